Context: an optimization exercise on an open-source flow, tuned for small area, a short achievable clock period and few clock cycles per item. The choices shown serve that exercise and are no tape-out recipe.
RTL that was checked went through simulation tests only; none was proved equivalent to the original.
The runs stand in the order in which they began. Some may have run side by side, so a run need not build on the results above it, and the first need not be the original design.
The series may have gaps, and a smaller design here may also do less where the tests do not look.
No functional check of the RTL was part of runs 3 and 4.
Power figures rest on the tool's default switching activity, not on a simulated workload.

==> flow/config.mk <==
export PLATFORM = sky130hd
export DESIGN_NAME = execute_stage
export DESIGN_NICKNAME = execute_stage
export VERILOG_FILES = /design/flow/design.v
export SDC_FILE = /design/flow/constraint.sdc
export NUM_CORES = 4
export LEC_CHECK = 0
export CAP_MARGIN = 20
export CORE_MARGIN = 2
export CORE_UTILIZATION = 35
export SETUP_SLACK_MARGIN = 1.0
export SLEW_MARGIN = 20
==> flow/constraint.sdc <==
create_clock -name core_clock -period 10.0 [get_ports {clk}]
set_input_delay 2.0000 -clock core_clock [delete_from_list [all_inputs] [get_ports {clk}]]
set_output_delay 2.0000 -clock core_clock [all_outputs]
set_load 0.01 [all_outputs]
==> flow/design.v <==
package legv8_pkg;
  localparam int DATA_W_DEFAULT = 64;
  localparam logic [3:0] ALU_AND   = 4'b0000;
  localparam logic [3:0] ALU_ORR   = 4'b0001;
  localparam logic [3:0] ALU_ADD   = 4'b0010;
  localparam logic [3:0] ALU_SUB   = 4'b0110;
  localparam logic [3:0] ALU_PASSB = 4'b0111;
  localparam logic [3:0] ALU_EOR   = 4'b1010;
  localparam logic [3:0] ALU_NOR   = 4'b1100;
  localparam logic [3:0] ALU_LSL   = 4'b1000;
  localparam logic [3:0] ALU_LSR   = 4'b1001;
  localparam logic [3:0] ALU_MUL   = 4'b1111;
  localparam logic [1:0] FWD_RF    = 2'b00;
  localparam logic [1:0] FWD_WB    = 2'b01;
  localparam logic [1:0] FWD_EXMEM = 2'b10;
  typedef enum logic [1:0] {
    MUL_IDLE = 2'd0,
    MUL_BUSY = 2'd1,
    MUL_DONE = 2'd2
  } mul_state_t;
  typedef struct packed {
    logic       reg_write;
    logic       mem_read;
    logic       mem_write;
    logic       mem_to_reg;
    logic       branch;
    logic [4:0] rd;
  } ex_ctrl_t;
endpackage
import legv8_pkg::*;
module seq_multiplier
#(
  parameter int DATA_W   = legv8_pkg::DATA_W_DEFAULT,
  parameter int MUL_BITS = 1
) (
  input  logic              clk,
  input  logic              reset,
  input  logic              i_start,
  input  logic              i_abort,
  input  logic [DATA_W-1:0] i_op_a,
  input  logic [DATA_W-1:0] i_op_b,
  output logic              o_idle,
  output logic              o_busy,
  output logic              o_done,
  output logic [DATA_W-1:0] o_product
);
  localparam int N     = DATA_W / MUL_BITS;
  localparam int CNT_W = (N > 1) ? $clog2(N) : 1;
  legv8_pkg::mul_state_t        r_state;
  legv8_pkg::mul_state_t        w_state_next;
  logic [CNT_W-1:0]  r_cnt;
  logic [DATA_W-1:0] r_a;
  logic [DATA_W-1:0] r_b;
  logic [DATA_W-1:0] r_acc;
  logic [DATA_W-1:0] w_pp [MUL_BITS];
  logic [DATA_W-1:0] w_step_sum;
  logic              w_last;
  logic              w_accept;
  assign w_last   = (r_cnt == CNT_W'(N - 1));
  assign w_accept = (r_state == MUL_IDLE) && i_start && !i_abort;
  for (genvar gi = 0; gi < MUL_BITS; gi++) begin : g_pp
    assign w_pp[gi] = r_b[gi] ? (r_a << gi) : '0;
  end
  always_comb begin
    w_step_sum = r_acc;
    for (int k = 0; k < MUL_BITS; k++) begin
      w_step_sum = w_step_sum + w_pp[k];
    end
  end
  always_ff @(posedge clk) begin
    if (reset) begin
      r_state <= MUL_IDLE;
    end else begin
      r_state <= w_state_next;
    end
  end
  always_comb begin
    w_state_next = r_state;
    case (r_state)
      MUL_IDLE: if (w_accept) w_state_next = MUL_BUSY;
      MUL_BUSY: if (w_last) w_state_next = MUL_DONE;
      MUL_DONE: w_state_next = MUL_IDLE;
      default:  w_state_next = MUL_IDLE;
    endcase
    if (i_abort) begin
      w_state_next = MUL_IDLE;
    end
  end
  always_ff @(posedge clk) begin
    if (reset) begin
      r_cnt <= '0;
      r_a   <= '0;
      r_b   <= '0;
      r_acc <= '0;
    end else if (w_accept) begin
      r_cnt <= '0;
      r_a   <= i_op_a;
      r_b   <= i_op_b;
      r_acc <= '0;
    end else if (r_state == MUL_BUSY && !i_abort) begin
      r_acc <= w_step_sum;
      r_a   <= r_a << MUL_BITS;
      r_b   <= r_b >> MUL_BITS;
      r_cnt <= w_last ? '0 : r_cnt + CNT_W'(1);
    end else if (i_abort) begin
      r_cnt <= '0;
    end
  end
  assign o_idle    = (r_state == MUL_IDLE);
  assign o_busy    = (r_state == MUL_BUSY);
  assign o_done    = (r_state == MUL_DONE);
  assign o_product = r_acc;
endmodule
import legv8_pkg::*;
module execute_stage
#(
  parameter int DATA_W   = legv8_pkg::DATA_W_DEFAULT,
  parameter int MUL_BITS = 1
) (
  input  logic              clk,
  input  logic              reset,
  input  logic              ID_EX_Valid,
  input  logic              ID_EX_RegWrite,
  input  logic              ID_EX_MemRead,
  input  logic              ID_EX_MemWrite,
  input  logic              ID_EX_MemtoReg,
  input  logic              ID_EX_Branch,
  input  logic              ID_EX_ALUSrc,
  input  logic [3:0]        ID_EX_ALUOp,
  input  logic [4:0]        ID_EX_RegisterRd,
  input  logic [DATA_W-1:0] ID_EX_PC,
  input  logic [DATA_W-1:0] ID_EX_ReadData1,
  input  logic [DATA_W-1:0] ID_EX_ReadData2,
  input  logic [DATA_W-1:0] ID_EX_SignExtImm,
  input  logic [1:0]        ForwardA,
  input  logic [1:0]        ForwardB,
  input  logic [DATA_W-1:0] WB_WriteData,
  input  logic              flush,
  output logic              ex_stall,
  output logic              EX_MEM_Valid,
  output logic              EX_MEM_RegWrite,
  output logic              EX_MEM_MemRead,
  output logic              EX_MEM_MemWrite,
  output logic              EX_MEM_MemtoReg,
  output logic              EX_MEM_Branch,
  output logic              EX_MEM_Zero,
  output logic [4:0]        EX_MEM_RegisterRd,
  output logic [DATA_W-1:0] EX_MEM_ALUResult,
  output logic [DATA_W-1:0] EX_MEM_WriteData,
  output logic [DATA_W-1:0] EX_MEM_BranchTarget
);
  logic [DATA_W-1:0] w_op_a;
  logic [DATA_W-1:0] w_fwd_b;
  logic [DATA_W-1:0] w_op_b;
  logic [DATA_W-1:0] w_alu_result;
  logic [DATA_W-1:0] w_branch_target;
  logic [DATA_W-1:0] w_product;
  logic              w_mul_idle;
  logic              w_mul_busy;
  logic              w_mul_done;
  logic              w_mul_start;
  logic              w_bubble;
  legv8_pkg::ex_ctrl_t r_mul_ctrl;
  logic [DATA_W-1:0] r_mul_store;
  logic [DATA_W-1:0] r_mul_target;
  always_comb begin
    case (ForwardA)
      FWD_EXMEM: w_op_a = EX_MEM_ALUResult;
      FWD_WB:    w_op_a = WB_WriteData;
      default:   w_op_a = ID_EX_ReadData1;
    endcase
    case (ForwardB)
      FWD_EXMEM: w_fwd_b = EX_MEM_ALUResult;
      FWD_WB:    w_fwd_b = WB_WriteData;
      default:   w_fwd_b = ID_EX_ReadData2;
    endcase
  end
  assign w_op_b          = ID_EX_ALUSrc ? ID_EX_SignExtImm : w_fwd_b;
  assign w_branch_target = ID_EX_PC + (ID_EX_SignExtImm << 2);
  always_comb begin
    w_alu_result = '0;
    case (ID_EX_ALUOp)
      ALU_AND:   w_alu_result = w_op_a & w_op_b;
      ALU_ORR:   w_alu_result = w_op_a | w_op_b;
      ALU_ADD:   w_alu_result = w_op_a + w_op_b;
      ALU_SUB:   w_alu_result = w_op_a - w_op_b;
      ALU_PASSB: w_alu_result = w_op_b;
      ALU_EOR:   w_alu_result = w_op_a ^ w_op_b;
      ALU_NOR:   w_alu_result = ~(w_op_a | w_op_b);
      ALU_LSL:   w_alu_result = w_op_a << w_op_b[5:0];
      ALU_LSR:   w_alu_result = w_op_a >> w_op_b[5:0];
      default:   w_alu_result = '0;
    endcase
  end
  assign w_mul_start = ID_EX_Valid && (ID_EX_ALUOp == ALU_MUL) && !flush && w_mul_idle;
  assign ex_stall    = !reset && !flush && (w_mul_start || w_mul_busy);
  assign w_bubble    = flush || ex_stall || !(w_mul_done || ID_EX_Valid);
  seq_multiplier #(
    .DATA_W   (DATA_W),
    .MUL_BITS (MUL_BITS)
  ) u_mul (
    .clk       (clk),
    .reset     (reset),
    .i_start   (w_mul_start),
    .i_abort   (flush),
    .i_op_a    (w_op_a),
    .i_op_b    (w_op_b),
    .o_idle    (w_mul_idle),
    .o_busy    (w_mul_busy),
    .o_done    (w_mul_done),
    .o_product (w_product)
  );
  always_ff @(posedge clk) begin
    if (reset) begin
      r_mul_ctrl   <= '0;
      r_mul_store  <= '0;
      r_mul_target <= '0;
    end else if (w_mul_start) begin
      r_mul_ctrl   <= {ID_EX_RegWrite, ID_EX_MemRead, ID_EX_MemWrite,
                       ID_EX_MemtoReg, ID_EX_Branch, ID_EX_RegisterRd};
      r_mul_store  <= w_fwd_b;
      r_mul_target <= w_branch_target;
    end
  end
  always_ff @(posedge clk) begin
    if (reset) begin
      EX_MEM_Valid        <= 1'b0;
      EX_MEM_RegWrite     <= 1'b0;
      EX_MEM_MemRead      <= 1'b0;
      EX_MEM_MemWrite     <= 1'b0;
      EX_MEM_MemtoReg     <= 1'b0;
      EX_MEM_Branch       <= 1'b0;
      EX_MEM_Zero         <= 1'b0;
      EX_MEM_RegisterRd   <= '0;
      EX_MEM_ALUResult    <= '0;
      EX_MEM_WriteData    <= '0;
      EX_MEM_BranchTarget <= '0;
    end else if (w_bubble) begin
      EX_MEM_Valid        <= 1'b0;
      EX_MEM_RegWrite     <= 1'b0;
      EX_MEM_MemRead      <= 1'b0;
      EX_MEM_MemWrite     <= 1'b0;
      EX_MEM_MemtoReg     <= ID_EX_MemtoReg;
      EX_MEM_Branch       <= 1'b0;
      EX_MEM_Zero         <= (w_alu_result == '0);
      EX_MEM_RegisterRd   <= ID_EX_RegisterRd;
      EX_MEM_ALUResult    <= w_alu_result;
      EX_MEM_WriteData    <= w_fwd_b;
      EX_MEM_BranchTarget <= w_branch_target;
    end else if (w_mul_done) begin
      EX_MEM_Valid        <= 1'b1;
      EX_MEM_RegWrite     <= r_mul_ctrl.reg_write;
      EX_MEM_MemRead      <= r_mul_ctrl.mem_read;
      EX_MEM_MemWrite     <= r_mul_ctrl.mem_write;
      EX_MEM_MemtoReg     <= r_mul_ctrl.mem_to_reg;
      EX_MEM_Branch       <= r_mul_ctrl.branch;
      EX_MEM_Zero         <= (w_product == '0);
      EX_MEM_RegisterRd   <= r_mul_ctrl.rd;
      EX_MEM_ALUResult    <= w_product;
      EX_MEM_WriteData    <= r_mul_store;
      EX_MEM_BranchTarget <= r_mul_target;
    end else begin
      EX_MEM_Valid        <= 1'b1;
      EX_MEM_RegWrite     <= ID_EX_RegWrite;
      EX_MEM_MemRead      <= ID_EX_MemRead;
      EX_MEM_MemWrite     <= ID_EX_MemWrite;
      EX_MEM_MemtoReg     <= ID_EX_MemtoReg;
      EX_MEM_Branch       <= ID_EX_Branch;
      EX_MEM_Zero         <= (w_alu_result == '0);
      EX_MEM_RegisterRd   <= ID_EX_RegisterRd;
      EX_MEM_ALUResult    <= w_alu_result;
      EX_MEM_WriteData    <= w_fwd_b;
      EX_MEM_BranchTarget <= w_branch_target;
    end
  end
endmodule
==> flow/run.sh <==
#!/bin/bash
# synth_recipe.tcl (not shown) runs the flow's synth.tcl, then flattens the netlist and writes it again
# the make line also repeats each setting of config.mk as NAME=value (left out here)
make -C /OpenROAD-flow-scripts/flow DESIGN_CONFIG=/design/flow/config.mk WORK_HOME=/design/flow/orfs CLKGATE_MAP_FILE= SYNTH_SCRIPT=/design/flow/synth_recipe.tcl finish
==> impl_metrics.csv, run 1 <==
group,metric,value,unit
hold_path,hp-class,"flip-flop to flip-flop",
yosys,ys_types,90,
timing,layout_min_cycle_time,8.97,ns
grt,overflow,0,
die,die_w,370,µm
grt,grt_pass1_wl,450000,µm
detailed_routing,drt_wl_total,336000,µm
yosys,synth-edff-count,0,
power,power.total,9.95,mW
flow_run,max-cap-violations,0,
grt,grtUsageTotal,47.0,%
grt,antenna_found_initial,47,
cells_and_area,nNetsFinal,7984,
clock_network,clock_latency,0.72,ns
clock_network,cts_tree,"done",
timing,hold_viol,0,
timing,setup_viol_count_final,0,
clock_network,ctsHtreeMaxLevel,3,
yosys,async_flop_share,0,%
clock_network,clkSlewWorstSetupHoldPaths,0.07,ns
clock_network,cts-root-buf,"clkbuf_16",
worst_setup_path,critPathMaxStageDelay,0.78,ns
die,start_util,35.2,%
worst_setup_path,critPathKind,"input pin to flip-flop",
timing,finClkSkew,0.0487,ns
outcome,outcome,"timing/DRC/antenna clean",
place,routabilityCongestion,1.12,
detailed_routing,dr.pass1.iters,10,
cells_and_area,syn_to_final_growth,30.0,%
detailed_routing,via_per_inst,6.49,
power,p_leak,25.4,nW
detailed_routing,ant_nets,0,
yosys,ys.flop_type,"dfxtp_1",
grt,grt_max_degree,185,
place,numPortBuffers,547,
yosys,seq_area_frac_synth,23.1,%
timing,max_slew_margin,14.0,%
clock_network,cts-buffers-inserted,69,
timing,rsz0062_at_grt,"no",
detailed_routing,vias,59400,
yosys,syn_area_per_cell,7.18,µm²
detailed_routing,wl_per_cell,36.8,µm
timing,maxSlewViolCount,0,
die,pin_count,548,
place,place_hpwl,267000,µm
worst_setup_path,crit_path_frequent_cell,"buf_4",
worst_setup_path,cp_data_arrival_time,9.61,ns
clock_network,cts.sinks,542,
detailed_routing,drtIter0Drc,8255,
power,vdd_drop_max,0.106,mV
worst_setup_path,crit_fanout,23,
timing,whs,0.441,ns
timing,max_freq,112,MHz
die,fp.coreArea,0.133,mm²
clock_network,cts_max_path_buffers,3,
yosys,syn_inst,6530,
yosys,yosys_warnings,3,
power,powerDensity,163,mW/mm²
grt,grt_pass1_vias,54700,
die,rows,134,
yosys,synthesis.area,0.0469,mm²
worst_setup_path,cp.required,10.64,ns
worst_setup_path,startpoint_type,"input pin",
worst_setup_path,worstSetupEndpointType,"flip-flop",
cells_and_area,post-route-util,45.8,%
die,dieArea,0.137,mm²
die,die-height,370,µm
detailed_routing,route.detailed.drc,0,
yosys,synth-seq-cells,542,
cells_and_area,nFillCells,13700,
timing,period_share,89.7,%
cells_and_area,drive_gt1_share,13.2,%
timing,max_slew.worst_pin.slew,1.29,ns
worst_setup_path,slowest_stage,"nor4_1",
-- power by group --
group / switching [mW] / internal, mW / leakage, nW / total (mW)
clock: 1.15 / 1.66 / 1.21 / 2.82
combinational: 3.09 / 1.66 / 19.8 / 4.75
sequential: 0.109 / 2.27 / 4.42 / 2.38
-- worst paths after layout --
path	slack (ns)	startpoint	cells past startpoint	endpoint
setup / recovery	1.03	ForwardB[1]	29	EX_MEM_Zero
hold / removal	0.44	r_mul_target[13]	2	EX_MEM_BranchTarget[13]
setup reg to reg	2.83	EX_MEM_ALUResult[0]	22	EX_MEM_Zero
hold reg to reg	0.44	r_mul_target[13]	2	EX_MEM_BranchTarget[13]
-- cell type report --
| type | count | area [µm²] | area share (%) |
|---|---|---|---|
| flip-flops and latches | 542 | 10900 | 17.8 |
| multi-input cells | 5314 | 34100 | 55.9 |
| diodes | 25 | 62.6 | 0.103 |
| well taps | 1768 | 2210 | 3.63 |
| inverters | 182 | 687 | 1.13 |
| clock buffers | 97 | 1940 | 3.19 |
| clock inverters | 30 | 546 | 0.895 |
| repair buffers | 1192 | 10500 | 17.3 |
-- cell usage after synthesis (all sizes together), types with 22 or more instances --
library cell | n | area, µm²
o22ai | 67 | 419
o21bai | 30 | 225
xnor2 | 155 | 1360
nor2 | 815 | 3060
a21oi | 627 | 3140
a221oi | 121 | 1070
o211ai | 49 | 373
a2111oi | 64 | 562
nor3 | 96 | 480
and3 | 39 | 244
a211oi | 121 | 908
a221o | 88 | 881
a22oi | 103 | 773
nor2b | 32 | 200
a31oi | 45 | 282
nor4 | 33 | 206
inv | 180 | 676
xor2 | 54 | 473
nand2 | 960 | 3600
buf | 132 | 628
mux2i | 218 | 2180
mux2 | 40 | 450
nand4 | 60 | 375
a21o | 136 | 1020
and2 | 79 | 494
o21ai | 393 | 1980
ha | 337 | 4220
nand3 | 85 | 425
dfxtp | 542 | 10900
o221ai | 38 | 333
o21a | 59 | 443
clkbuf | 360 | 1350
nand2b | 32 | 200
or3 | 22 | 138
a311oi | 78 | 683
-- critical path, delay by kind of cell --
kind / cells / cell delay [ns]
XOR/XNOR: 2 / 0.94
adder cells (fa/ha/maj): 2 / 0.67
buffers and inverters: 10 / 1.81
AO/OA/AOI/OAI: 8 / 1.76
AND/OR/NAND/NOR: 7 / 2.41
-- per-layer routing --
| layer | share of wire (%) | vias up | GRT usage [%] |
|---|---|---|---|
| met4 | 8.6 | 32 | 33.3 |
| met1 | 38 | 28700 | 56.7 |
| met3 | 13 | 1080 | 17.3 |
| li1 | - | 25400 | - |
| met5 | 0.086 | - | 0.559 |
| met2 | 41 | 4203 | 68.7 |
-- through the flow --
step	TNS, ns	instance area, µm²	setup slack [ns]	instances
5_1_grt	0	60900	0.970	9130
3_5_place_dp	-0.812	57700	-0.812	8981
4_1_cts	0	60500	1.01	9112
2_1_floorplan	0	46900	1.02	6530
6_report	0	60900	1.03	9150
3_3_place_gp	-1.79	57700	-1.10	8978
-- flip-flops by register name, indices dropped and copies added, names as in the netlist, 2 cells and up --
name / flops
u_mul.r_cnt: 6
r_mul_ctrl: 10
u_mul.r_state: 2
EX_MEM_RegisterRd: 5
u_mul.r_acc: 64
EX_MEM_WriteData: 64
r_mul_store: 64
EX_MEM_ALUResult: 64
u_mul.r_a: 64
r_mul_target: 64
u_mul.r_b: 64
EX_MEM_BranchTarget: 64
-- timing repair --
action                                  CTS  global route
hold endpoints to repair                  0             0
endpoints found under the setup margin    6             5
hold buffers                              0             0
pin swaps                                 9            22
resized for setup                        54            73
setup buffers                             4            10
-- cells by family (layout without fill, tap and decap cells) --
kind of cell	Yosys count	count (layout)	synth area share, %
AND/OR/NAND/NOR	2322	2322	21.2
AO/OA/AOI/OAI	2177	2177	30.9
buffers and inverters	674	1501	5.68
flip-flops	542	542	23.1
adder cells (fa/ha/maj)	340	340	9.12
multiplexers	265	265	5.95
XOR/XNOR	210	210	3.95
other	0	25	0
-- layout by cell type, fill, tap and decap left out, types with 60 or more instances in the layout --
| master | instances |
|---|---|
| o22ai_1 | 67 |
| a21o_1 | 136 |
| and2_1 | 78 |
| a211oi_1 | 114 |
| nor2_1 | 797 |
| mux2i_1 | 216 |
| dfxtp_1 | 542 |
| clkbuf_16 | 70 |
| nand2_1 | 954 |
| xnor2_1 | 154 |
| nand3_1 | 83 |
| o21ai_1 | 72 |
| ha_1 | 332 |
| inv_1 | 172 |
| buf_4 | 618 |
| nor3_1 | 86 |
| nand4_1 | 60 |
| a22oi_1 | 102 |
| o21ai_0 | 297 |
| a21oi_1 | 621 |
| a311oi_1 | 78 |
| a221o_1 | 81 |
| a221oi_1 | 114 |
| a2111oi_0 | 60 |
| clkdlybuf4s50_1 | 544 |
Testbench counts, summed over its fixed seeds: cycles 49,455, instrs 4,800.
==> run 2, diff against run 1 <==
==> flow/design.v (replaced) <==
package legv8_pkg;
  localparam int DATA_W_DEFAULT = 64;
  localparam logic [3:0] ALU_AND   = 4'b0000;
  localparam logic [3:0] ALU_ORR   = 4'b0001;
  localparam logic [3:0] ALU_ADD   = 4'b0010;
  localparam logic [3:0] ALU_SUB   = 4'b0110;
  localparam logic [3:0] ALU_PASSB = 4'b0111;
  localparam logic [3:0] ALU_EOR   = 4'b1010;
  localparam logic [3:0] ALU_NOR   = 4'b1100;
  localparam logic [3:0] ALU_LSL   = 4'b1000;
  localparam logic [3:0] ALU_LSR   = 4'b1001;
  localparam logic [3:0] ALU_MUL   = 4'b1111;
  localparam logic [1:0] FWD_RF    = 2'b00;
  localparam logic [1:0] FWD_WB    = 2'b01;
  localparam logic [1:0] FWD_EXMEM = 2'b10;
endpackage
module mul_booth_step (
  input  logic [63:0] i_mcand,
  input  logic [63:0] i_p,
  input  logic [7:0]  i_one,
  input  logic [7:0]  i_two,
  input  logic [7:0]  i_neg,
  output logic [63:0] o_p,
  output logic        o_zero
);
  logic [8:0][63:0] w_row;
  always_comb begin
    for (int j = 0; j < 8; j++) begin
      for (int m = 0; m < 64; m++) begin
        if (m < 2 * j) begin
          w_row[j][m] = 1'b0;
        end else if (m == 2 * j) begin
          w_row[j][m] = (i_one[j] & i_mcand[0]) ^ i_neg[j];
        end else begin
          w_row[j][m] = ((i_one[j] & i_mcand[m-2*j]) | (i_two[j] & i_mcand[m-2*j-1])) ^ i_neg[j];
        end
      end
    end
    w_row[8] = {i_p[47:0], 16'b0};
    for (int j = 0; j < 8; j++) begin
      w_row[8][2*j] = i_neg[j];
    end
  end
  logic [63:0] s1, c1, s2, c2, s3, c3, s4, c4, s5, c5, s6, c6, s7, c7;
  csa64 u_c1 (.x(w_row[0]), .y(w_row[1]), .z(w_row[2]), .s(s1), .c(c1));
  csa64 u_c2 (.x(w_row[3]), .y(w_row[4]), .z(w_row[5]), .s(s2), .c(c2));
  csa64 u_c3 (.x(w_row[6]), .y(w_row[7]), .z(w_row[8]), .s(s3), .c(c3));
  csa64 u_c4 (.x(s1), .y(c1), .z(s2), .s(s4), .c(c4));
  csa64 u_c5 (.x(c2), .y(s3), .z(c3), .s(s5), .c(c5));
  csa64 u_c6 (.x(s4), .y(c4), .z(s5), .s(s6), .c(c6));
  csa64 u_c7 (.x(s6), .y(c6), .z(c5), .s(s7), .c(c7));
  assign o_p = s7 + c7;
  assign o_zero = &(~((s7 ^ c7) ^ {s7[62:0] | c7[62:0], 1'b0}));
endmodule
module csa64 (
  input  logic [63:0] x,
  input  logic [63:0] y,
  input  logic [63:0] z,
  output logic [63:0] s,
  output logic [63:0] c
);
  logic [63:0] w_maj;
  assign s     = x ^ y ^ z;
  assign w_maj = (x & y) | (x & z) | (y & z);
  assign c     = {w_maj[62:0], 1'b0};
endmodule
import legv8_pkg::*;
module execute_stage
#(
  parameter int DATA_W = legv8_pkg::DATA_W_DEFAULT
) (
  input  logic              clk,
  input  logic              reset,
  input  logic              ID_EX_Valid,
  input  logic              ID_EX_RegWrite,
  input  logic              ID_EX_MemRead,
  input  logic              ID_EX_MemWrite,
  input  logic              ID_EX_MemtoReg,
  input  logic              ID_EX_Branch,
  input  logic              ID_EX_ALUSrc,
  input  logic [3:0]        ID_EX_ALUOp,
  input  logic [4:0]        ID_EX_RegisterRd,
  input  logic [DATA_W-1:0] ID_EX_PC,
  input  logic [DATA_W-1:0] ID_EX_ReadData1,
  input  logic [DATA_W-1:0] ID_EX_ReadData2,
  input  logic [DATA_W-1:0] ID_EX_SignExtImm,
  input  logic [1:0]        ForwardA,
  input  logic [1:0]        ForwardB,
  input  logic [DATA_W-1:0] WB_WriteData,
  input  logic              flush,
  output logic              ex_stall,
  output logic              EX_MEM_Valid,
  output logic              EX_MEM_RegWrite,
  output logic              EX_MEM_MemRead,
  output logic              EX_MEM_MemWrite,
  output logic              EX_MEM_MemtoReg,
  output logic              EX_MEM_Branch,
  output logic              EX_MEM_Zero,
  output logic [4:0]        EX_MEM_RegisterRd,
  output logic [DATA_W-1:0] EX_MEM_ALUResult,
  output logic [DATA_W-1:0] EX_MEM_WriteData,
  output logic [DATA_W-1:0] EX_MEM_BranchTarget
);
  logic fa_ex, fa_wb, fa_rf, fb_ex, fb_wb, fb_rf;
  logic [63:0] w_op_a, w_fwd_b, w_op_b;
  assign fa_ex = (ForwardA == FWD_EXMEM);
  assign fa_wb = (ForwardA == FWD_WB);
  assign fa_rf = !fa_ex && !fa_wb;
  assign fb_ex = (ForwardB == FWD_EXMEM);
  assign fb_wb = (ForwardB == FWD_WB);
  assign fb_rf = !fb_ex && !fb_wb;
  assign w_op_a  = ({64{fa_ex}} & EX_MEM_ALUResult) | ({64{fa_wb}} & WB_WriteData) |
                   ({64{fa_rf}} & ID_EX_ReadData1);
  assign w_fwd_b = ({64{fb_ex}} & EX_MEM_ALUResult) | ({64{fb_wb}} & WB_WriteData) |
                   ({64{fb_rf}} & ID_EX_ReadData2);
  assign w_op_b  = ID_EX_ALUSrc ? ID_EX_SignExtImm : w_fwd_b;
  logic is_and, is_orr, is_add, is_sub, is_passb, is_eor, is_nor, is_lsl, is_lsr, is_mul;
  assign is_and   = (ID_EX_ALUOp == ALU_AND);
  assign is_orr   = (ID_EX_ALUOp == ALU_ORR);
  assign is_add   = (ID_EX_ALUOp == ALU_ADD);
  assign is_sub   = (ID_EX_ALUOp == ALU_SUB);
  assign is_passb = (ID_EX_ALUOp == ALU_PASSB);
  assign is_eor   = (ID_EX_ALUOp == ALU_EOR);
  assign is_nor   = (ID_EX_ALUOp == ALU_NOR);
  assign is_lsl   = (ID_EX_ALUOp == ALU_LSL);
  assign is_lsr   = (ID_EX_ALUOp == ALU_LSR);
  assign is_mul   = (ID_EX_ALUOp == ALU_MUL);
  logic        w_addsub;
  logic [63:0] w_b_x;
  logic [64:0] w_sum_x;
  logic [63:0] w_sum;
  logic        w_zero_sum;
  assign w_addsub = is_add | is_sub;
  assign w_b_x    = w_op_b ^ {64{is_sub}};
  assign w_sum_x  = {w_op_a, 1'b1} + {w_b_x, is_sub};
  assign w_sum    = w_sum_x[64:1];
  assign w_zero_sum = &(~((w_op_a ^ w_b_x) ^ {w_op_a[62:0] | w_b_x[62:0], is_sub}));
  logic [63:0] w_other;
  assign w_other = ({64{is_and}}   & (w_op_a & w_op_b)) |
                   ({64{is_orr}}   & (w_op_a | w_op_b)) |
                   ({64{is_passb}} & w_op_b) |
                   ({64{is_eor}}   & (w_op_a ^ w_op_b)) |
                   ({64{is_nor}}   & ~(w_op_a | w_op_b)) |
                   ({64{is_lsl}}   & (w_op_a << w_op_b[5:0])) |
                   ({64{is_lsr}}   & (w_op_a >> w_op_b[5:0]));
  logic [63:0] w_alu_result;
  logic        w_alu_zero;
  assign w_alu_result = ({64{w_addsub}} & w_sum) | w_other;
  assign w_alu_zero   = w_addsub ? w_zero_sum : ~|w_other;
  logic [63:0] w_branch_target;
  assign w_branch_target = ID_EX_PC + {ID_EX_SignExtImm[61:0], 2'b00};
  logic        r_busy;
  logic [1:0]  r_cnt;         
  logic [47:0] r_mplier;      
  logic [7:0]  r_one, r_two, r_neg;
  logic        w_kill, w_mul_start, w_mul_last;
  assign w_kill      = reset | flush;
  assign w_mul_start = ID_EX_Valid && is_mul && !r_busy && !w_kill;
  assign w_mul_last  = r_busy && (r_cnt == 2'd0);
  assign ex_stall    = !w_kill && ((ID_EX_Valid && is_mul && !r_busy) || (r_busy && r_cnt != 2'd0));
  function automatic logic [1:0] chunks_m1(input logic [63:0] x);
    if (&x[63:15] || ~|x[63:15])      chunks_m1 = 2'd0;
    else if (&x[63:31] || ~|x[63:31]) chunks_m1 = 2'd1;
    else if (&x[63:47] || ~|x[63:47]) chunks_m1 = 2'd2;
    else                              chunks_m1 = 2'd3;
  endfunction
  function automatic logic [23:0] booth(input logic [63:0] x, input logic [1:0] i);
    logic [16:0] c;
    logic [7:0]  one, two, neg;
    case (i)
      2'd0:    c = {x[15:0], 1'b0};
      2'd1:    c = x[31:15];
      2'd2:    c = x[47:31];
      default: c = x[63:47];
    endcase
    for (int j = 0; j < 8; j++) begin
      one[j] = c[2*j+1] ^ c[2*j];
      two[j] = (c[2*j+2] & !c[2*j+1] & !c[2*j]) | (!c[2*j+2] & c[2*j+1] & c[2*j]);
      neg[j] = c[2*j+2];
    end
    booth = {one, two, neg};
  endfunction
  logic [1:0]  w_na, w_nb, w_n0;
  logic        w_swap;
  logic [63:0] w_mcand_in, w_mplier_in;
  assign w_na        = chunks_m1(w_op_a);
  assign w_nb        = chunks_m1(w_op_b);
  assign w_swap      = (w_na < w_nb);
  assign w_n0        = w_swap ? w_na : w_nb;
  assign w_mcand_in  = w_swap ? w_op_b : w_op_a;
  assign w_mplier_in = w_swap ? w_op_a : w_op_b;
  logic [23:0] w_dig_next;
  assign w_dig_next = w_mul_start ? booth(w_mplier_in, w_n0)
                                  : booth({16'b0, r_mplier}, r_cnt - 2'd1);
  logic [63:0] w_mul_p;
  logic        w_mul_zero;
  mul_booth_step u_step (
    .i_mcand (EX_MEM_BranchTarget),
    .i_p     (EX_MEM_ALUResult),
    .i_one   (r_one),
    .i_two   (r_two),
    .i_neg   (r_neg),
    .o_p     (w_mul_p),
    .o_zero  (w_mul_zero)
  );
  always_ff @(posedge clk) begin
    if (w_kill) begin
      r_busy <= 1'b0;
    end else if (w_mul_start) begin
      r_busy <= 1'b1;
    end else if (w_mul_last) begin
      r_busy <= 1'b0;
    end
  end
  always_ff @(posedge clk) begin
    if (w_mul_start) begin
      r_cnt    <= w_n0;
      r_mplier <= w_mplier_in[47:0];
    end else if (r_busy) begin
      r_cnt    <= r_cnt - 2'd1;
    end
    {r_one, r_two, r_neg} <= w_dig_next;
  end
  logic w_valid_next;
  assign w_valid_next = !w_kill && ID_EX_Valid && (r_busy ? (r_cnt == 2'd0) : !is_mul);
  always_ff @(posedge clk) begin
    EX_MEM_Valid      <= w_valid_next;
    EX_MEM_RegWrite   <= w_valid_next && ID_EX_RegWrite;
    EX_MEM_MemRead    <= w_valid_next && ID_EX_MemRead;
    EX_MEM_MemWrite   <= w_valid_next && ID_EX_MemWrite;
    EX_MEM_Branch     <= w_valid_next && ID_EX_Branch;
    EX_MEM_MemtoReg   <= ID_EX_MemtoReg;
    EX_MEM_RegisterRd <= ID_EX_RegisterRd;
    EX_MEM_ALUResult  <= r_busy ? w_mul_p : w_alu_result;
    EX_MEM_Zero       <= r_busy ? w_mul_zero : w_alu_zero;
    if (!r_busy) begin
      EX_MEM_WriteData <= w_fwd_b;
    end
    if (w_mul_start) begin
      EX_MEM_BranchTarget <= w_mcand_in;
    end else if (!r_busy || w_mul_last) begin
      EX_MEM_BranchTarget <= w_branch_target;
    end
  end
endmodule
==> impl_metrics.csv, run 2 <==
group,metric,value,unit
yosys,ys_types,102,
timing,layout_min_cycle_time,8.83,ns
worst_setup_path,critPathKind,"input pin to flip-flop",
worst_setup_path,cp.required,10.60,ns
yosys,synthesis.area,0.0590,mm²
grt,overflow,0,
clock_network,cts-root-buf,"clkbuf_16",
clock_network,ctsHtreeMaxLevel,2,
place,dpl_cell_area,0.0685,mm²
cells_and_area,syn_to_final_growth,18.7,%
timing,max_slew.worst_pin.slew,1.38,ns
clock_network,cts.sinks,279,
yosys,synth-seq-cells,279,
grt,grt_pass1_vias,65700,
flow_run,max-cap-violations,0,
timing,period_share,88.3,%
detailed_routing,vias,70800,
cells_and_area,biggestRegsByFlops,"EX_MEM_ALUResult: 64 flops, EX_MEM_BranchTarget: 64 flops, EX_MEM_WriteData: 64 flops",
grt,grt_max_degree,98,
yosys,yosys.area_share.xor_xnor,12.2,%
detailed_routing,route.detailed.drc,0,
yosys,synth-edff-count,178,
yosys,synth_common_cells,"inv_1 (747), xnor2_1 (656), a22oi_1 (575), clkbuf_1 (477), ha_1 (471)",
timing,fin_tns_setup,0,ns
timing,max_slew_margin,7.77,%
yosys,synth_compound_area_share,28.8,%
detailed_routing,via_per_inst,7.03,
timing,rsz0062_at_grt,"no",
die,die_w,414,µm
place,numPortBuffers,547,
yosys,ys.flop_type,"edfxtp_1",
die,pin_count,548,
timing,max_freq,113,MHz
timing,setup_viol_count_final,0,
grt,grt_pass1_wl,621000,µm
clock_network,postCtsSetupBuffers,0,
yosys,yosys_warnings,2,
yosys,synth_area_leader_cell,"fa_1",
yosys,synthMuxAreaShare,3.12,%
yosys,syn_inst,7386,
grt,antenna_found_initial,70,
cells_and_area,layout_common_cells,"inv_1 (746), xnor2_1 (653), a22oi_1 (575)",
yosys,synthTopCellsByArea,"fa_1 (13%), ha_1 (10%), xnor2_1 (9.7%)",
timing,finClkSkew,0.0519,ns
timing,maxSlewViolCount,0,
place,place_hpwl,387000,µm
yosys,synth_top_cell_area_share,12.7,%
worst_setup_path,crit_fanout,49,
place,routabilityCongestion,1.19,
yosys,async_flop_share,0,%
yosys,synthSimpleGateAreaFrac,11.0,%
worst_setup_path,startpoint_type,"input pin",
detailed_routing,wl_per_cell,47.4,µm
hold_path,hp-class,"flip-flop to flip-flop",
clock_network,cts-buffers-inserted,40,
die,rows,150,
detailed_routing,drtIter0Drc,14100,
yosys,syn_area_per_cell,7.98,µm²
cells_and_area,nFillCells,17100,
worst_setup_path,worstSetupEndpointType,"flip-flop",
yosys,synthAdderAreaFrac,22.7,%
clock_network,clock_latency,0.67,ns
outcome,outcome,"timing/DRC/antenna clean",
grt,grtUsageTotal,53.2,%
cells_and_area,layout_commonest_cell,"inv_1",
timing,hold_viol,0,
die,dieArea,0.172,mm²
clock_network,clkSlewWorstSetupHoldPaths,0.06,ns
worst_setup_path,cp_data_arrival_time,9.43,ns
detailed_routing,dr.pass1.iters,15,
detailed_routing,drt_wl_total,477000,µm
die,die-height,414,µm
yosys,seq_area_frac_synth,12.5,%
clock_network,cts_tree,"done",
detailed_routing,ant_nets,0,
yosys,synth_most_common_cell,"inv_1",
cells_and_area,stdcell_area,0.0700,mm²
cells_and_area,nNetsFinal,8968,
die,start_util,35.3,%
worst_setup_path,r2r_slack,1.33,ns
yosys,synth_comb_area_leader,"compound AO/OA/AOI/OAI gates",
clock_network,hold_buffers,0,
die,fp.coreArea,0.167,mm²
clock_network,cts_max_path_buffers,3,
cells_and_area,drive_gt1_share,9.33,%
clock_network,post_cts_resized,0,
timing,whs,0.717,ns
-- run 2: cell families (layout without fill, tap and decap cells) --
group | count (synthesis) | after routing
other | 0 | 55
buffers and inverters | 1452 | 1877
multiplexers | 171 | 171
flip-flops | 279 | 279
AO/OA/AOI/OAI | 2456 | 2456
adder cells (fa/ha/maj) | 845 | 845
AND/OR/NAND/NOR | 1362 | 1362
XOR/XNOR | 821 | 821
-- run 2: through the flow --
stage	cells	worst slack, ns	utilization, %
6_report	10100	1.17	41.9
5_1_grt	10000	1.13	41.8
4_1_cts	10000	1.56	41.8
3_5_place_dp	9940	0.956	41.0
3_3_place_gp	9932	0.657	40.9
2_1_floorplan	7386	1.99	-
-- run 2: worst max-delay path, stage by stage --
cell and delay (ns):
clkdlybuf4s50_1 0.56, inv_1 0.10, ha_4 0.49, buf_4 0.35, a222oi_1 1.03, nand2_1 0.10
o21ai_1 0.37, xnor2_1 0.28, ha_1 0.48, and4_1 0.27, nand3_1 0.13, nor2_1 0.09
a221oi_1 0.47, a21oi_1 0.16, o211ai_1 0.48, a21boi_1 0.29, a211oi_2 0.65, o41ai_1 0.14
buf_4 0.17, a2111oi_0 0.37, o21ai_0 0.13, a32oi_1 0.20
-- run 2: final timing paths --
check	startpoint	end	depth (start not counted)
worst max-delay path	ForwardB[0]	EX_MEM_ALUResult[63]	22
worst min-delay path	r_mplier[36]	r_one[2]	3
worst max register to register	EX_MEM_BranchTarget[9]	EX_MEM_ALUResult[56]	21
worst min register to register	r_mplier[36]	r_one[2]	3
-- run 2: cell type report --
class	count	area (µm²)	share of cell area (%)
Antenna cell	55	138	0.197
Clock buffer	48	1050	1.50
Clock inverter	25	274	0.391
Inverter	766	2890	4.12
Multi-Input combinational cell	5655	46100	65.9
Sequential cell	279	7450	10.6
Tap cell	2204	2760	3.94
Timing Repair Buffer	1038	9350	13.4
-- run 2: per-layer routing --
metal  global-route usage (%)  up-vias  routed length (µm)
li1                         -    27400                   -
met1                     62.3    35000              169000
met2                     74.2     6629              189000
met3                     22.1     1801               67500
met4                     46.0       32               51500
met5                     1.89        -                 482
Testbench counts for the RTL of run 2, summed over its fixed seeds: cycles 6,499, instrs 4,800.
Power of run 2 is not shown: the default activity estimate is doubtful for this run.
==> run 3, diff against run 2 <==
--- a/flow/design.v
+++ b/flow/design.v
@@ -126,27 +126,43 @@
   assign is_lsr   = (ID_EX_ALUOp == ALU_LSR);
   assign is_mul   = (ID_EX_ALUOp == ALU_MUL);
   logic        w_addsub;
-  logic [63:0] w_b_x;
+  logic [63:0] w_b_x, w_p, w_g;
   logic [64:0] w_sum_x;
   logic [63:0] w_sum;
   logic        w_zero_sum;
   assign w_addsub = is_add | is_sub;
   assign w_b_x    = w_op_b ^ {64{is_sub}};
+  assign w_p      = w_op_a ^ w_b_x;
+  assign w_g      = w_op_a & w_b_x;
   assign w_sum_x  = {w_op_a, 1'b1} + {w_b_x, is_sub};
   assign w_sum    = w_sum_x[64:1];
-  assign w_zero_sum = &(~((w_op_a ^ w_b_x) ^ {w_op_a[62:0] | w_b_x[62:0], is_sub}));
-  logic [63:0] w_other;
-  assign w_other = ({64{is_and}}   & (w_op_a & w_op_b)) |
-                   ({64{is_orr}}   & (w_op_a | w_op_b)) |
-                   ({64{is_passb}} & w_op_b) |
-                   ({64{is_eor}}   & (w_op_a ^ w_op_b)) |
-                   ({64{is_nor}}   & ~(w_op_a | w_op_b)) |
-                   ({64{is_lsl}}   & (w_op_a << w_op_b[5:0])) |
-                   ({64{is_lsr}}   & (w_op_a >> w_op_b[5:0]));
+  assign w_zero_sum = &(~(w_p ^ {w_p[62:0] | w_g[62:0], is_sub}));
+  logic        t_11, t_01, t_00;
+  logic [63:0] w_bitwise;
+  assign t_11 = is_and | is_orr;
+  assign t_01 = is_orr | is_eor;
+  assign t_00 = is_nor;
+  assign w_bitwise = ({64{t_11}} & w_g) | ({64{t_01}} & w_p) | ({64{t_00}} & ~(w_p | w_g)) |
+                     ({64{is_passb}} & w_op_b);
+  logic [63:0] w_sh_in, w_sh_out, w_shift;
+  logic        w_is_shift;
+  assign w_is_shift = is_lsl | is_lsr;
+  always_comb begin
+    for (int i = 0; i < 64; i++) begin
+      w_sh_in[i] = is_lsr ? w_op_a[63-i] : w_op_a[i];
+    end
+  end
+  assign w_sh_out = w_sh_in << w_op_b[5:0];
+  always_comb begin
+    for (int i = 0; i < 64; i++) begin
+      w_shift[i] = w_is_shift & (is_lsr ? w_sh_out[63-i] : w_sh_out[i]);
+    end
+  end
   logic [63:0] w_alu_result;
   logic        w_alu_zero;
-  assign w_alu_result = ({64{w_addsub}} & w_sum) | w_other;
-  assign w_alu_zero   = w_addsub ? w_zero_sum : ~|w_other;
+  assign w_alu_result = ({64{w_addsub}} & w_sum) | w_bitwise | w_shift;
+  assign w_alu_zero   = w_addsub ? w_zero_sum :
+                        w_is_shift ? ~|w_sh_out : ~|w_bitwise;
   logic [63:0] w_branch_target;
   assign w_branch_target = ID_EX_PC + {ID_EX_SignExtImm[61:0], 2'b00};
   logic        r_busy;
==> flow/flow/run.sh (new file) <==
#!/bin/bash
# The standard layout, with every input and output port buffered by a buf_2
# (the default port buffer is a slow delay buffer). Make's full output goes to
# flow_make.log here; ORFS's per-step logs stay under orfs/logs/.
set -euo pipefail
bash standard.sh BUFFER_PORTS_ARGS="-buffer_cell sky130_fd_sc_hd__buf_2" finish > flow_make.log 2>&1
==> flow/standard.sh (new file) <==
#!/bin/bash
# synth_recipe.tcl (not shown) runs the flow's synth.tcl, then flattens the netlist and writes it again
# the make line also repeats each setting of config.mk as NAME=value (left out here)
make -C /OpenROAD-flow-scripts/flow DESIGN_CONFIG=/design/flow/config.mk WORK_HOME=/design/flow/orfs CLKGATE_MAP_FILE= SYNTH_SCRIPT=/design/flow/synth_recipe.tcl "${@:-finish}"
--- a/flow/config.mk
+++ b/flow/config.mk
@@ -8,5 +8,5 @@
 export CAP_MARGIN = 20
 export CORE_MARGIN = 2
 export CORE_UTILIZATION = 35
-export SETUP_SLACK_MARGIN = 1.0
+export SETUP_SLACK_MARGIN = 4.0
 export SLEW_MARGIN = 20
removed: flow/run.sh
==> impl_metrics.csv, run 3 <==
group,metric,value,unit
outcome,outcome,"timing/DRC/antenna clean",
worst_setup_path,crit_fanout,7,
clock_network,cts-root-buf,"clkbuf_16",
yosys,ys.flop_type,"edfxtp_1",
die,fp.coreArea,0.154,mm²
die,rows,144,
worst_setup_path,cp_data_arrival_time,6.88,ns
worst_setup_path,worstSetupEndpointType,"flip-flop",
grt,overflow,0,
cells_and_area,drive_gt1_share,29.1,%
yosys,synthesis.area,0.0544,mm²
yosys,syn_inst,6542,
cells_and_area,nFillCells,15100,
die,die-height,398,µm
clock_network,clkSlewWorstSetupHoldPaths,0.06,ns
cells_and_area,layout_commonest_cell,"inv_1",
yosys,synth_area_leader_cell,"fa_1",
yosys,synth_top_cell_area_share,13.8,%
clock_network,cts-buffers-inserted,40,
worst_setup_path,startpoint_type,"input pin",
timing,period_share,63.8,%
grt,antenna_found_initial,50,
detailed_routing,ant_nets,0,
timing,rsz0062_at_grt,"yes",
flow_run,max-cap-violations,0,
timing,finClkSkew,0.0689,ns
hold_path,hp-class,"flip-flop to flip-flop",
clock_network,clock_latency,0.67,ns
worst_setup_path,cp.required,10.50,ns
clock_network,ctsHtreeMaxLevel,2,
yosys,synth_common_cells,"inv_1 (710), xnor2_1 (656), a22oi_1 (498), clkbuf_1 (478), a21oi_1 (381)",
yosys,synth_most_common_cell,"inv_1",
cells_and_area,syn_to_final_growth,31.7,%
worst_setup_path,critPathKind,"input pin to flip-flop",
clock_network,cts_max_path_buffers,3,
worst_setup_path,slowest_stage,"a222oi_1",
clock_network,cts_tree,"done",
grt,grt_pass1_vias,58400,
yosys,seq_area_frac_synth,13.5,%
worst_setup_path,crit_chain,"buf_8 -> ha_4 -> buf_12 -> buf_16 -> a222oi_1 -> buf_4 -> nand2_4 -> o21ai_4 -> xnor2_2 -> ha_4 -> and4_4 -> nand4_1 -> nor3_2 -> nand2_1 -> nor3_4 -> buf_12 -> o21ai_4 -> a31oi_4 -> a221o_1 -> buf_6 -> nand4_1 -> mux2i_1 -> a221oi_1 -> a311oi_1",
yosys,syn_area_per_cell,8.31,µm²
cells_and_area,biggestRegsByFlops,"EX_MEM_ALUResult: 64 flops, EX_MEM_BranchTarget: 64 flops, EX_MEM_WriteData: 64 flops",
timing,fin_tns_setup,0,ns
place,routabilityCongestion,1.16,
yosys,yosys_warnings,2,
detailed_routing,route.detailed.drc,0,
timing,max_slew.worst_pin.slew,1.24,ns
die,dieArea,0.159,mm²
place,place_hpwl,276000,µm
detailed_routing,wl_per_cell,39.4,µm
grt,grtUsageTotal,44.6,%
yosys,ys_types,88,
timing,setup_viol_count_final,0,
timing,layout_min_cycle_time,6.38,ns
timing,max_freq,157,MHz
cells_and_area,nNetsFinal,8374,
grt,grt_pass1_wl,489000,µm
detailed_routing,vias,62300,
grt,grt_max_degree,100,
timing,max_slew_margin,16.9,%
timing,hold_viol,0,
yosys,async_flop_share,0,%
yosys,synth-seq-cells,279,
clock_network,cts.sinks,279,
yosys,synth-edff-count,178,
worst_setup_path,critPathMaxStageDelay,0.52,ns
cells_and_area,layout_common_cells,"inv_1 (692), xnor2_1 (609), buf_4 (573)",
die,die_w,398,µm
detailed_routing,drt_wl_total,371000,µm
die,start_util,35.3,%
die,pin_count,548,
detailed_routing,drtIter0Drc,10200,
place,numPortBuffers,547,
detailed_routing,via_per_inst,6.62,
yosys,synthTopCellsByArea,"fa_1 (14%), xnor2_1 (11%), edfxtp_1 (9.8%)",
detailed_routing,dr.pass1.iters,14,
timing,maxSlewViolCount,0,
==> run 3: final cells by class <==
cell class              instances  area (µm²)  area share [%]
flip-flops and latches        279        7460            10.4
well taps                    2044        2560            3.57
diodes                         28        70.1          0.0978
inverters                     713        2740            3.82
multi-input cells            4939       46500            64.8
clock inverters                16         141           0.197
clock buffers                  58        1190            1.66
repair buffers               1340       11000            15.4
==> run 3: per-stage QoR <==
step	cells	hold slack [ns]	instance area [µm²]	utilization (%)	worst slack, ns
CTS	9261	0.621	68100	44.2	3.78
detailed placement	8793	0.617	59900	38.9	1.62
finish	9417	0.628	71700	46.5	3.62
floorplan	6542	0.548	55100	-	3.09
global route	9396	0.677	71600	46.4	3.57
global placement	8791	0.628	59900	38.8	1.57
==> run 3: worst paths after layout <==
check                             startpoint              endpoint  slack (ns)  depth (start not counted)
worst min-delay path            r_mplier[47]              r_one[0]        0.63                          4
worst min register to register  r_mplier[47]              r_one[0]        0.63                          4
worst max-delay path             ForwardB[1]  EX_MEM_ALUResult[56]        3.62                         24
worst max register to register      r_neg[1]  EX_MEM_ALUResult[61]        3.68                         22
==> run 3: repair_timing <==
| action | in CTS | in global routing |
|---|---|---|
| cloned | 20 | 11 |
| pin swaps | 159 | 215 |
| setup buffers | 374 | 115 |
| setup endpoints to repair | 203 | 124 |
| resized for setup | 575 | 449 |
| hold buffers | 0 | 0 |
==> run 3: kinds of logic after synthesis <==
group,synth area share [%]
flops,13.5
xor+xnor,13.5
buf+inv,9.44
fa+ha+maj,21.7
simple gates,9.75
mux,7.65
compound gates,24.5
==> run 3: per-layer routing <==
metal  up-vias  wire length (µm)  track usage (%)  part of all wire [%]
met2      5102            148000             62.5                    40
met1     31100            138000             56.1                    37
met4        28             32100             29.5                   8.7
li1      24900                 -                -                     -
met3      1185             52800             17.6                    14
met5         -               208                0                 0.056
==> run 3: critical path: cells and delay by family <==
kind	cells	cell delay (ns)
AOI/OAI and AO/OA	7	1.70
and+or+nand+nor	7	1.11
buffers and inverters	6	1.03
adders and majority gates	2	0.67
muxes	1	0.17
xor gates and xnor gates	1	0.14
Power of run 3 is not shown: the default activity estimate is doubtful for this run.
==> run 4, diff against run 3 <==
--- a/flow/design.v
+++ b/flow/design.v
@@ -101,6 +101,7 @@
   output logic [DATA_W-1:0] EX_MEM_WriteData,
   output logic [DATA_W-1:0] EX_MEM_BranchTarget
 );
+  logic        r_busy;        
   logic fa_ex, fa_wb, fa_rf, fb_ex, fb_wb, fb_rf;
   logic [63:0] w_op_a, w_fwd_b, w_op_b;
   assign fa_ex = (ForwardA == FWD_EXMEM);
@@ -155,17 +156,21 @@
   assign w_sh_out = w_sh_in << w_op_b[5:0];
   always_comb begin
     for (int i = 0; i < 64; i++) begin
-      w_shift[i] = w_is_shift & (is_lsr ? w_sh_out[63-i] : w_sh_out[i]);
-    end
-  end
-  logic [63:0] w_alu_result;
+      w_shift[i] = is_lsr ? w_sh_out[63-i] : w_sh_out[i];
+    end
+  end
+  logic        sel_sum, sel_bitwise, sel_shift;
+  logic [63:0] w_result_alu;
   logic        w_alu_zero;
-  assign w_alu_result = ({64{w_addsub}} & w_sum) | w_bitwise | w_shift;
-  assign w_alu_zero   = w_addsub ? w_zero_sum :
-                        w_is_shift ? ~|w_sh_out : ~|w_bitwise;
+  assign sel_sum     = w_addsub && !r_busy;
+  assign sel_bitwise = !w_addsub && !w_is_shift && !r_busy;
+  assign sel_shift   = w_is_shift && !r_busy;
+  assign w_result_alu = ({64{sel_sum}} & w_sum) | ({64{sel_bitwise}} & w_bitwise) |
+                        ({64{sel_shift}} & w_shift);
+  assign w_alu_zero   = (sel_sum & w_zero_sum) | (sel_shift & ~|w_sh_out) |
+                        (sel_bitwise & ~|w_bitwise);
   logic [63:0] w_branch_target;
   assign w_branch_target = ID_EX_PC + {ID_EX_SignExtImm[61:0], 2'b00};
-  logic        r_busy;
   logic [1:0]  r_cnt;         
   logic [47:0] r_mplier;      
   logic [7:0]  r_one, r_two, r_neg;
@@ -174,21 +179,8 @@
   assign w_mul_start = ID_EX_Valid && is_mul && !r_busy && !w_kill;
   assign w_mul_last  = r_busy && (r_cnt == 2'd0);
   assign ex_stall    = !w_kill && ((ID_EX_Valid && is_mul && !r_busy) || (r_busy && r_cnt != 2'd0));
-  function automatic logic [1:0] chunks_m1(input logic [63:0] x);
-    if (&x[63:15] || ~|x[63:15])      chunks_m1 = 2'd0;
-    else if (&x[63:31] || ~|x[63:31]) chunks_m1 = 2'd1;
-    else if (&x[63:47] || ~|x[63:47]) chunks_m1 = 2'd2;
-    else                              chunks_m1 = 2'd3;
-  endfunction
-  function automatic logic [23:0] booth(input logic [63:0] x, input logic [1:0] i);
-    logic [16:0] c;
-    logic [7:0]  one, two, neg;
-    case (i)
-      2'd0:    c = {x[15:0], 1'b0};
-      2'd1:    c = x[31:15];
-      2'd2:    c = x[47:31];
-      default: c = x[63:47];
-    endcase
+  function automatic logic [23:0] booth(input logic [16:0] c);
+    logic [7:0] one, two, neg;
     for (int j = 0; j < 8; j++) begin
       one[j] = c[2*j+1] ^ c[2*j];
       two[j] = (c[2*j+2] & !c[2*j+1] & !c[2*j]) | (!c[2*j+2] & c[2*j+1] & c[2*j]);
@@ -196,18 +188,45 @@
     end
     booth = {one, two, neg};
   endfunction
-  logic [1:0]  w_na, w_nb, w_n0;
+  function automatic logic [2:0] fits(input logic [63:0] x);
+    logic e1, e2, e3;
+    e1 = &(~(x[31:16] ^ x[30:15]));
+    e2 = &(~(x[47:32] ^ x[46:31]));
+    e3 = &(~(x[63:48] ^ x[62:47]));
+    fits = {e3, e3 & e2, e3 & e2 & e1};
+  endfunction
+  logic [2:0]  w_fa, w_fb, w_fmin;
   logic        w_swap;
+  logic [3:0]  w_m;
   logic [63:0] w_mcand_in, w_mplier_in;
-  assign w_na        = chunks_m1(w_op_a);
-  assign w_nb        = chunks_m1(w_op_b);
-  assign w_swap      = (w_na < w_nb);
-  assign w_n0        = w_swap ? w_na : w_nb;
+  logic [23:0] w_dig_first;
+  assign w_fa   = fits(w_op_a);
+  assign w_fb   = fits(w_op_b);
+  assign w_fmin = w_fa | w_fb;
+  assign w_swap = (w_fa[0] & !w_fb[0]) | (w_fa[1] & !w_fb[1]) | (w_fa[2] & !w_fb[2]);
+  assign w_m    = {!w_fmin[2], w_fmin[2] & !w_fmin[1], w_fmin[1] & !w_fmin[0], w_fmin[0]};
   assign w_mcand_in  = w_swap ? w_op_b : w_op_a;
   assign w_mplier_in = w_swap ? w_op_a : w_op_b;
+  logic [16:0] w_chunk_first;
+  always_comb begin
+    w_chunk_first = '0;
+    for (int c = 0; c < 4; c++) begin
+      w_chunk_first = w_chunk_first |
+        ({17{w_m[c] & w_swap}}  & ((c == 0) ? {w_op_a[15:0], 1'b0} : w_op_a[16*c-1 +: 17])) |
+        ({17{w_m[c] & !w_swap}} & ((c == 0) ? {w_op_b[15:0], 1'b0} : w_op_b[16*c-1 +: 17]));
+    end
+  end
+  assign w_dig_first = booth(w_chunk_first);
+  logic [16:0] w_chunk_next;
+  always_comb begin
+    case (r_cnt)
+      2'd1:    w_chunk_next = {r_mplier[15:0], 1'b0};
+      2'd2:    w_chunk_next = r_mplier[31:15];
+      default: w_chunk_next = r_mplier[47:31];
+    endcase
+  end
   logic [23:0] w_dig_next;
-  assign w_dig_next = w_mul_start ? booth(w_mplier_in, w_n0)
-                                  : booth({16'b0, r_mplier}, r_cnt - 2'd1);
+  assign w_dig_next = booth(r_busy ? w_chunk_next : w_chunk_first);
   logic [63:0] w_mul_p;
   logic        w_mul_zero;
   mul_booth_step u_step (
@@ -229,10 +248,10 @@
     end
   end
   always_ff @(posedge clk) begin
-    if (w_mul_start) begin
-      r_cnt    <= w_n0;
+    if (!r_busy) begin
+      r_cnt    <= {w_m[3] | w_m[2], w_m[3] | w_m[1]};
       r_mplier <= w_mplier_in[47:0];
-    end else if (r_busy) begin
+    end else begin
       r_cnt    <= r_cnt - 2'd1;
     end
     {r_one, r_two, r_neg} <= w_dig_next;
@@ -247,12 +266,12 @@
     EX_MEM_Branch     <= w_valid_next && ID_EX_Branch;
     EX_MEM_MemtoReg   <= ID_EX_MemtoReg;
     EX_MEM_RegisterRd <= ID_EX_RegisterRd;
-    EX_MEM_ALUResult  <= r_busy ? w_mul_p : w_alu_result;
-    EX_MEM_Zero       <= r_busy ? w_mul_zero : w_alu_zero;
+    EX_MEM_ALUResult  <= ({64{r_busy}} & w_mul_p) | w_result_alu;
+    EX_MEM_Zero       <= (r_busy & w_mul_zero) | w_alu_zero;
     if (!r_busy) begin
       EX_MEM_WriteData <= w_fwd_b;
     end
-    if (w_mul_start) begin
+    if (!r_busy && is_mul) begin
       EX_MEM_BranchTarget <= w_mcand_in;
     end else if (!r_busy || w_mul_last) begin
       EX_MEM_BranchTarget <= w_branch_target;
--- a/flow/config.mk
+++ b/flow/config.mk
@@ -8,5 +8,5 @@
 export CAP_MARGIN = 20
 export CORE_MARGIN = 2
 export CORE_UTILIZATION = 35
-export SETUP_SLACK_MARGIN = 4.0
+export SETUP_SLACK_MARGIN = 5.0
 export SLEW_MARGIN = 20
==> impl_metrics.csv, run 4 <==
group,metric,value,unit
detailed_routing,via_per_inst,6.66,
grt,grt_pass1_vias,60900,
yosys,seq_area_frac_synth,13.5,%
clock_network,clock_latency,0.63,ns
detailed_routing,dr.max_layer_used,"met5",
die,start_util,35.3,%
timing,setup_viol_count_final,0,
worst_setup_path,cp.required,10.44,ns
timing,rsz0062_at_grt,"yes",
grt,overflow,0,
detailed_routing,vias,65000,
cells_and_area,stdcell_area,0.0785,mm²
timing,fin_tns_setup,0,ns
worst_setup_path,startpoint_type,"flip-flop",
yosys,synth_area_leader_cell,"fa_1",
worst_setup_path,critPathKind,"flip-flop to flip-flop",
worst_setup_path,critPathMaxStageDelay,0.60,ns
clock_network,hold_buffers,0,
worst_setup_path,worstSetupEndpointType,"flip-flop",
grt,grtUsageTotal,43.8,%
detailed_routing,met1_length,130000,µm
cells_and_area,nNetsFinal,8715,
yosys,synthTopCellsByArea,"fa_1 (14%), xnor2_1 (10%), edfxtp_1 (9.7%)",
clock_network,cts_tree,"done",
timing,max_slew_margin,9.86,%
die,fp.coreArea,0.154,mm²
worst_setup_path,slowest_stage,"fa_2",
detailed_routing,route.met3.wl,57600,µm
yosys,yosys_warnings,2,
detailed_routing,wl_per_cell,37.8,µm
yosys,synth_most_common_cell,"inv_1",
grt,antenna_found_initial,32,
detailed_routing,drt_wl_total,369000,µm
worst_setup_path,crit_chain,"buf_6 -> buf_16 -> a22oi_2 -> xnor2_2 -> fa_2 -> fa_1 -> inv_1 -> fa_1 -> inv_2 -> fa_2 -> ha_4 -> and4_4 -> and2_4 -> a221oi_4 -> o221ai_2 -> a22oi_2 -> a41o_1 -> o31ai_4 -> a21o_4 -> a311o_1 -> a221oi_2 -> xnor2_2 -> o211ai_1",
worst_setup_path,cp_data_arrival_time,6.88,ns
place,numPortBuffers,547,
cells_and_area,drive_gt1_share,37.6,%
flow_run,max-cap-violations,0,
outcome,outcome,"timing/DRC/antenna clean",
clock_network,cts_max_path_buffers,3,
clock_network,cts-root-buf,"clkbuf_16",
timing,max_freq,155,MHz
grt,grt_pass1_wl,488000,µm
cells_and_area,syn_to_final_growth,44.6,%
timing,hold_viol,0,
worst_setup_path,critPathTopFamily,"compound AO/OA/AOI/OAI gates",
detailed_routing,route.detailed.drc,0,
yosys,async_flop_share,0,%
clock_network,ctsHtreeMaxLevel,2,
timing,layout_min_cycle_time,6.44,ns
timing,max_slew.worst_pin.slew,1.34,ns
die,pin_count,548,
place,dpl_cell_area,0.0593,mm²
die,die_w,398,µm
yosys,synth_common_cells,"inv_1 (692), xnor2_1 (624), a22oi_1 (513), clkbuf_1 (493), nand2_1 (379)",
clock_network,cts.sinks,279,
die,dieArea,0.158,mm²
detailed_routing,drtIter0Drc,11300,
detailed_routing,dr.pass1.iters,15,
clock_network,cts-buffers-inserted,36,
timing,period_share,64.4,%
yosys,synth_top_cell_area_share,13.8,%
worst_setup_path,path_buf_inv,4,
place,routabilityCongestion,1.10,
timing,maxSlewViolCount,0,
yosys,synth-seq-cells,279,
hold_path,hp-class,"flip-flop to flip-flop",
die,rows,144,
place,place_hpwl,255000,µm
die,die-height,398,µm
timing,finClkSkew,0.0386,ns
cells_and_area,layout_common_cells,"buf_4 (741), inv_1 (674), xnor2_1 (571)",
detailed_routing,wl_met2,147000,µm
yosys,synth-edff-count,176,
cells_and_area,biggestRegsByFlops,"EX_MEM_ALUResult: 64 flops, EX_MEM_BranchTarget: 64 flops, EX_MEM_WriteData: 64 flops",
yosys,ys.flop_type,"edfxtp_1",
worst_setup_path,crit_fanout,4,
yosys,synthesis.area,0.0543,mm²
yosys,ys_types,94,
clock_network,clkSlewWorstSetupHoldPaths,0.07,ns
yosys,syn_inst,6584,
grt,grt_max_degree,66,
yosys,syn_area_per_cell,8.25,µm²
cells_and_area,layout_commonest_cell,"buf_4",
detailed_routing,ant_nets,0,
==> run 4: cell count changes in the layout (fill, tap and decap cells not counted), sizes merged, moves of 20 or more <==
cell    change
nor2       -42
a221oi     +26
mux2i      -97
xnor2      -32
buf       +334
nand2      +45
o21ai      +98
xor2       +22
mux2       +51
a21oi      -96
nand3      +20
==> run 4: final timing paths <==
kind         cells past startpoint  slack, ns              endpoint                     from
max                             23       3.56  EX_MEM_ALUResult[63]  EX_MEM_BranchTarget[11]
min                              1       0.47              r_cnt[0]                 r_cnt[0]
max reg2reg                     23       3.56  EX_MEM_ALUResult[63]  EX_MEM_BranchTarget[11]
min reg2reg                      1       0.47              r_cnt[0]                 r_cnt[0]
==> run 4: repair_timing <==
action,4_1_cts,5_1_grt
gates resized for setup,1068,744
setup buffers,575,305
pin swaps,317,269
endpoints found under the setup margin,204,203
cloned,31,9
==> run 4: layer usage <==
metal,vias up,global-route usage (%)
met2,5616,61.4
li1,25800,-
met1,32200,53.7
met5,-,0
met3,1370,18.4
met4,28,31.0
==> run 4: area by class of cell <==
cell class	instances	area (µm²)
Multi-Input combinational cell	4966	49700
Fill cell	14100	75500
Antenna cell	25	62.6
Clock inverter	21	250
Timing Repair Buffer	1671	14900
Tap cell	2044	2560
Sequential cell	279	7440
Inverter	703	2680
Clock buffer	45	965
==> run 4: worst register-to-register path: stages, from the launching register on <==
cell and delay [ns]:
edfxtp_1 0.47, buf_6 0.19, buf_16 0.15, a22oi_2 0.21
xnor2_2 0.16, fa_2 0.47, fa_1 0.50, inv_1 0.05
fa_1 0.49, inv_2 0.04, fa_2 0.60, ha_4 0.24
and4_4 0.16, and2_4 0.16, a221oi_4 0.29, o221ai_2 0.14
a22oi_2 0.20, a41o_1 0.33, o31ai_4 0.13, a21o_4 0.24
a311o_1 0.36, a221oi_2 0.35, xnor2_2 0.21, o211ai_1 0.14
==> run 4: cell families (layout without fill, tap and decap cells) <==
kind of cell	count (synthesis)	count (layout)	synth area share, %
other cells	0	25	0
xor+xnor	826	826	13.3
compound gates	1986	1990	25.7
mux	326	328	6.21
flops	279	279	13.5
fa+ha+maj	715	715	21.6
buf+inv	1348	2440	9.70
simple gates	1104	1107	9.89
==> run 4: stage by stage <==
step,util (%),hold slack (ns),std cells,setup slack (ns)
after floorplan,-,0.441,6584,3.42
after global placement,38.4,0.459,8733,1.68
after detailed placement,38.5,0.466,8743,1.81
after CTS,46.9,0.480,9415,3.79
after global routing,51.0,0.489,9731,3.49
final,51.0,0.475,9754,3.56
Power of run 4 is left out: the tool's default activity adds up to more than one toggle a clock period on the data nets, which glitch-free logic cannot reach.
==> run 5, diff against run 4 <==
--- a/flow/design.v
+++ b/flow/design.v
@@ -114,7 +114,10 @@
                    ({64{fa_rf}} & ID_EX_ReadData1);
   assign w_fwd_b = ({64{fb_ex}} & EX_MEM_ALUResult) | ({64{fb_wb}} & WB_WriteData) |
                    ({64{fb_rf}} & ID_EX_ReadData2);
-  assign w_op_b  = ID_EX_ALUSrc ? ID_EX_SignExtImm : w_fwd_b;
+  assign w_op_b  = ({64{ID_EX_ALUSrc}} & ID_EX_SignExtImm) |
+                   ({64{!ID_EX_ALUSrc && fb_ex}} & EX_MEM_ALUResult) |
+                   ({64{!ID_EX_ALUSrc && fb_wb}} & WB_WriteData) |
+                   ({64{!ID_EX_ALUSrc && fb_rf}} & ID_EX_ReadData2);
   logic is_and, is_orr, is_add, is_sub, is_passb, is_eor, is_nor, is_lsl, is_lsr, is_mul;
   assign is_and   = (ID_EX_ALUOp == ALU_AND);
   assign is_orr   = (ID_EX_ALUOp == ALU_ORR);
==> flow/flow/run.sh (replaced) <==
#!/bin/bash
# The standard layout, with every input and output port buffered by a buf_1
# (the default port buffer is a slow delay buffer); the resizer upsizes the
# ones on critical paths. Make's full output goes to flow_make.log here;
# ORFS's per-step logs stay under orfs/logs/.
set -euo pipefail
bash standard.sh BUFFER_PORTS_ARGS="-buffer_cell sky130_fd_sc_hd__buf_1" finish > flow_make.log 2>&1
--- a/flow/config.mk
+++ b/flow/config.mk
@@ -7,6 +7,7 @@
 export LEC_CHECK = 0
 export CAP_MARGIN = 20
 export CORE_MARGIN = 2
-export CORE_UTILIZATION = 35
-export SETUP_SLACK_MARGIN = 5.0
+export CORE_UTILIZATION = 50
+export SETUP_SLACK_MARGIN = 4.0
 export SLEW_MARGIN = 20
+export TNS_END_PERCENT = 10
==> impl_metrics.csv, run 5 <==
group,metric,value,unit
detailed_routing,via_per_inst,7.24,
worst_setup_path,worstRegToRegCells,26,
detailed_routing,route.detailed.drc,0,
worst_setup_path,worstSetupEndpointType,"flip-flop",
clock_network,cts.sinks,279,
yosys,synth_common_cells,"inv_1 (689), xnor2_1 (623), a22oi_1 (508), clkbuf_1 (472), nand2_1 (390)",
worst_setup_path,worstReg2RegStart,"EX_MEM_BranchTarget[10]",
detailed_routing,drtIter0Drc,11500,
grt,overflow,0,
cells_and_area,layout_common_cells,"inv_1 (684), xnor2_1 (611), buf_1 (542)",
clock_network,cts-buffers-inserted,41,
clock_network,clkSlewWorstSetupHoldPaths,0.07,ns
timing,rsz0062_at_grt,"yes",
die,die-height,332,µm
outcome,outcome,"timing/DRC/antenna clean",
yosys,synthTopCellsByArea,"fa_1 (14%), xnor2_1 (10%), edfxtp_1 (9.8%)",
yosys,synth-seq-cells,279,
yosys,ys.flop_type,"edfxtp_1",
hold_path,min_from,"r_cnt[0]",
grt,grt_pass1_vias,56700,
yosys,synth_most_common_cell,"inv_1",
timing,setup_viol_count_final,0,
cells_and_area,biggestRegsByFlops,"EX_MEM_ALUResult: 64 flops, EX_MEM_BranchTarget: 64 flops, EX_MEM_WriteData: 64 flops",
detailed_routing,drt_wl_total,314000,µm
yosys,synthMuxAreaShare,6.40,%
flow_run,max-cap-violations,0,
cells_and_area,nFillCells,9724,
detailed_routing,wl_per_cell,37.0,µm
die,fp.coreArea,0.107,mm²
clock_network,cts_max_path_buffers,3,
yosys,async_flop_share,0,%
cells_and_area,drive_gt1_share,14.2,%
detailed_routing,vias,61500,
yosys,synth_comb_area_leader,"compound AO/OA/AOI/OAI gates",
yosys,synthesis.area,0.0539,mm²
hold_path,hp-class,"flip-flop to flip-flop",
yosys,syn_inst,6534,
die,start_util,50.4,%
place,numPortBuffers,547,
yosys,synth_compound_area_share,25.3,%
die,die_w,332,µm
worst_setup_path,critPathMaxStageDelay,0.85,ns
clock_network,hold_buffers,0,
timing,max_slew_margin,11.2,%
yosys,yosys.area_share.xor_xnor,13.4,%
clock_network,ctsHtreeMaxLevel,2,
timing,layout_min_cycle_time,6.82,ns
worst_setup_path,r2r_slack,3.46,ns
yosys,synth-edff-count,176,
clock_network,cts_tree,"done",
die,pin_count,548,
grt,grt_pass1_wl,430000,µm
cells_and_area,nNetsFinal,8086,
worst_setup_path,r2r_end,"EX_MEM_ALUResult[55]",
worst_setup_path,critPathTopFamily,"compound AO/OA/AOI/OAI gates",
worst_setup_path,slowest_stage,"a222oi_1",
worst_setup_path,cp.required,10.52,ns
worst_setup_path,crit_chain,"buf_2 -> inv_6 -> ha_4 -> buf_4 -> a222oi_1 -> a21oi_1 -> xor2_1 -> ha_1 -> xnor2_1 -> nor4_1 -> nand4_1 -> nor4_1 -> nand4_1 -> nor3_1 -> a41oi_1 -> o21a_1 -> o31ai_1",
yosys,yosys_warnings,2,
timing,fin_tns_setup,0,ns
detailed_routing,dr.pass1.iters,17,
yosys,synthSimpleGateAreaFrac,9.98,%
clock_network,cts-root-buf,"clkbuf_16",
grt,antenna_found_initial,27,
worst_setup_path,critPathKind,"input pin to flip-flop",
worst_setup_path,crit_fanout,9,
die,dieArea,0.110,mm²
yosys,seq_area_frac_synth,13.6,%
die,rows,120,
timing,max_freq,147,MHz
timing,period_share,68.2,%
worst_setup_path,cp_data_arrival_time,7.34,ns
timing,hold_viol,0,
timing,max_slew.worst_pin.slew,1.33,ns
yosys,ys_types,96,
cells_and_area,layout_commonest_cell,"inv_1",
hold_path,whs_path_depth,1,
clock_network,clock_latency,0.65,ns
grt,grt_max_degree,89,
yosys,synth_top_cell_area_share,13.9,%
place,routabilityCongestion,1.19,
detailed_routing,ant_nets,0,
timing,maxSlewViolCount,0,
grt,grtUsageTotal,54.3,%
hold_path,hold-path-endpoint,"r_cnt[0]",
worst_setup_path,path_buf_inv,3,
yosys,syn_area_per_cell,8.25,µm²
cells_and_area,syn_to_final_growth,19.0,%
yosys,synth_area_leader_cell,"fa_1",
worst_setup_path,startpoint_type,"input pin",
place,place_hpwl,233000,µm
yosys,synthAdderAreaFrac,21.8,%
timing,finClkSkew,0.0244,ns
-- run 5: through the flow --
| stage | util [%] | hold slack (ns) | worst slack, ns | instance area (µm²) | std cells |
|---|---|---|---|---|---|
| floorplan | - | 0.441 | 3.30 | 54200 | 6534 |
| global route | 59.9 | 0.506 | 3.40 | 64100 | 8474 |
| CTS | 59.1 | 0.476 | 3.63 | 63300 | 8413 |
| detailed placement | 53.4 | 0.466 | 1.89 | 57200 | 8073 |
| finish | 59.9 | 0.477 | 3.18 | 64200 | 8493 |
| global placement | 53.4 | 0.450 | 1.65 | 57100 | 8065 |
-- run 5: area by class of cell --
class	count	area, µm²	share of cell area [%]
multi-input cells	4934	43200	67.4
diodes	29	72.6	0.113
repair buffers	1077	7540	11.8
clock inverters	28	395	0.616
flip-flops and latches	279	7440	11.6
inverters	695	2620	4.09
clock buffers	48	1090	1.70
well taps	1403	1760	2.74
-- run 5: how the worst max path moves through the flow --
| stage | startpoint | end | cells past startpoint |
|---|---|---|---|
| finish | ForwardB[0] | EX_MEM_Zero | 17 |
| global route | EX_MEM_BranchTarget[4] | EX_MEM_ALUResult[59] | 25 |
| CTS | EX_MEM_BranchTarget[16] | EX_MEM_ALUResult[61] | 24 |
| detailed placement | ForwardB[0] | EX_MEM_ALUResult[63] | 20 |
| global placement | ForwardA[1] | EX_MEM_ALUResult[48] | 19 |
| floorplan | ForwardB[1] | EX_MEM_ALUResult[48] | 26 |
-- run 5: logic make-up after synthesis --
group	Yosys count
multiplexers	332
AO/OA/AOI/OAI	1926
AND/OR/NAND/NOR	1131
flip-flops	279
adder cells (fa/ha/maj)	715
buffers and inverters	1324
XOR/XNOR	827
-- run 5: repair_timing --
| item | in CTS | in global routing |
|---|---|---|
| gates cloned | 9 | 3 |
| setup buffers | 255 | 45 |
| setup endpoints to repair | 101 | 90 |
| pin swaps | 98 | 47 |
| gates resized for setup | 347 | 74 |
-- run 5: layer usage --
metal  share of wire [%]  track usage [%]  up-vias
met5                0.23             5.99        -
met4                 9.3             37.8       30
met3                  18             26.9     1388
met2                  38             72.7     5928
met1                  35             66.8    29700
li1                    -                -    24400
Testbench counts for the RTL of run 5, summed over its fixed seeds: cycles 6,499, instrs 4,800.
Power of run 5 is left out for the same reason.
==> run 6, diff against run 5 <==
--- a/flow/design.v
+++ b/flow/design.v
@@ -42,27 +42,76 @@
     end
   end
   logic [63:0] s1, c1, s2, c2, s3, c3, s4, c4, s5, c5, s6, c6, s7, c7;
-  csa64 u_c1 (.x(w_row[0]), .y(w_row[1]), .z(w_row[2]), .s(s1), .c(c1));
-  csa64 u_c2 (.x(w_row[3]), .y(w_row[4]), .z(w_row[5]), .s(s2), .c(c2));
-  csa64 u_c3 (.x(w_row[6]), .y(w_row[7]), .z(w_row[8]), .s(s3), .c(c3));
-  csa64 u_c4 (.x(s1), .y(c1), .z(s2), .s(s4), .c(c4));
-  csa64 u_c5 (.x(c2), .y(s3), .z(c3), .s(s5), .c(c5));
-  csa64 u_c6 (.x(s4), .y(c4), .z(s5), .s(s6), .c(c6));
-  csa64 u_c7 (.x(s6), .y(c6), .z(c5), .s(s7), .c(c7));
-  assign o_p = s7 + c7;
-  assign o_zero = &(~((s7 ^ c7) ^ {s7[62:0] | c7[62:0], 1'b0}));
-endmodule
-module csa64 (
-  input  logic [63:0] x,
-  input  logic [63:0] y,
-  input  logic [63:0] z,
-  output logic [63:0] s,
-  output logic [63:0] c
-);
-  logic [63:0] w_maj;
-  assign s     = x ^ y ^ z;
-  assign w_maj = (x & y) | (x & z) | (y & z);
-  assign c     = {w_maj[62:0], 1'b0};
+  assign s1 = w_row[0] ^ w_row[1] ^ w_row[2];
+  assign c1 = {(w_row[0][62:0] & w_row[1][62:0]) | (w_row[0][62:0] & w_row[2][62:0]) | (w_row[1][62:0] & w_row[2][62:0]), 1'b0};
+  assign s2 = w_row[3] ^ w_row[4] ^ w_row[5];
+  assign c2 = {(w_row[3][62:0] & w_row[4][62:0]) | (w_row[3][62:0] & w_row[5][62:0]) | (w_row[4][62:0] & w_row[5][62:0]), 1'b0};
+  assign s3 = w_row[6] ^ w_row[7] ^ w_row[8];
+  assign c3 = {(w_row[6][62:0] & w_row[7][62:0]) | (w_row[6][62:0] & w_row[8][62:0]) | (w_row[7][62:0] & w_row[8][62:0]), 1'b0};
+  assign s4 = s1 ^ c1 ^ s2;
+  assign c4 = {(s1[62:0] & c1[62:0]) | (s1[62:0] & s2[62:0]) | (c1[62:0] & s2[62:0]), 1'b0};
+  assign s5 = c2 ^ s3 ^ c3;
+  assign c5 = {(c2[62:0] & s3[62:0]) | (c2[62:0] & c3[62:0]) | (s3[62:0] & c3[62:0]), 1'b0};
+  assign s6 = s4 ^ c4 ^ s5;
+  assign c6 = {(s4[62:0] & c4[62:0]) | (s4[62:0] & s5[62:0]) | (c4[62:0] & s5[62:0]), 1'b0};
+  assign s7 = s6 ^ c6 ^ c5;
+  assign c7 = {(s6[62:0] & c6[62:0]) | (s6[62:0] & c5[62:0]) | (c6[62:0] & c5[62:0]), 1'b0};
+  logic [63:0] w_cp, w_cg;
+  add64_ks u_cpa (
+    .i_a   (s7),
+    .i_b   (c7),
+    .i_cin (1'b0),
+    .o_sum (o_p),
+    .o_p   (w_cp),
+    .o_g   (w_cg)
+  );
+  assign o_zero = &(~(w_cp ^ {w_cp[62:0] | w_cg[62:0], 1'b0}));
+endmodule
+module mul_start (
+  input  logic [63:0] i_a,
+  input  logic [63:0] i_b,
+  output logic        o_swap,
+  output logic [3:0]  o_m,
+  output logic [63:0] o_mcand,
+  output logic [47:0] o_mplier,
+  output logic [23:0] o_dig
+);
+  function automatic logic [23:0] mul_booth_enc(input logic [16:0] c);
+    logic [7:0] one, two, neg;
+    for (int j = 0; j < 8; j++) begin
+      one[j] = c[2*j+1] ^ c[2*j];
+      two[j] = (c[2*j+2] & !c[2*j+1] & !c[2*j]) | (!c[2*j+2] & c[2*j+1] & c[2*j]);
+      neg[j] = c[2*j+2];
+    end
+    mul_booth_enc = {one, two, neg};
+  endfunction
+  function automatic logic [2:0] fits(input logic [63:0] x);
+    logic e1, e2, e3;
+    e1 = &(~(x[31:16] ^ x[30:15]));
+    e2 = &(~(x[47:32] ^ x[46:31]));
+    e3 = &(~(x[63:48] ^ x[62:47]));
+    fits = {e3, e3 & e2, e3 & e2 & e1};
+  endfunction
+  logic [2:0]  w_fa, w_fb, w_fmin;
+  logic [16:0] w_chunk;
+  logic [63:0] w_mplier;
+  assign w_fa     = fits(i_a);
+  assign w_fb     = fits(i_b);
+  assign w_fmin   = w_fa | w_fb;
+  assign o_swap   = (w_fa[0] & !w_fb[0]) | (w_fa[1] & !w_fb[1]) | (w_fa[2] & !w_fb[2]);
+  assign o_m      = {!w_fmin[2], w_fmin[2] & !w_fmin[1], w_fmin[1] & !w_fmin[0], w_fmin[0]};
+  assign o_mcand  = o_swap ? i_b : i_a;
+  assign w_mplier = o_swap ? i_a : i_b;
+  assign o_mplier = w_mplier[47:0];
+  always_comb begin
+    w_chunk = '0;
+    for (int c = 0; c < 4; c++) begin
+      w_chunk = w_chunk |
+        ({17{o_m[c] & o_swap}}  & ((c == 0) ? {i_a[15:0], 1'b0} : i_a[16*c-1 +: 17])) |
+        ({17{o_m[c] & !o_swap}} & ((c == 0) ? {i_b[15:0], 1'b0} : i_b[16*c-1 +: 17]));
+    end
+  end
+  assign o_dig = mul_booth_enc(w_chunk);
 endmodule
 import legv8_pkg::*;
 module execute_stage
@@ -106,10 +155,10 @@
   logic [63:0] w_op_a, w_fwd_b, w_op_b;
   assign fa_ex = (ForwardA == FWD_EXMEM);
   assign fa_wb = (ForwardA == FWD_WB);
-  assign fa_rf = !fa_ex && !fa_wb;
   assign fb_ex = (ForwardB == FWD_EXMEM);
   assign fb_wb = (ForwardB == FWD_WB);
-  assign fb_rf = !fb_ex && !fb_wb;
+  fwd_same u_fa_rf (.i_f(ForwardA), .o_same(fa_rf));
+  fwd_same u_fb_rf (.i_f(ForwardB), .o_same(fb_rf));
   assign w_op_a  = ({64{fa_ex}} & EX_MEM_ALUResult) | ({64{fa_wb}} & WB_WriteData) |
                    ({64{fa_rf}} & ID_EX_ReadData1);
   assign w_fwd_b = ({64{fb_ex}} & EX_MEM_ALUResult) | ({64{fb_wb}} & WB_WriteData) |
@@ -130,17 +179,19 @@
   assign is_lsr   = (ID_EX_ALUOp == ALU_LSR);
   assign is_mul   = (ID_EX_ALUOp == ALU_MUL);
   logic        w_addsub;
-  logic [63:0] w_b_x, w_p, w_g;
-  logic [64:0] w_sum_x;
-  logic [63:0] w_sum;
+  logic [63:0] w_b_x, w_p, w_g, w_sum;
   logic        w_zero_sum;
   assign w_addsub = is_add | is_sub;
   assign w_b_x    = w_op_b ^ {64{is_sub}};
-  assign w_p      = w_op_a ^ w_b_x;
-  assign w_g      = w_op_a & w_b_x;
-  assign w_sum_x  = {w_op_a, 1'b1} + {w_b_x, is_sub};
-  assign w_sum    = w_sum_x[64:1];
-  assign w_zero_sum = &(~(w_p ^ {w_p[62:0] | w_g[62:0], is_sub}));
+  ex_addsub u_add (
+    .i_a    (w_op_a),
+    .i_b    (w_b_x),
+    .i_cin  (is_sub),
+    .o_sum  (w_sum),
+    .o_p    (w_p),
+    .o_g    (w_g),
+    .o_zero (w_zero_sum)
+  );
   logic        t_11, t_01, t_00;
   logic [63:0] w_bitwise;
   assign t_11 = is_and | is_orr;
@@ -148,32 +199,27 @@
   assign t_00 = is_nor;
   assign w_bitwise = ({64{t_11}} & w_g) | ({64{t_01}} & w_p) | ({64{t_00}} & ~(w_p | w_g)) |
                      ({64{is_passb}} & w_op_b);
-  logic [63:0] w_sh_in, w_sh_out, w_shift;
-  logic        w_is_shift;
+  logic [63:0] w_shift;
+  logic        w_is_shift, w_zero_shift;
   assign w_is_shift = is_lsl | is_lsr;
-  always_comb begin
-    for (int i = 0; i < 64; i++) begin
-      w_sh_in[i] = is_lsr ? w_op_a[63-i] : w_op_a[i];
-    end
-  end
-  assign w_sh_out = w_sh_in << w_op_b[5:0];
-  always_comb begin
-    for (int i = 0; i < 64; i++) begin
-      w_shift[i] = is_lsr ? w_sh_out[63-i] : w_sh_out[i];
-    end
-  end
+  ex_shifter u_shift (
+    .i_a    (w_op_a),
+    .i_amt  (w_op_b[5:0]),
+    .i_lsr  (ID_EX_ALUOp[0]),    
+    .o_y    (w_shift),
+    .o_zero (w_zero_shift)
+  );
   logic        sel_sum, sel_bitwise, sel_shift;
   logic [63:0] w_result_alu;
   logic        w_alu_zero;
   assign sel_sum     = w_addsub && !r_busy;
   assign sel_bitwise = !w_addsub && !w_is_shift && !r_busy;
   assign sel_shift   = w_is_shift && !r_busy;
-  assign w_result_alu = ({64{sel_sum}} & w_sum) | ({64{sel_bitwise}} & w_bitwise) |
-                        ({64{sel_shift}} & w_shift);
-  assign w_alu_zero   = (sel_sum & w_zero_sum) | (sel_shift & ~|w_sh_out) |
+  assign w_result_alu = ({64{sel_bitwise}} & w_bitwise) | ({64{sel_shift}} & w_shift);
+  assign w_alu_zero   = (sel_sum & w_zero_sum) | (sel_shift & w_zero_shift) |
                         (sel_bitwise & ~|w_bitwise);
   logic [63:0] w_branch_target;
-  assign w_branch_target = ID_EX_PC + {ID_EX_SignExtImm[61:0], 2'b00};
+  bt_adder u_bt (.i_pc(ID_EX_PC), .i_imm(ID_EX_SignExtImm), .o_bt(w_branch_target));
   logic [1:0]  r_cnt;         
   logic [47:0] r_mplier;      
   logic [7:0]  r_one, r_two, r_neg;
@@ -181,45 +227,38 @@
   assign w_kill      = reset | flush;
   assign w_mul_start = ID_EX_Valid && is_mul && !r_busy && !w_kill;
   assign w_mul_last  = r_busy && (r_cnt == 2'd0);
-  assign ex_stall    = !w_kill && ((ID_EX_Valid && is_mul && !r_busy) || (r_busy && r_cnt != 2'd0));
-  function automatic logic [23:0] booth(input logic [16:0] c);
+  stall_logic u_stall (
+    .i_reset (reset),
+    .i_flush (flush),
+    .i_valid (ID_EX_Valid),
+    .i_op    (ID_EX_ALUOp),
+    .i_busy  (r_busy),
+    .i_more  (r_busy && r_cnt != 2'd0),
+    .o_stall (ex_stall)
+  );
+  logic        w_swap;
+  logic [3:0]  w_m;
+  logic [63:0] w_mcand_in;
+  logic [47:0] w_mplier_in;
+  logic [23:0] w_dig_first;
+  mul_start u_start (
+    .i_a      (w_op_a),
+    .i_b      (w_op_b),
+    .o_swap   (w_swap),
+    .o_m      (w_m),
+    .o_mcand  (w_mcand_in),
+    .o_mplier (w_mplier_in),
+    .o_dig    (w_dig_first)
+  );
+  function automatic logic [23:0] mul_booth_enc(input logic [16:0] c);
     logic [7:0] one, two, neg;
     for (int j = 0; j < 8; j++) begin
       one[j] = c[2*j+1] ^ c[2*j];
       two[j] = (c[2*j+2] & !c[2*j+1] & !c[2*j]) | (!c[2*j+2] & c[2*j+1] & c[2*j]);
       neg[j] = c[2*j+2];
     end
-    booth = {one, two, neg};
+    mul_booth_enc = {one, two, neg};
   endfunction
-  function automatic logic [2:0] fits(input logic [63:0] x);
-    logic e1, e2, e3;
-    e1 = &(~(x[31:16] ^ x[30:15]));
-    e2 = &(~(x[47:32] ^ x[46:31]));
-    e3 = &(~(x[63:48] ^ x[62:47]));
-    fits = {e3, e3 & e2, e3 & e2 & e1};
-  endfunction
-  logic [2:0]  w_fa, w_fb, w_fmin;
-  logic        w_swap;
-  logic [3:0]  w_m;
-  logic [63:0] w_mcand_in, w_mplier_in;
-  logic [23:0] w_dig_first;
-  assign w_fa   = fits(w_op_a);
-  assign w_fb   = fits(w_op_b);
-  assign w_fmin = w_fa | w_fb;
-  assign w_swap = (w_fa[0] & !w_fb[0]) | (w_fa[1] & !w_fb[1]) | (w_fa[2] & !w_fb[2]);
-  assign w_m    = {!w_fmin[2], w_fmin[2] & !w_fmin[1], w_fmin[1] & !w_fmin[0], w_fmin[0]};
-  assign w_mcand_in  = w_swap ? w_op_b : w_op_a;
-  assign w_mplier_in = w_swap ? w_op_a : w_op_b;
-  logic [16:0] w_chunk_first;
-  always_comb begin
-    w_chunk_first = '0;
-    for (int c = 0; c < 4; c++) begin
-      w_chunk_first = w_chunk_first |
-        ({17{w_m[c] & w_swap}}  & ((c == 0) ? {w_op_a[15:0], 1'b0} : w_op_a[16*c-1 +: 17])) |
-        ({17{w_m[c] & !w_swap}} & ((c == 0) ? {w_op_b[15:0], 1'b0} : w_op_b[16*c-1 +: 17]));
-    end
-  end
-  assign w_dig_first = booth(w_chunk_first);
   logic [16:0] w_chunk_next;
   always_comb begin
     case (r_cnt)
@@ -229,7 +268,7 @@
     endcase
   end
   logic [23:0] w_dig_next;
-  assign w_dig_next = booth(r_busy ? w_chunk_next : w_chunk_first);
+  assign w_dig_next = r_busy ? mul_booth_enc(w_chunk_next) : w_dig_first;
   logic [63:0] w_mul_p;
   logic        w_mul_zero;
   mul_booth_step u_step (
@@ -253,12 +292,21 @@
   always_ff @(posedge clk) begin
     if (!r_busy) begin
       r_cnt    <= {w_m[3] | w_m[2], w_m[3] | w_m[1]};
-      r_mplier <= w_mplier_in[47:0];
+      r_mplier <= w_mplier_in;
     end else begin
       r_cnt    <= r_cnt - 2'd1;
     end
     {r_one, r_two, r_neg} <= w_dig_next;
   end
+  logic [63:0] w_result;
+  result_merge u_merge (
+    .i_early   (w_result_alu),
+    .i_sel_sum (sel_sum),
+    .i_sum     (w_sum),
+    .i_sel_mul (r_busy),
+    .i_mul     (w_mul_p),
+    .o_y       (w_result)
+  );
   logic w_valid_next;
   assign w_valid_next = !w_kill && ID_EX_Valid && (r_busy ? (r_cnt == 2'd0) : !is_mul);
   always_ff @(posedge clk) begin
@@ -269,7 +317,7 @@
     EX_MEM_Branch     <= w_valid_next && ID_EX_Branch;
     EX_MEM_MemtoReg   <= ID_EX_MemtoReg;
     EX_MEM_RegisterRd <= ID_EX_RegisterRd;
-    EX_MEM_ALUResult  <= ({64{r_busy}} & w_mul_p) | w_result_alu;
+    EX_MEM_ALUResult  <= w_result;
     EX_MEM_Zero       <= (r_busy & w_mul_zero) | w_alu_zero;
     if (!r_busy) begin
       EX_MEM_WriteData <= w_fwd_b;
@@ -281,3 +329,153 @@
     end
   end
 endmodule
+module ex_addsub (
+  input  logic [63:0] i_a,
+  input  logic [63:0] i_b,
+  input  logic        i_cin,
+  output logic [63:0] o_sum,
+  output logic [63:0] o_p,
+  output logic [63:0] o_g,
+  output logic        o_zero
+);
+  add64_ks u_add (
+    .i_a   (i_a),
+    .i_b   (i_b),
+    .i_cin (i_cin),
+    .o_sum (o_sum),
+    .o_p   (o_p),
+    .o_g   (o_g)
+  );
+  assign o_zero = &(~(o_p ^ {o_p[62:0] | o_g[62:0], i_cin}));
+endmodule
+module add64_ks (
+  input  logic [63:0] i_a,
+  input  logic [63:0] i_b,
+  input  logic        i_cin,
+  output logic [63:0] o_sum,
+  output logic [63:0] o_p,
+  output logic [63:0] o_g
+);
+  logic [63:0] g0, p0, gn1, pn1, g2, p2, gn3, pn3, g4, p4, gn5, pn5, g6, p6;
+  vec_xor u_p (.i_a(i_a), .i_b(i_b), .o_y(o_p));
+  vec_and u_g (.i_a(i_a), .i_b(i_b), .o_y(o_g));
+  assign g0  = {o_g[63:1], o_g[0] | (o_p[0] & i_cin)};
+  assign p0  = o_p;
+  ks_level_pn #(.D(1))  u_l1 (.i_g(g0),  .i_p(p0),  .o_gn(gn1), .o_pn(pn1));
+  ks_level_np #(.D(2))  u_l2 (.i_gn(gn1), .i_pn(pn1), .o_g(g2),  .o_p(p2));
+  ks_level_pn #(.D(4))  u_l3 (.i_g(g2),  .i_p(p2),  .o_gn(gn3), .o_pn(pn3));
+  ks_level_np #(.D(8))  u_l4 (.i_gn(gn3), .i_pn(pn3), .o_g(g4),  .o_p(p4));
+  ks_level_pn #(.D(16)) u_l5 (.i_g(g4),  .i_p(p4),  .o_gn(gn5), .o_pn(pn5));
+  ks_level_np #(.D(32)) u_l6 (.i_gn(gn5), .i_pn(pn5), .o_g(g6),  .o_p(p6));
+  assign o_sum = o_p ^ {g6[62:0], i_cin};
+endmodule
+module ks_level_pn #(
+  parameter int D = 1
+) (
+  input  logic [63:0] i_g,
+  input  logic [63:0] i_p,
+  output logic [63:0] o_gn,
+  output logic [63:0] o_pn
+);
+  always_comb begin
+    for (int i = 0; i < 64; i++) begin
+      if (i >= D) begin
+        o_gn[i] = ~(i_g[i] | (i_p[i] & i_g[i-D]));
+        o_pn[i] = ~(i_p[i] & i_p[i-D]);
+      end else begin
+        o_gn[i] = ~i_g[i];
+        o_pn[i] = ~i_p[i];
+      end
+    end
+  end
+endmodule
+module ks_level_np #(
+  parameter int D = 2
+) (
+  input  logic [63:0] i_gn,
+  input  logic [63:0] i_pn,
+  output logic [63:0] o_g,
+  output logic [63:0] o_p
+);
+  always_comb begin
+    for (int i = 0; i < 64; i++) begin
+      if (i >= D) begin
+        o_g[i] = ~(i_gn[i] & (i_pn[i] | i_gn[i-D]));
+        o_p[i] = ~(i_pn[i] | i_pn[i-D]);
+      end else begin
+        o_g[i] = ~i_gn[i];
+        o_p[i] = ~i_pn[i];
+      end
+    end
+  end
+endmodule
+module ex_shifter (
+  input  logic [63:0] i_a,
+  input  logic [5:0]  i_amt,
+  input  logic        i_lsr,
+  output logic [63:0] o_y,
+  output logic        o_zero
+);
+  logic [63:0] w_in, w_out;
+  always_comb begin
+    for (int i = 0; i < 64; i++) begin
+      w_in[i] = i_lsr ? i_a[63-i] : i_a[i];
+    end
+  end
+  assign w_out = w_in << i_amt;
+  always_comb begin
+    for (int i = 0; i < 64; i++) begin
+      o_y[i] = i_lsr ? w_out[63-i] : w_out[i];
+    end
+  end
+  assign o_zero = ~|w_out;
+endmodule
+module fwd_same (
+  input  logic [1:0] i_f,
+  output logic       o_same
+);
+  assign o_same = (i_f[1] == i_f[0]);
+endmodule
+module vec_xor (
+  input  logic [63:0] i_a,
+  input  logic [63:0] i_b,
+  output logic [63:0] o_y
+);
+  assign o_y = i_a ^ i_b;
+endmodule
+module vec_and (
+  input  logic [63:0] i_a,
+  input  logic [63:0] i_b,
+  output logic [63:0] o_y
+);
+  assign o_y = i_a & i_b;
+endmodule
+module result_merge (
+  input  logic [63:0] i_early,
+  input  logic        i_sel_sum,
+  input  logic [63:0] i_sum,
+  input  logic        i_sel_mul,
+  input  logic [63:0] i_mul,
+  output logic [63:0] o_y
+);
+  assign o_y = i_early | ({64{i_sel_sum}} & i_sum) | ({64{i_sel_mul}} & i_mul);
+endmodule
+module bt_adder (
+  input  logic [63:0] i_pc,
+  input  logic [63:0] i_imm,
+  output logic [63:0] o_bt
+);
+  assign o_bt = i_pc + {i_imm[61:0], 2'b00};
+endmodule
+module stall_logic (
+  input  logic       i_reset,
+  input  logic       i_flush,
+  input  logic       i_valid,
+  input  logic [3:0] i_op,
+  input  logic       i_busy,
+  input  logic       i_more,
+  output logic       o_stall
+);
+  assign o_stall = !i_reset && !i_flush &&
+                   ((i_valid && (i_op == legv8_pkg::ALU_MUL) && !i_busy) || i_more);
+endmodule
--- a/flow/config.mk
+++ b/flow/config.mk
@@ -7,7 +7,9 @@
 export LEC_CHECK = 0
 export CAP_MARGIN = 20
 export CORE_MARGIN = 2
-export CORE_UTILIZATION = 50
+export CORE_UTILIZATION = 40
 export SETUP_SLACK_MARGIN = 4.0
 export SLEW_MARGIN = 20
+export SYNTH_HIERARCHICAL = 1
+export SYNTH_MINIMUM_KEEP_SIZE = 0
 export TNS_END_PERCENT = 10
==> impl_metrics.csv, run 6 <==
group,metric,value,unit
cells_and_area,syn_to_final_growth,20.2,%
yosys,yosys_warnings,16,
hold_path,whs_path_depth,1,
die,die-height,385,µm
flow_run,max-cap-violations,0,
timing,maxSlewViolCount,0,
worst_setup_path,worstSetupEndpointType,"flip-flop",
timing,whs,0.493,ns
worst_setup_path,cp_data_arrival_time,6.81,ns
cells_and_area,layout_common_cells,"nand2_1 (1054), inv_1 (663), a21oi_1 (646)",
yosys,syn_area_per_cell,7.53,µm²
clock_network,cts-root-buf,"clkbuf_16",
worst_setup_path,r2r_slack,3.86,ns
timing,layout_min_cycle_time,6.22,ns
detailed_routing,dr.pass1.iters,14,
clock_network,clock_latency,0.66,ns
die,dieArea,0.148,mm²
clock_network,cts_max_path_buffers,3,
worst_setup_path,worstReg2RegStart,"EX_MEM_BranchTarget[12]",
die,start_util,40.3,%
clock_network,hold_buffers,0,
timing,hold_viol,0,
timing,rsz0062_at_grt,"yes",
place,place_hpwl,319000,µm
place,placed_cells,9901,
worst_setup_path,startpoint_type,"input pin",
grt,grt_pass1_vias,66000,
timing,max_slew_margin,14.8,%
detailed_routing,drt_wl_total,426000,µm
clock_network,cts.sinks,279,
worst_setup_path,critPathKind,"input pin to flip-flop",
die,rows,139,
cells_and_area,layout_commonest_cell,"nand2_1",
cells_and_area,nNetsFinal,9102,
grt,grtUsageTotal,55.0,%
clock_network,clkSlewWorstSetupHoldPaths,0.06,ns
yosys,synthesis.area,0.0580,mm²
hold_path,min_from,"r_cnt[0]",
cells_and_area,drive_gt1_share,13.6,%
timing,finClkSkew,0.0585,ns
grt,grt_max_degree,74,
detailed_routing,route.detailed.drc,0,
outcome,outcome,"timing/DRC/antenna clean",
place,numPortBuffers,547,
die,fp.coreArea,0.144,mm²
detailed_routing,via_per_inst,7.15,
timing,max_freq,161,MHz
clock_network,cts-buffers-inserted,41,
detailed_routing,drtIter0Drc,13800,
timing,fin_tns_setup,0,ns
detailed_routing,vias,73600,
clock_network,ctsHtreeMaxLevel,2,
timing,max_slew.worst_pin.slew,1.28,ns
yosys,syn_inst,7709,
worst_setup_path,worstRegToRegCells,18,
cells_and_area,biggestRegsByFlops,"EX_MEM_ALUResult: 64 flops, EX_MEM_BranchTarget: 64 flops, EX_MEM_WriteData: 64 flops",
clock_network,cts_tree,"done",
grt,overflow,0,
worst_setup_path,crit_fanout,19,
timing,period_share,62.2,%
cells_and_area,layoutNonFillerInstCount,10300,
detailed_routing,wl_per_cell,41.4,µm
grt,grt_pass1_wl,561000,µm
timing,setup_viol_count_final,0,
grt,antenna_found_initial,64,
worst_setup_path,cp.required,10.59,ns
hold_path,hold-path-endpoint,"r_cnt[0]",
die,pin_count,548,
worst_setup_path,r2r_end,"EX_MEM_ALUResult[50]",
die,die_w,385,µm
place,routabilityCongestion,1.13,
detailed_routing,ant_nets,0,
hold_path,hp-class,"flip-flop to flip-flop",
[run 6: metal layers]
metal / track usage [%] / part of all wire (%) / vias to the layer above
li1: - / - / 28300
met1: 62.6 / 34 / 35400
met2: 76.5 / 39 / 7593
met3: 27.4 / 16 / 2357
met4: 45.9 / 11 / 34
met5: 1.01 / 0.10 / -
[run 6: final cells by class]
| type | instances | area [µm²] |
|---|---|---|
| Fill cell | 14300 | 74100 |
| Inverter | 697 | 2680 |
| Timing Repair inverter | 1 | 5.00 |
| Clock buffer | 56 | 1120 |
| Sequential cell | 279 | 7440 |
| Timing Repair Buffer | 1084 | 7690 |
| Tap cell | 1903 | 2380 |
| Multi-Input combinational cell | 6191 | 48000 |
| Clock inverter | 18 | 216 |
| Antenna cell | 69 | 173 |
[run 6: worst max path at each step]
stage	from	end	slack, ns	cells after the start
detailed placement	ForwardB[0]	r_two[0]	2.00	17
global route	ForwardB[0]	r_two[6]	3.80	20
CTS	ID_EX_ALUOp[0]	ex_stall	3.88	6
finish	ID_EX_ALUOp[1]	EX_MEM_ALUResult[22]	3.78	17
floorplan	ForwardB[0]	EX_MEM_Zero	4.00	18
global placement	ForwardB[0]	r_two[6]	1.95	17
[run 6: worst max-delay path: stages]
cell and delay (ns):
buf_1 0.30, nand2b_1 0.23, nor2_2 0.40, and2_4 0.36
buf_6 0.32, xor2_1 0.30, xor2_2 0.19, ha_1 0.23
or2_1 0.30, a21oi_1 0.22, inv_1 0.08, a21oi_1 0.36
inv_1 0.12, a21oi_1 0.32, inv_1 0.13, xor2_1 0.64
a221o_1 0.27
[run 6: repair_timing]
item,4_1_cts,5_1_grt
cloned,10,9
setup buffers,135,97
pin swaps,15,50
resized for setup,240,179
endpoints found under the setup margin,183,78
[run 6: stage by stage]
stage | utilization, % | setup WS, ns | area, µm²
2_1_floorplan | - | 4.00 | 58100
3_3_place_gp | 43.5 | 1.95 | 62600
3_5_place_dp | 43.6 | 2.00 | 62800
4_1_cts | 46.9 | 3.88 | 67500
5_1_grt | 48.4 | 3.80 | 69600
6_report | 48.5 | 3.78 | 69700
Testbench counts for the RTL of run 6, summed over its fixed seeds: cycles 6,499, instrs 4,800.
Power of run 6 is left out for the same reason.
==> run 7, diff against run 6 <==
--- a/flow/design.v
+++ b/flow/design.v
@@ -43,19 +43,19 @@
   end
   logic [63:0] s1, c1, s2, c2, s3, c3, s4, c4, s5, c5, s6, c6, s7, c7;
   assign s1 = w_row[0] ^ w_row[1] ^ w_row[2];
-  assign c1 = {(w_row[0][62:0] & w_row[1][62:0]) | (w_row[0][62:0] & w_row[2][62:0]) | (w_row[1][62:0] & w_row[2][62:0]), 1'b0};
+  assign c1 = {(w_row[0][62:0] & w_row[1][62:0]) | (w_row[2][62:0] & (w_row[0][62:0] ^ w_row[1][62:0])), 1'b0};
   assign s2 = w_row[3] ^ w_row[4] ^ w_row[5];
-  assign c2 = {(w_row[3][62:0] & w_row[4][62:0]) | (w_row[3][62:0] & w_row[5][62:0]) | (w_row[4][62:0] & w_row[5][62:0]), 1'b0};
+  assign c2 = {(w_row[3][62:0] & w_row[4][62:0]) | (w_row[5][62:0] & (w_row[3][62:0] ^ w_row[4][62:0])), 1'b0};
   assign s3 = w_row[6] ^ w_row[7] ^ w_row[8];
-  assign c3 = {(w_row[6][62:0] & w_row[7][62:0]) | (w_row[6][62:0] & w_row[8][62:0]) | (w_row[7][62:0] & w_row[8][62:0]), 1'b0};
+  assign c3 = {(w_row[6][62:0] & w_row[7][62:0]) | (w_row[8][62:0] & (w_row[6][62:0] ^ w_row[7][62:0])), 1'b0};
   assign s4 = s1 ^ c1 ^ s2;
-  assign c4 = {(s1[62:0] & c1[62:0]) | (s1[62:0] & s2[62:0]) | (c1[62:0] & s2[62:0]), 1'b0};
+  assign c4 = {(s1[62:0] & c1[62:0]) | (s2[62:0] & (s1[62:0] ^ c1[62:0])), 1'b0};
   assign s5 = c2 ^ s3 ^ c3;
-  assign c5 = {(c2[62:0] & s3[62:0]) | (c2[62:0] & c3[62:0]) | (s3[62:0] & c3[62:0]), 1'b0};
+  assign c5 = {(c2[62:0] & s3[62:0]) | (c3[62:0] & (c2[62:0] ^ s3[62:0])), 1'b0};
   assign s6 = s4 ^ c4 ^ s5;
-  assign c6 = {(s4[62:0] & c4[62:0]) | (s4[62:0] & s5[62:0]) | (c4[62:0] & s5[62:0]), 1'b0};
+  assign c6 = {(s4[62:0] & c4[62:0]) | (s5[62:0] & (s4[62:0] ^ c4[62:0])), 1'b0};
   assign s7 = s6 ^ c6 ^ c5;
-  assign c7 = {(s6[62:0] & c6[62:0]) | (s6[62:0] & c5[62:0]) | (c6[62:0] & c5[62:0]), 1'b0};
+  assign c7 = {(s6[62:0] & c6[62:0]) | (c5[62:0] & (s6[62:0] ^ c6[62:0])), 1'b0};
   logic [63:0] w_cp, w_cg;
   add64_ks u_cpa (
     .i_a   (s7),
@@ -159,14 +159,18 @@
   assign fb_wb = (ForwardB == FWD_WB);
   fwd_same u_fa_rf (.i_f(ForwardA), .o_same(fa_rf));
   fwd_same u_fb_rf (.i_f(ForwardB), .o_same(fb_rf));
-  assign w_op_a  = ({64{fa_ex}} & EX_MEM_ALUResult) | ({64{fa_wb}} & WB_WriteData) |
-                   ({64{fa_rf}} & ID_EX_ReadData1);
-  assign w_fwd_b = ({64{fb_ex}} & EX_MEM_ALUResult) | ({64{fb_wb}} & WB_WriteData) |
-                   ({64{fb_rf}} & ID_EX_ReadData2);
-  assign w_op_b  = ({64{ID_EX_ALUSrc}} & ID_EX_SignExtImm) |
-                   ({64{!ID_EX_ALUSrc && fb_ex}} & EX_MEM_ALUResult) |
-                   ({64{!ID_EX_ALUSrc && fb_wb}} & WB_WriteData) |
-                   ({64{!ID_EX_ALUSrc && fb_rf}} & ID_EX_ReadData2);
+  logic [63:0] w_a_exwb, w_b_exwb, w_ob_exwb, w_ob_imrf;
+  vec_ao22 u_a1  (.i_s1(fa_ex), .i_x1(EX_MEM_ALUResult), .i_s2(fa_wb), .i_x2(WB_WriteData),
+                  .o_y(w_a_exwb));
+  vec_ao21 u_a2  (.i_t(w_a_exwb), .i_s(fa_rf), .i_x(ID_EX_ReadData1), .o_y(w_op_a));
+  vec_ao22 u_b1  (.i_s1(fb_ex), .i_x1(EX_MEM_ALUResult), .i_s2(fb_wb), .i_x2(WB_WriteData),
+                  .o_y(w_b_exwb));
+  vec_ao21 u_b2  (.i_t(w_b_exwb), .i_s(fb_rf), .i_x(ID_EX_ReadData2), .o_y(w_fwd_b));
+  vec_ao22 u_ob1 (.i_s1(!ID_EX_ALUSrc && fb_ex), .i_x1(EX_MEM_ALUResult),
+                  .i_s2(!ID_EX_ALUSrc && fb_wb), .i_x2(WB_WriteData), .o_y(w_ob_exwb));
+  vec_ao22 u_ob2 (.i_s1(ID_EX_ALUSrc), .i_x1(ID_EX_SignExtImm),
+                  .i_s2(!ID_EX_ALUSrc && fb_rf), .i_x2(ID_EX_ReadData2), .o_y(w_ob_imrf));
+  assign w_op_b = w_ob_exwb | w_ob_imrf;
   logic is_and, is_orr, is_add, is_sub, is_passb, is_eor, is_nor, is_lsl, is_lsr, is_mul;
   assign is_and   = (ID_EX_ALUOp == ALU_AND);
   assign is_orr   = (ID_EX_ALUOp == ALU_ORR);
@@ -181,12 +185,14 @@
   logic        w_addsub;
   logic [63:0] w_b_x, w_p, w_g, w_sum;
   logic        w_zero_sum;
-  assign w_addsub = is_add | is_sub;
-  assign w_b_x    = w_op_b ^ {64{is_sub}};
+  logic w_sub;
+  assign w_sub    = ID_EX_ALUOp[2] & ID_EX_ALUOp[1] & !ID_EX_ALUOp[0];
+  assign w_addsub = !ID_EX_ALUOp[3] & ID_EX_ALUOp[1] & !ID_EX_ALUOp[0];
+  assign w_b_x    = w_op_b ^ {64{w_sub}};
   ex_addsub u_add (
     .i_a    (w_op_a),
     .i_b    (w_b_x),
-    .i_cin  (is_sub),
+    .i_cin  (w_sub),
     .o_sum  (w_sum),
     .o_p    (w_p),
     .o_g    (w_g),
@@ -201,7 +207,7 @@
                      ({64{is_passb}} & w_op_b);
   logic [63:0] w_shift;
   logic        w_is_shift, w_zero_shift;
-  assign w_is_shift = is_lsl | is_lsr;
+  assign w_is_shift = ID_EX_ALUOp[3] & !ID_EX_ALUOp[2] & !ID_EX_ALUOp[1];   
   ex_shifter u_shift (
     .i_a    (w_op_a),
     .i_amt  (w_op_b[5:0]),
@@ -479,3 +485,20 @@
   assign o_stall = !i_reset && !i_flush &&
                    ((i_valid && (i_op == legv8_pkg::ALU_MUL) && !i_busy) || i_more);
 endmodule
+module vec_ao22 (
+  input  logic        i_s1,
+  input  logic [63:0] i_x1,
+  input  logic        i_s2,
+  input  logic [63:0] i_x2,
+  output logic [63:0] o_y
+);
+  assign o_y = ({64{i_s1}} & i_x1) | ({64{i_s2}} & i_x2);
+endmodule
+module vec_ao21 (
+  input  logic [63:0] i_t,
+  input  logic        i_s,
+  input  logic [63:0] i_x,
+  output logic [63:0] o_y
+);
+  assign o_y = i_t | ({64{i_s}} & i_x);
+endmodule
--- a/flow/config.mk
+++ b/flow/config.mk
@@ -7,7 +7,7 @@
 export LEC_CHECK = 0
 export CAP_MARGIN = 20
 export CORE_MARGIN = 2
-export CORE_UTILIZATION = 40
+export CORE_UTILIZATION = 45
 export SETUP_SLACK_MARGIN = 4.0
 export SLEW_MARGIN = 20
 export SYNTH_HIERARCHICAL = 1
==> impl_metrics.csv, run 7 <==
group,metric,value,unit
clock_network,clock_latency,0.68,ns
timing,max_freq,146,MHz
worst_setup_path,worstReg2RegStart,"r_two[3]",
clock_network,cts-root-buf,"clkbuf_16",
die,pin_count,548,
place,routabilityCongestion,1.20,
detailed_routing,route.detailed.drc,0,
place,numPortBuffers,547,
die,dieArea,0.132,mm²
grt,grt_pass1_vias,66900,
worst_setup_path,r2r_end,"EX_MEM_ALUResult[52]",
detailed_routing,dr.pass1.iters,23,
clock_network,cts_max_path_buffers,3,
timing,rsz0062_at_grt,"yes",
worst_setup_path,worstSetupEndpointType,"flip-flop",
grt,grt_max_degree,66,
grt,grt_pass1_wl,572000,µm
timing,hold_viol,0,
hold_path,hold-path-endpoint,"r_cnt[0]",
place,place_hpwl,320000,µm
worst_setup_path,path_buf_inv,6,
detailed_routing,drt_wl_total,438000,µm
worst_setup_path,crit_fanout,38,
hold_path,whs_path_depth,1,
cells_and_area,syn_to_final_growth,17.7,%
hold_path,hp-class,"flip-flop to flip-flop",
timing,layout_min_cycle_time,6.85,ns
die,die-height,363,µm
grt,overflow,0,
worst_setup_path,crit_path_frequent_cell,"buf_4",
die,rows,131,
worst_setup_path,startpoint_type,"input pin",
hold_path,min_from,"r_cnt[0]",
die,fp.coreArea,0.128,mm²
worst_setup_path,critPathMaxStageDelay,0.81,ns
detailed_routing,wl_per_cell,45.9,µm
timing,setup_viol_count_final,0,
cells_and_area,drive_gt1_share,15.8,%
yosys,syn_inst,7161,
cells_and_area,post-route-util,53.4,%
detailed_routing,ant_nets,0,
timing,fin_tns_setup,0,ns
cells_and_area,biggestRegsByFlops,"EX_MEM_ALUResult: 64 flops, EX_MEM_BranchTarget: 64 flops, EX_MEM_WriteData: 64 flops",
grt,antenna_found_initial,76,
die,die_w,363,µm
flow_run,max-cap-violations,0,
worst_setup_path,r2r_slack,3.68,ns
worst_setup_path,critPathKind,"input pin to flip-flop",
clock_network,cts.sinks,279,
clock_network,cts_tree,"done",
worst_setup_path,slowest_stage,"nor2_2",
timing,finClkSkew,0.0212,ns
yosys,synthesis.area,0.0580,mm²
worst_setup_path,critPathTopFamily,"simple AND/OR/NAND/NOR gates",
timing,max_slew_margin,7.81,%
detailed_routing,vias,74600,
worst_setup_path,crit_chain,"clkbuf_2 -> nor2b_4 -> nor2b_4 -> buf_4 -> buf_4 -> a22o_1 -> nor2_2 -> inv_1 -> or4_1 -> nor4_1 -> o22a_2 -> o211ai_4 -> nand2_4 -> inv_4 -> buf_4 -> a31oi_1 -> o221ai_1 -> or2_0 -> mux2i_1 -> nor2_1 -> a21oi_1",
cells_and_area,nNetsFinal,8589,
timing,period_share,68.5,%
grt,grtUsageTotal,62.9,%
outcome,outcome,"timing/DRC/antenna clean",
clock_network,clkSlewWorstSetupHoldPaths,0.06,ns
detailed_routing,via_per_inst,7.81,
die,start_util,45.4,%
yosys,yosys_warnings,16,
timing,max_slew.worst_pin.slew,1.38,ns
cells_and_area,layout_common_cells,"nand2_1 (748), buf_1 (540), a22oi_1 (506)",
clock_network,cts-buffers-inserted,39,
cells_and_area,layout_commonest_cell,"nand2_1",
yosys,syn_area_per_cell,8.09,µm²
worst_setup_path,cp_data_arrival_time,7.44,ns
detailed_routing,drtIter0Drc,16600,
worst_setup_path,worstRegToRegCells,16,
timing,maxSlewViolCount,0,
worst_setup_path,cp.required,10.60,ns
clock_network,ctsHtreeMaxLevel,2,
[run 7: metal layers]
metal	part of all wire (%)	up-vias	GRT usage, %
met5	0.62	-	13.4
met4	13	85	59.4
met3	19	3362	41.2
met2	36	8636	82.3
met1	31	35400	66.1
li1	-	27100	-
[run 7: final cells by class]
type	count	area [µm²]
Sequential cell	279	7450
Antenna cell	71	178
Clock buffer	47	1040
Timing Repair inverter	2	13.8
Timing Repair Buffer	1106	7800
Inverter	418	1610
Fill cell	11900	59500
Tap cell	1662	2080
Multi-Input combinational cell	5935	47800
Clock inverter	24	290
[run 7: what timing repair did]
action | in CTS | in global routing
setup buffers | 150 | 154
endpoints found under the setup margin | 180 | 109
hold buffers | 0 | 0
pin swaps | 6 | 16
gates resized for setup | 248 | 178
cloned | 7 | 6
[run 7: how the worst max path moves through the flow]
| stage | startpoint | endpoint | slack [ns] | cells after the start |
|---|---|---|---|---|
| after floorplan | ForwardB[1] | EX_MEM_ALUResult[1] | 4.06 | 17 |
| after global placement | ForwardB[1] | EX_MEM_Zero | 1.97 | 17 |
| after detailed placement | ForwardB[1] | EX_MEM_Zero | 1.97 | 17 |
| after CTS | r_two[2] | EX_MEM_Zero | 3.80 | 21 |
| after global routing | ForwardB[1] | r_two[6] | 3.27 | 21 |
| final | ForwardB[1] | r_two[7] | 3.15 | 21 |
[run 7: per-stage QoR]
step                hold WS [ns]  setup slack, ns  area (µm²)  instances
floorplan                  0.441             4.06       58000       7169
CTS                        0.490             3.80       65600       9312
global route               0.512             3.27       68100       9503
global placement           0.469             1.97       61200       9081
finish                     0.497             3.15       68200       9544
detailed placement         0.468             1.97       61200       9084
Testbench counts for the RTL of run 7, summed over its fixed seeds: cycles 6,499, instrs 4,800.
Power of run 7 is left out for the same reason.
==> run 8, diff against run 7 <==
==> flow/config.mk (replaced) <==
export PLATFORM = sky130hd
export DESIGN_NAME = execute_stage
export DESIGN_NICKNAME = execute_stage
export VERILOG_FILES = /design/flow/design.v
export SDC_FILE = /design/flow/constraint.sdc
export NUM_CORES = 4
export LEC_CHECK = 0
export CAP_MARGIN = 30
export CORE_MARGIN = 2
export CORE_UTILIZATION = 40
export SETUP_SLACK_MARGIN = 4.0
export SLEW_MARGIN = 30
export SYNTH_HIERARCHICAL = 1
export SYNTH_MINIMUM_KEEP_SIZE = 0
export TNS_END_PERCENT = 10
==> impl_metrics.csv, run 8 <==
group,metric,value,unit
timing,maxSlewViolCount,0,
timing,hold_viol,0,
die,pin_count,548,
clock_network,cts-buffers-inserted,41,
detailed_routing,via_per_inst,7.51,
die,rows,139,
clock_network,hold_buffers,0,
timing,rsz0062_at_grt,"yes",
grt,grtUsageTotal,57.9,%
clock_network,clock_latency,0.71,ns
cells_and_area,nNetsFinal,8478,
grt,overflow,0,
grt,grt_pass1_wl,584000,µm
timing,max_slew_margin,19.9,%
timing,finClkSkew,0.0851,ns
timing,fin_tns_setup,0,ns
die,fp.coreArea,0.144,mm²
worst_setup_path,cp_data_arrival_time,6.98,ns
grt,antenna_found_initial,68,
worst_setup_path,worstSetupEndpointType,"flip-flop",
timing,max_slew.worst_pin.slew,1.20,ns
place,numPortBuffers,547,
die,die-height,385,µm
cells_and_area,drive_gt1_share,14.9,%
yosys,syn_area_per_cell,8.09,µm²
place,place_hpwl,340000,µm
timing,layout_min_cycle_time,6.41,ns
outcome,outcome,"timing/DRC/antenna clean",
timing,setup_viol_count_final,0,
cells_and_area,layout_common_cells,"nand2_1 (749), buf_1 (540), a21oi_1 (504), a22oi_1 (504), nor2_1 (479)",
place,routabilityCongestion,1.19,
timing,period_share,64.1,%
clock_network,ctsHtreeMaxLevel,2,
yosys,syn_inst,7161,
cells_and_area,syn_to_final_growth,17.2,%
clock_network,cts.sinks,279,
grt,grt_pass1_vias,66400,
die,start_util,40.3,%
cells_and_area,layout_commonest_cell,"nand2_1",
detailed_routing,vias,72600,
detailed_routing,drtIter0Drc,13900,
detailed_routing,drt_wl_total,450000,µm
clock_network,cts-root-buf,"clkbuf_16",
yosys,synthesis.area,0.0580,mm²
die,dieArea,0.148,mm²
worst_setup_path,critPathKind,"input pin to flip-flop",
clock_network,cts_max_path_buffers,3,
timing,max_freq,156,MHz
clock_network,clkSlewWorstSetupHoldPaths,0.05,ns
worst_setup_path,cp.required,10.57,ns
flow_run,max-cap-violations,0,
hold_path,hp-class,"flip-flop to flip-flop",
worst_setup_path,crit_fanout,18,
cells_and_area,biggestRegsByFlops,"EX_MEM_ALUResult: 64 flops, EX_MEM_BranchTarget: 64 flops, EX_MEM_WriteData: 64 flops",
cells_and_area,nFillCells,14000,
detailed_routing,ant_nets,0,
grt,grt_max_degree,66,
detailed_routing,route.detailed.drc,0,
detailed_routing,wl_per_cell,46.6,µm
detailed_routing,dr.pass1.iters,30,
die,die_w,385,µm
yosys,yosys_warnings,16,
clock_network,cts_tree,"done",
worst_setup_path,startpoint_type,"input pin",
-- run 8: cell count changes in the layout (fill, tap and decap cells not counted), sizes merged --
cell | before | now
a21oi | 522 | 521
buf | 1096 | 980
bufbuf | 1 | 2
bufinv | 5 | 7
clkbuf | 56 | 65
clkinv | 16 | 14
clkinvlp | 7 | 3
diode | 71 | 57
inv | 416 | 415
nand2 | 752 | 754
nor2b | 16 | 18
-- run 8: layer usage --
| layer | global-route usage, % | wire length (µm) |
|---|---|---|
| met5 | 4.55 | 1140 |
| met4 | 57.3 | 59700 |
| met3 | 31.2 | 75000 |
| met2 | 77.3 | 168000 |
| met1 | 63.3 | 146000 |
-- run 8: final timing paths --
check	from	to	slack, ns	cells after the start
min	r_cnt[0]	r_cnt[0]	0.49	1
max reg2reg	r_two[2]	EX_MEM_ALUResult[62]	3.62	16
max	ForwardA[1]	EX_MEM_ALUResult[18]	3.59	11
min reg2reg	r_cnt[0]	r_cnt[0]	0.49	1
-- run 8: repair_timing --
item	CTS	global route
setup buffers	58	117
resized for setup	204	140
pin swaps	10	16
endpoints found under the setup margin	183	88
gates cloned	10	3
-- run 8: critical path, cell delays in order --
cell	delay (ns)
buf_2	0.27
nor2b_4	0.59
a22o_1	0.24
a21o_1	0.85
mux4_2	0.54
mux2i_1	0.18
mux4_2	0.60
o32a_1	0.50
mux2i_2	0.76
a22o_1	0.27
a221o_1	0.15
-- run 8: cell type report --
class | count | area (µm²) | area share, %
multi-input cells | 5938 | 48100 | 70.8
well taps | 1903 | 2380 | 3.51
repair buffers | 991 | 6750 | 9.94
repair inverters | 1 | 5.00 | 0.00737
clock inverters | 20 | 312 | 0.459
clock buffers | 56 | 1200 | 1.76
inverters | 418 | 1600 | 2.36
diodes | 57 | 143 | 0.210
flip-flops and latches | 279 | 7450 | 11.0
-- run 8: stage by stage --
step / hold WS, ns / cells / util [%] / cell area, µm² / setup WS (ns)
floorplan: 0.441 / 7169 / - / 58000 / 4.06
finish: 0.486 / 9663 / 47.3 / 67900 / 3.59
detailed placement: 0.470 / 9339 / 43.2 / 62000 / 1.74
CTS: 0.481 / 9483 / 45.5 / 65400 / 3.83
global route: 0.517 / 9616 / 47.2 / 67800 / 3.53
global placement: 0.462 / 9337 / 43.0 / 61800 / 1.90
Power of run 8 is left out for the same reason.
==> run 9, diff against run 8 <==
--- a/flow/design.v
+++ b/flow/design.v
@@ -43,19 +43,19 @@
   end
   logic [63:0] s1, c1, s2, c2, s3, c3, s4, c4, s5, c5, s6, c6, s7, c7;
   assign s1 = w_row[0] ^ w_row[1] ^ w_row[2];
-  assign c1 = {(w_row[0][62:0] & w_row[1][62:0]) | (w_row[2][62:0] & (w_row[0][62:0] ^ w_row[1][62:0])), 1'b0};
+  assign c1 = {(w_row[0][62:0] & w_row[1][62:0]) | (w_row[0][62:0] & w_row[2][62:0]) | (w_row[1][62:0] & w_row[2][62:0]), 1'b0};
   assign s2 = w_row[3] ^ w_row[4] ^ w_row[5];
-  assign c2 = {(w_row[3][62:0] & w_row[4][62:0]) | (w_row[5][62:0] & (w_row[3][62:0] ^ w_row[4][62:0])), 1'b0};
+  assign c2 = {(w_row[3][62:0] & w_row[4][62:0]) | (w_row[3][62:0] & w_row[5][62:0]) | (w_row[4][62:0] & w_row[5][62:0]), 1'b0};
   assign s3 = w_row[6] ^ w_row[7] ^ w_row[8];
-  assign c3 = {(w_row[6][62:0] & w_row[7][62:0]) | (w_row[8][62:0] & (w_row[6][62:0] ^ w_row[7][62:0])), 1'b0};
+  assign c3 = {(w_row[6][62:0] & w_row[7][62:0]) | (w_row[6][62:0] & w_row[8][62:0]) | (w_row[7][62:0] & w_row[8][62:0]), 1'b0};
   assign s4 = s1 ^ c1 ^ s2;
-  assign c4 = {(s1[62:0] & c1[62:0]) | (s2[62:0] & (s1[62:0] ^ c1[62:0])), 1'b0};
+  assign c4 = {(s1[62:0] & c1[62:0]) | (s1[62:0] & s2[62:0]) | (c1[62:0] & s2[62:0]), 1'b0};
   assign s5 = c2 ^ s3 ^ c3;
-  assign c5 = {(c2[62:0] & s3[62:0]) | (c3[62:0] & (c2[62:0] ^ s3[62:0])), 1'b0};
+  assign c5 = {(c2[62:0] & s3[62:0]) | (c2[62:0] & c3[62:0]) | (s3[62:0] & c3[62:0]), 1'b0};
   assign s6 = s4 ^ c4 ^ s5;
-  assign c6 = {(s4[62:0] & c4[62:0]) | (s5[62:0] & (s4[62:0] ^ c4[62:0])), 1'b0};
+  assign c6 = {(s4[62:0] & c4[62:0]) | (s4[62:0] & s5[62:0]) | (c4[62:0] & s5[62:0]), 1'b0};
   assign s7 = s6 ^ c6 ^ c5;
-  assign c7 = {(s6[62:0] & c6[62:0]) | (c5[62:0] & (s6[62:0] ^ c6[62:0])), 1'b0};
+  assign c7 = {(s6[62:0] & c6[62:0]) | (s6[62:0] & c5[62:0]) | (c6[62:0] & c5[62:0]), 1'b0};
   logic [63:0] w_cp, w_cg;
   add64_ks u_cpa (
     .i_a   (s7),
@@ -159,18 +159,14 @@
   assign fb_wb = (ForwardB == FWD_WB);
   fwd_same u_fa_rf (.i_f(ForwardA), .o_same(fa_rf));
   fwd_same u_fb_rf (.i_f(ForwardB), .o_same(fb_rf));
-  logic [63:0] w_a_exwb, w_b_exwb, w_ob_exwb, w_ob_imrf;
-  vec_ao22 u_a1  (.i_s1(fa_ex), .i_x1(EX_MEM_ALUResult), .i_s2(fa_wb), .i_x2(WB_WriteData),
-                  .o_y(w_a_exwb));
-  vec_ao21 u_a2  (.i_t(w_a_exwb), .i_s(fa_rf), .i_x(ID_EX_ReadData1), .o_y(w_op_a));
-  vec_ao22 u_b1  (.i_s1(fb_ex), .i_x1(EX_MEM_ALUResult), .i_s2(fb_wb), .i_x2(WB_WriteData),
-                  .o_y(w_b_exwb));
-  vec_ao21 u_b2  (.i_t(w_b_exwb), .i_s(fb_rf), .i_x(ID_EX_ReadData2), .o_y(w_fwd_b));
-  vec_ao22 u_ob1 (.i_s1(!ID_EX_ALUSrc && fb_ex), .i_x1(EX_MEM_ALUResult),
-                  .i_s2(!ID_EX_ALUSrc && fb_wb), .i_x2(WB_WriteData), .o_y(w_ob_exwb));
-  vec_ao22 u_ob2 (.i_s1(ID_EX_ALUSrc), .i_x1(ID_EX_SignExtImm),
-                  .i_s2(!ID_EX_ALUSrc && fb_rf), .i_x2(ID_EX_ReadData2), .o_y(w_ob_imrf));
-  assign w_op_b = w_ob_exwb | w_ob_imrf;
+  assign w_op_a  = ({64{fa_ex}} & EX_MEM_ALUResult) | ({64{fa_wb}} & WB_WriteData) |
+                   ({64{fa_rf}} & ID_EX_ReadData1);
+  assign w_fwd_b = ({64{fb_ex}} & EX_MEM_ALUResult) | ({64{fb_wb}} & WB_WriteData) |
+                   ({64{fb_rf}} & ID_EX_ReadData2);
+  assign w_op_b  = ({64{ID_EX_ALUSrc}} & ID_EX_SignExtImm) |
+                   ({64{!ID_EX_ALUSrc && fb_ex}} & EX_MEM_ALUResult) |
+                   ({64{!ID_EX_ALUSrc && fb_wb}} & WB_WriteData) |
+                   ({64{!ID_EX_ALUSrc && fb_rf}} & ID_EX_ReadData2);
   logic is_and, is_orr, is_add, is_sub, is_passb, is_eor, is_nor, is_lsl, is_lsr, is_mul;
   assign is_and   = (ID_EX_ALUOp == ALU_AND);
   assign is_orr   = (ID_EX_ALUOp == ALU_ORR);
@@ -485,20 +481,3 @@
   assign o_stall = !i_reset && !i_flush &&
                    ((i_valid && (i_op == legv8_pkg::ALU_MUL) && !i_busy) || i_more);
 endmodule
-module vec_ao22 (
-  input  logic        i_s1,
-  input  logic [63:0] i_x1,
-  input  logic        i_s2,
-  input  logic [63:0] i_x2,
-  output logic [63:0] o_y
-);
-  assign o_y = ({64{i_s1}} & i_x1) | ({64{i_s2}} & i_x2);
-endmodule
-module vec_ao21 (
-  input  logic [63:0] i_t,
-  input  logic        i_s,
-  input  logic [63:0] i_x,
-  output logic [63:0] o_y
-);
-  assign o_y = i_t | ({64{i_s}} & i_x);
-endmodule
==> impl_metrics.csv, run 9 <==
group,metric,value,unit
flow_run,max-cap-violations,0,
clock_network,clkSlewWorstSetupHoldPaths,0.06,ns
timing,period_share,63.2,%
worst_setup_path,slowest_stage,"a222oi_1",
yosys,yosys_warnings,16,
timing,setup_viol_count_final,0,
grt,grtUsageTotal,53.2,%
clock_network,cts.sinks,279,
cells_and_area,layoutNonFillerInstCount,10100,
yosys,syn_inst,7576,
timing,max_slew.worst_pin.slew,1.25,ns
timing,fin_tns_setup,0,ns
place,routabilityCongestion,1.17,
detailed_routing,vias,71700,
die,dieArea,0.148,mm²
grt,grt_pass1_vias,64800,
timing,whs,0.483,ns
grt,antenna_found_initial,51,
cells_and_area,drive_gt1_share,14.4,%
worst_setup_path,worstSetupEndpointType,"flip-flop",
worst_setup_path,critPathKind,"input pin to flip-flop",
cells_and_area,post-route-util,48.2,%
place,place_hpwl,313000,µm
die,die-height,385,µm
timing,finClkSkew,0.0856,ns
worst_setup_path,crit_path_frequent_cell,"buf_4",
detailed_routing,drtIter0Drc,14100,
clock_network,cts_max_path_buffers,3,
hold_path,hp-class,"flip-flop to flip-flop",
detailed_routing,drt_wl_total,414000,µm
cells_and_area,layout_common_cells,"nand2_1 (845), inv_1 (656), a21oi_1 (651)",
clock_network,cts_tree,"done",
outcome,outcome,"timing/DRC/antenna clean",
clock_network,cts-root-buf,"clkbuf_16",
die,fp.coreArea,0.144,mm²
timing,hold_viol,0,
timing,rsz0062_at_grt,"yes",
timing,max_slew_margin,16.4,%
clock_network,clock_latency,0.68,ns
worst_setup_path,critPathMaxStageDelay,0.67,ns
cells_and_area,syn_to_final_growth,19.5,%
worst_setup_path,startpoint_type,"input pin",
worst_setup_path,cp_data_arrival_time,6.86,ns
detailed_routing,dr.pass1.iters,13,
yosys,synthesis.area,0.0580,mm²
die,start_util,40.3,%
timing,layout_min_cycle_time,6.32,ns
die,pin_count,548,
detailed_routing,wl_per_cell,40.9,µm
worst_setup_path,critPathTopFamily,"compound AO/OA/AOI/OAI gates",
cells_and_area,biggestRegsByFlops,"EX_MEM_ALUResult: 64 flops, EX_MEM_BranchTarget: 64 flops, EX_MEM_WriteData: 64 flops",
die,rows,139,
detailed_routing,ant_nets,0,
timing,max_freq,158,MHz
worst_setup_path,crit_chain,"buf_4 -> xnor2_4 -> buf_4 -> a222oi_1 -> inv_2 -> buf_4 -> mux4_2 -> mux2_2 -> mux4_2 -> a211o_1 -> a21oi_2 -> mux2i_1 -> nand2_1 -> o21ai_0 -> a221o_1",
timing,maxSlewViolCount,0,
worst_setup_path,crit_fanout,32,
clock_network,hold_buffers,0,
grt,overflow,0,
grt,grt_pass1_wl,545000,µm
detailed_routing,via_per_inst,7.07,
yosys,syn_area_per_cell,7.66,µm²
worst_setup_path,cp.required,10.54,ns
worst_setup_path,path_buf_inv,4,
clock_network,cts-buffers-inserted,41,
place,numPortBuffers,547,
grt,grt_max_degree,140,
detailed_routing,route.detailed.drc,0,
die,die_w,385,µm
place,placed_cells,9725,
clock_network,ctsHtreeMaxLevel,2,
cells_and_area,nNetsFinal,8960,
cells_and_area,layout_commonest_cell,"nand2_1",
## run 9: per-layer routing
layer / part of all wire (%) / routed length (µm) / GRT usage (%) / vias up
met3: 17 / 69700 / 25.5 / 1850
met1: 35 / 146000 / 65.4 / 34900
met4: 10 / 41500 / 39.4 / 32
li1: - / - / - / 27900
met2: 38 / 156000 / 71.3 / 7051
met5: 0.11 / 457 / 0.747 / -
## run 9: cell type report
| class | count | area, µm² |
|---|---|---|
| Multi-Input combinational cell | 6051 | 47600 |
| Clock buffer | 54 | 1110 |
| Timing Repair Buffer | 1070 | 7630 |
| Sequential cell | 279 | 7440 |
| Clock inverter | 21 | 344 |
| Antenna cell | 44 | 110 |
| Tap cell | 1903 | 2380 |
| Inverter | 710 | 2700 |
| Fill cell | 14300 | 74500 |
## run 9: worst paths after layout
| path | start | endpoint | slack, ns | cells past startpoint |
|---|---|---|---|---|
| setup / recovery | ForwardA[1] | EX_MEM_ALUResult[4] | 3.68 | 15 |
| hold / removal | r_cnt[0] | r_cnt[0] | 0.48 | 1 |
| setup reg to reg | EX_MEM_BranchTarget[19] | EX_MEM_ALUResult[38] | 3.88 | 17 |
| hold reg to reg | r_cnt[0] | r_cnt[0] | 0.48 | 1 |
## run 9: per-stage QoR
stage	area, µm²	worst slack [ns]
finish	69300	3.68
global route	69200	3.84
CTS	67000	3.88
detailed placement	62400	1.71
global placement	62300	1.68
floorplan	58100	4.05
## run 9: what timing repair did
item	in CTS	in global routing
resized for setup	232	171
pin swaps	18	25
setup endpoints to repair	197	90
cloned	8	5
setup buffers	161	112
Testbench counts for the RTL of run 9, summed over its fixed seeds: cycles 6,499, instrs 4,800.
Power of run 9 is left out for the same reason.

-- what the ideal ports hide --
No port has a modelled driver above. Below, the same layouts with a new extraction and two added sets of constraints.
Step 1: set_driving_cell puts a clkbuf_16 on clk and a buf_2 on each other input, an assumption about the parent block.
Step 2 times the ports against the registers' clock, not the clock port: input delays grow and output delays shrink by t, the midpoint of the rising clock arrivals with the driver on.
Slacks: ideal ports / drivers / drivers and shift; pairs: ideal ports / drivers.
run	t, ns	setup slack, ns	worst hold slack (ns)	pins driven straight from the clock port
run 1	0.786	1.034 / 1.102 / 0.315	0.441 / 0.441 / 0.441	1
run 2	0.738	1.173 / 1.242 / 0.504	0.717 / 0.717 / 0.717	1
run 3	0.704	3.619 / 3.621 / 2.917	0.628 / 0.628 / 0.628	1
run 4	0.685	3.561 / 3.561 / 3.088	0.475 / 0.475 / 0.475	1
run 5	0.709	3.185 / 3.228 / 2.519	0.477 / 0.477 / 0.477	1
run 6	0.718	3.776 / 3.729 / 3.011	0.493 / 0.493 / 0.493	1
run 7	0.754	3.154 / 3.206 / 2.452	0.497 / 0.497 / 0.497	1
run 8	0.754	3.589 / 3.623 / 2.879	0.486 / 0.486 / 0.486	1
run 9	0.719	3.683 / 3.737 / 3.018	0.483 / 0.483 / 0.483	1
After both steps every run listed still meets setup and hold. The setup slack of run 6, which loses most, moves by -0.047 ns with the drivers and by -0.765 ns with both steps.
